Context: an optimization exercise on an open-source flow, tuned for small area, a short achievable clock period and few clock cycles per item. The choices shown serve that exercise and are no tape-out recipe.
At most, simulation tests tie the RTL to the original design; equivalence was not proved.
Order is by start time. A run may have started before the one above it ended, and the first run may already hold edits.
Some runs may be left out. An edit can pass the tests and still lose a function that they never use.
The RTL of run 2 was laid out without a check of its function.
Power is estimated from default activity; no workload was simulated.

`flow/design.v`:
```
`timescale 1ns / 1ps
`default_nettype none
package bprd_pkg;
  localparam int PALETTE_DEPTH = 256;
  localparam int MAX_WIDTH     = 4096;
  localparam int MAX_ROWS      = 4096;
  localparam int PAL_AW    = $clog2(PALETTE_DEPTH);
  localparam int ENT_W     = $clog2(PALETTE_DEPTH + 1);
  localparam int PAL_CNT_W = ENT_W + 2;
  localparam int FMT_W        = 2;
  localparam int WIDTH_CFG_W  = 13;
  localparam int HEIGHT_CFG_W = 14;
  localparam int ENT_CFG_W    = 9;
  localparam int CFG_DATA_W   = 14;
  localparam int CFG_ADDR_W   = 2;
  localparam int W_W    = $clog2(MAX_WIDTH + 1);
  localparam int GW     = (W_W > WIDTH_CFG_W) ? W_W : WIDTH_CFG_W;
  localparam int RB_W   = $clog2(3 * MAX_WIDTH + 4);
  localparam int CC_W   = RB_W + 1;
  localparam int ROWS_W = $clog2(MAX_ROWS + 1);
  localparam int COL_OUT_W = 12;
  localparam int ROW_OUT_W = 12;
  localparam int RGB_W     = 24;
  localparam int OUT_DATA_W = 48;
  localparam logic [1:0] CMD_START   = 2'd0;
  localparam logic [1:0] CMD_PALETTE = 2'd1;
  localparam logic [1:0] CMD_PIXEL   = 2'd2;
  localparam logic [1:0] FMT_4BPP  = 2'd0;
  localparam logic [1:0] FMT_8BPP  = 2'd1;
  localparam logic [1:0] FMT_24BPP = 2'd2;
  localparam logic [1:0] FMT_NONE  = 2'd3;
  localparam logic [CFG_ADDR_W-1:0] CFG_PIXEL_FORMAT    = 2'd0;
  localparam logic [CFG_ADDR_W-1:0] CFG_IMAGE_WIDTH     = 2'd1;
  localparam logic [CFG_ADDR_W-1:0] CFG_IMAGE_HEIGHT    = 2'd2;
  localparam logic [CFG_ADDR_W-1:0] CFG_PALETTE_ENTRIES = 2'd3;
  localparam logic [1:0] LANE_ALPHA = 2'd3;
  typedef struct packed {
    logic              en;
    logic [PAL_AW-1:0] addr;
    logic [1:0]        lane;
    logic [7:0]        data;
  } pal_wr_t;
  typedef enum logic {
    CLR_SWEEP,
    CLR_DONE
  } clr_state_t;
endpackage
`default_nettype wire
`timescale 1ns / 1ps
`default_nettype none
module bprd_color_table (
  input  wire                           clk,
  input  wire                           rst_n,
  input  bprd_pkg::pal_wr_t             wr,
  input  wire                           rd_en,
  input  wire  [bprd_pkg::PAL_AW-1:0]   rd_addr0,
  input  wire  [bprd_pkg::PAL_AW-1:0]   rd_addr1,
  output logic [bprd_pkg::RGB_W-1:0]    rd_data0,
  output logic [bprd_pkg::RGB_W-1:0]    rd_data1,
  output logic                          ready
);
  logic [bprd_pkg::RGB_W-1:0]  mem [bprd_pkg::PALETTE_DEPTH];
  bprd_pkg::clr_state_t        state_r, state_nxt;
  logic [bprd_pkg::PAL_AW-1:0] clr_addr_r, clr_addr_nxt;
  logic                        clr_we;
  always_ff @(posedge clk) begin
    if (!rst_n) begin
      state_r    <= bprd_pkg::CLR_SWEEP;
      clr_addr_r <= '0;
    end else begin
      state_r    <= state_nxt;
      clr_addr_r <= clr_addr_nxt;
    end
  end
  always_comb begin
    state_nxt    = state_r;
    clr_addr_nxt = clr_addr_r;
    clr_we       = 1'b0;
    ready        = 1'b0;
    case (state_r)
      bprd_pkg::CLR_SWEEP: begin
        clr_we       = 1'b1;
        clr_addr_nxt = clr_addr_r + 1'b1;
        if (clr_addr_r == bprd_pkg::PAL_AW'(bprd_pkg::PALETTE_DEPTH - 1)) begin
          state_nxt    = bprd_pkg::CLR_DONE;
          clr_addr_nxt = '0;
        end
      end
      bprd_pkg::CLR_DONE: begin
        ready = 1'b1;
      end
      default: begin
        state_nxt = bprd_pkg::CLR_SWEEP;
      end
    endcase
  end
  always_ff @(posedge clk) begin
    if (clr_we) begin
      mem[clr_addr_r] <= '0;
    end else if (wr.en && wr.lane != bprd_pkg::LANE_ALPHA) begin
      mem[wr.addr][8*wr.lane +: 8] <= wr.data;
    end
  end
  always_ff @(posedge clk) begin
    if (rd_en) begin
      rd_data0 <= mem[rd_addr0];
      rd_data1 <= mem[rd_addr1];
    end
  end
endmodule
`default_nettype wire
`timescale 1ns / 1ps
`default_nettype none
module bmp_pixel_row_decoder_unit (
  input  wire                                 clk,
  input  wire                                 rst_n,
  input  wire                                 in_tvalid,
  output logic                                in_tready,
  input  wire  [7:0]                          in_tdata,    
  input  wire  [1:0]                          in_tuser,    
  output logic                                out_tvalid,
  input  wire                                 out_tready,
  output logic [bprd_pkg::OUT_DATA_W-1:0]     out_tdata,
  output logic                                out_tlast,   
  input  wire                                 cfg_we,
  input  wire  [bprd_pkg::CFG_ADDR_W-1:0]     cfg_addr,
  input  wire  [bprd_pkg::CFG_DATA_W-1:0]     cfg_wdata
);
  logic [bprd_pkg::FMT_W-1:0]        fmt_r;
  logic [bprd_pkg::WIDTH_CFG_W-1:0]  width_r;
  logic [bprd_pkg::HEIGHT_CFG_W-1:0] height_r;
  logic [bprd_pkg::ENT_CFG_W-1:0]    pal_ent_r;
  always_ff @(posedge clk) begin
    if (!rst_n) begin
      fmt_r     <= bprd_pkg::FMT_8BPP;
      width_r   <= bprd_pkg::WIDTH_CFG_W'(1);
      height_r  <= bprd_pkg::HEIGHT_CFG_W'(1);
      pal_ent_r <= '0;
    end else if (cfg_we) begin
      case (cfg_addr)
        bprd_pkg::CFG_PIXEL_FORMAT:    fmt_r     <= cfg_wdata[bprd_pkg::FMT_W-1:0];
        bprd_pkg::CFG_IMAGE_WIDTH:     width_r   <= cfg_wdata[bprd_pkg::WIDTH_CFG_W-1:0];
        bprd_pkg::CFG_IMAGE_HEIGHT:    height_r  <= cfg_wdata[bprd_pkg::HEIGHT_CFG_W-1:0];
        bprd_pkg::CFG_PALETTE_ENTRIES: pal_ent_r <= cfg_wdata[bprd_pkg::ENT_CFG_W-1:0];
        default: begin
        end
      endcase
    end
  end
  logic [bprd_pkg::PAL_CNT_W-1:0] pal_cnt_r, pal_cnt_nxt;
  logic [bprd_pkg::RB_W-1:0]      rbc_r, rbc_nxt;
  logic [bprd_pkg::CC_W-1:0]      col_r, col_nxt;
  logic [bprd_pkg::ROWS_W-1:0]    rows_r, rows_nxt;
  logic [15:0]                    pc_r, pc_nxt;
  logic [1:0]                     phase_r, phase_nxt;
  logic                              s1_valid_r, s1_valid_nxt;
  logic [1:0]                        s1_pend_r, s1_pend_nxt;
  logic [1:0]                        s1_oob_r;
  logic                              s1_direct_r;
  logic [bprd_pkg::RGB_W-1:0]        s1_rgb_r;
  logic [bprd_pkg::COL_OUT_W-1:0]    s1_col0_r, s1_col1_r;
  logic [bprd_pkg::ROW_OUT_W-1:0]    s1_row_r;
  logic                              out_valid_r, out_valid_nxt;
  logic                              out_last_r;
  logic [bprd_pkg::RGB_W-1:0]        out_rgb_r;
  logic [bprd_pkg::COL_OUT_W-1:0]    out_col_r;
  logic [bprd_pkg::ROW_OUT_W-1:0]    out_row_r;
  bprd_pkg::pal_wr_t             pal_wr;
  logic [bprd_pkg::PAL_AW-1:0]   rd_addr0, rd_addr1;
  logic [bprd_pkg::RGB_W-1:0]    rd_data0, rd_data1;
  logic                          ct_ready;
  logic [bprd_pkg::GW-1:0]           w_g;
  logic [bprd_pkg::RB_W-1:0]         w;
  logic [bprd_pkg::RB_W-1:0]         data_bytes;
  logic [bprd_pkg::RB_W:0]           padded_x;
  logic [bprd_pkg::RB_W-1:0]         padded;
  logic [bprd_pkg::HEIGHT_CFG_W-1:0] mag_h;
  logic [bprd_pkg::ROWS_W-1:0]       mag;
  logic [bprd_pkg::ROWS_W-1:0]       row;
  logic [bprd_pkg::ENT_W-1:0]        ent;
  logic [bprd_pkg::PAL_CNT_W-1:0]    pal_limit;
  logic [bprd_pkg::RB_W-1:0]         rbc_inc;
  logic [bprd_pkg::CC_W-1:0]         w_c, col_p1;
  logic in_acc, s1_move, s1_done;
  logic in_data, emit0, emit1, direct;
  logic [7:0] idx0, idx1;
  logic [bprd_pkg::RGB_W-1:0] rgb0, rgb1;
  assign in_acc  = in_tvalid && in_tready;
  assign s1_move = s1_valid_r && (!out_valid_r || out_tready);
  assign s1_done = s1_move && (s1_pend_r != 2'b11);
  assign in_tready = ct_ready && (!s1_valid_r || s1_done);
  always_comb begin
    w_g = bprd_pkg::GW'(width_r);
    if (width_r == '0) begin
      w_g = bprd_pkg::GW'(1);
    end else if (int'(width_r) > bprd_pkg::MAX_WIDTH) begin
      w_g = bprd_pkg::GW'(bprd_pkg::MAX_WIDTH);
    end
    w = bprd_pkg::RB_W'(w_g);
    case (fmt_r)
      bprd_pkg::FMT_4BPP: data_bytes = bprd_pkg::RB_W'(({1'b0, w} + 1'b1) >> 1);
      bprd_pkg::FMT_8BPP: data_bytes = w;
      default:            data_bytes = bprd_pkg::RB_W'({w, 1'b0} + {1'b0, w});
    endcase
    padded_x = {1'b0, data_bytes} + 2'd3;
    padded   = {padded_x[bprd_pkg::RB_W-1:2], 2'b00};
    mag_h = height_r[bprd_pkg::HEIGHT_CFG_W-1] ? (~height_r + 1'b1) : height_r;
    mag   = (int'(mag_h) > bprd_pkg::MAX_ROWS) ? bprd_pkg::ROWS_W'(bprd_pkg::MAX_ROWS)
                                               : bprd_pkg::ROWS_W'(mag_h);
    row   = height_r[bprd_pkg::HEIGHT_CFG_W-1] ? rows_r : (mag - 1'b1 - rows_r);
    ent = bprd_pkg::ENT_W'(pal_ent_r);
    if (pal_ent_r == '0) begin
      ent = (fmt_r == bprd_pkg::FMT_4BPP) ? bprd_pkg::ENT_W'(16)
                                          : bprd_pkg::ENT_W'(bprd_pkg::PALETTE_DEPTH);
    end else if (int'(pal_ent_r) > bprd_pkg::PALETTE_DEPTH) begin
      ent = bprd_pkg::ENT_W'(bprd_pkg::PALETTE_DEPTH);
    end
    pal_limit = {ent, 2'b00};
  end
  assign rbc_inc = rbc_r + 1'b1;
  assign w_c     = bprd_pkg::CC_W'(w);
  assign col_p1  = col_r + 1'b1;
  assign in_data = (rbc_r < data_bytes);
  assign idx0    = (fmt_r == bprd_pkg::FMT_4BPP) ? {4'd0, in_tdata[7:4]} : in_tdata;
  assign idx1    = {4'd0, in_tdata[3:0]};
  assign rd_addr0 = bprd_pkg::PAL_AW'(idx0);
  assign rd_addr1 = bprd_pkg::PAL_AW'(idx1);
  always_comb begin
    pal_cnt_nxt = pal_cnt_r;
    rbc_nxt     = rbc_r;
    col_nxt     = col_r;
    rows_nxt    = rows_r;
    pc_nxt      = pc_r;
    phase_nxt   = phase_r;
    emit0       = 1'b0;
    emit1       = 1'b0;
    direct      = 1'b0;
    pal_wr.en   = 1'b0;
    pal_wr.addr = bprd_pkg::PAL_AW'(pal_cnt_r[bprd_pkg::PAL_CNT_W-1:2]);
    pal_wr.lane = pal_cnt_r[1:0];
    pal_wr.data = in_tdata;
    if (in_acc) begin
      case (in_tuser)
        bprd_pkg::CMD_START: begin
          pal_cnt_nxt = '0;
          rbc_nxt     = '0;
          col_nxt     = '0;
          rows_nxt    = '0;
          pc_nxt      = '0;
          phase_nxt   = '0;
        end
        bprd_pkg::CMD_PALETTE: begin
          if (fmt_r != bprd_pkg::FMT_NONE && pal_cnt_r < pal_limit) begin
            pal_wr.en   = 1'b1;
            pal_cnt_nxt = pal_cnt_r + 1'b1;
          end
        end
        bprd_pkg::CMD_PIXEL: begin
          if (fmt_r != bprd_pkg::FMT_NONE && rows_r < mag) begin
            if (in_data) begin
              case (fmt_r)
                bprd_pkg::FMT_4BPP: begin
                  emit0   = (col_r < w_c);
                  emit1   = (col_p1 < w_c);
                  col_nxt = col_r + 2'd2;
                end
                bprd_pkg::FMT_8BPP: begin
                  emit0   = (col_r < w_c);
                  col_nxt = col_p1;
                end
                default: begin
                  case (phase_r)
                    2'd0: begin
                      pc_nxt    = {pc_r[15:8], in_tdata};
                      phase_nxt = 2'd1;
                    end
                    2'd1: begin
                      pc_nxt    = {in_tdata, pc_r[7:0]};
                      phase_nxt = 2'd2;
                    end
                    default: begin
                      emit0     = (col_r < w_c);
                      direct    = 1'b1;
                      col_nxt   = col_p1;
                      phase_nxt = 2'd0;
                    end
                  endcase
                end
              endcase
            end
            rbc_nxt = rbc_inc;
            if (rbc_inc >= padded) begin
              rbc_nxt   = '0;
              col_nxt   = '0;
              phase_nxt = '0;
              rows_nxt  = rows_r + 1'b1;
            end
          end
        end
        default: begin
        end
      endcase
    end
  end
  always_ff @(posedge clk) begin
    if (!rst_n) begin
      pal_cnt_r <= '0;
      rbc_r     <= '0;
      col_r     <= '0;
      rows_r    <= '0;
      pc_r      <= '0;
      phase_r   <= '0;
    end else begin
      pal_cnt_r <= pal_cnt_nxt;
      rbc_r     <= rbc_nxt;
      col_r     <= col_nxt;
      rows_r    <= rows_nxt;
      pc_r      <= pc_nxt;
      phase_r   <= phase_nxt;
    end
  end
  bprd_color_table u_color_table (
    .clk      (clk),
    .rst_n    (rst_n),
    .wr       (pal_wr),
    .rd_en    (in_acc),
    .rd_addr0 (rd_addr0),
    .rd_addr1 (rd_addr1),
    .rd_data0 (rd_data0),
    .rd_data1 (rd_data1),
    .ready    (ct_ready)
  );
  always_comb begin
    s1_valid_nxt = s1_valid_r;
    s1_pend_nxt  = s1_pend_r;
    if (in_acc) begin
      s1_valid_nxt = emit0 || emit1;
      s1_pend_nxt  = {emit1, emit0};
    end else if (s1_done) begin
      s1_valid_nxt = 1'b0;
    end else if (s1_move) begin
      s1_pend_nxt = 2'b10;
    end
  end
  always_ff @(posedge clk) begin
    if (!rst_n) begin
      s1_valid_r <= 1'b0;
      s1_pend_r  <= '0;
    end else begin
      s1_valid_r <= s1_valid_nxt;
      s1_pend_r  <= s1_pend_nxt;
    end
  end
  always_ff @(posedge clk) begin
    if (in_acc) begin
      s1_oob_r    <= {int'(idx1) >= bprd_pkg::PALETTE_DEPTH,
                      int'(idx0) >= bprd_pkg::PALETTE_DEPTH};
      s1_direct_r <= direct;
      s1_rgb_r    <= {in_tdata, pc_r};
      s1_col0_r   <= bprd_pkg::COL_OUT_W'(col_r);
      s1_col1_r   <= bprd_pkg::COL_OUT_W'(col_p1);
      s1_row_r    <= bprd_pkg::ROW_OUT_W'(row);
    end
  end
  assign rgb0 = s1_direct_r ? s1_rgb_r : (s1_oob_r[0] ? '0 : rd_data0);
  assign rgb1 = s1_oob_r[1] ? '0 : rd_data1;
  always_comb begin
    out_valid_nxt = out_valid_r;
    if (s1_move) begin
      out_valid_nxt = 1'b1;
    end else if (out_tready) begin
      out_valid_nxt = 1'b0;
    end
  end
  always_ff @(posedge clk) begin
    if (!rst_n) begin
      out_valid_r <= 1'b0;
    end else begin
      out_valid_r <= out_valid_nxt;
    end
  end
  always_ff @(posedge clk) begin
    if (s1_move) begin
      out_last_r <= (s1_pend_r != 2'b11);
      out_row_r  <= s1_row_r;
      if (s1_pend_r[0]) begin
        out_rgb_r <= rgb0;
        out_col_r <= s1_col0_r;
      end else begin
        out_rgb_r <= rgb1;
        out_col_r <= s1_col1_r;
      end
    end
  end
  assign out_tvalid = out_valid_r;
  assign out_tlast  = out_last_r;
  assign out_tdata  = {out_row_r, out_col_r,
                       out_rgb_r[7:0], out_rgb_r[15:8], out_rgb_r[23:16]};
endmodule
`default_nettype wire
```
`flow/run.sh`:
```
#!/bin/bash
# synth_recipe.tcl (not shown) runs the flow's synth.tcl, then flattens the netlist and writes it again
# the make line also repeats each setting of config.mk as NAME=value (left out here)
make -C /OpenROAD-flow-scripts/flow DESIGN_CONFIG=/design/flow/config.mk WORK_HOME=/design/flow/orfs CLKGATE_MAP_FILE= SYNTH_SCRIPT=/design/flow/synth_recipe.tcl finish
```
`flow/config.mk`:
```
export PLATFORM = sky130hd
export DESIGN_NAME = bmp_pixel_row_decoder_unit
export DESIGN_NICKNAME = bmp_pixel_row_decoder_unit
export VERILOG_FILES = /design/flow/design.v
export SDC_FILE = /design/flow/constraint.sdc
export NUM_CORES = 4
export LEC_CHECK = 0
export CAP_MARGIN = 20
export CORE_MARGIN = 2
export CORE_UTILIZATION = 30
export PLACE_DENSITY = 0.45
export SLEW_MARGIN = 20
export SYNTH_MEMORY_MAX_BITS = 8192
```
`flow/constraint.sdc`:
```
create_clock -name core_clock -period 6.0 [get_ports {clk}]
set_input_delay 1.2000 -clock core_clock [delete_from_list [all_inputs] [get_ports {clk}]]
set_output_delay 1.2000 -clock core_clock [all_outputs]
set_load 0.01 [all_outputs]
```
==> flow_summary.json, run 1 <==
{
  "status": "no timing/DRC/antenna violations",
  "synth_area_leader_cell": "edfxtp_1",
  "crit_path_cell_trace": "clkinv_1 > nand2_1 > inv_1 > ha_2 > ha_1 > a21oi_1 > a21oi_1 > o21ai_0 > a211oi_1 > a211o_1 > a21oi_1 > mux2_2 > ha_1 > nand4_1 > or2_2 > a211oi_1 > nor3b_1 > a2111oi_1 > buf_4 > o21ai_1 > o22ai_1",
  "synth_ff_type": "edfxtp_1",
  "fin_crit_sh_pct": 91.9,
  "io_pins": 82,
  "syn_inst": 15900,
  "drv_cap": 0,
  "syn_avg_cell_area_um2": 16.3,
  "wirelength_mm": 812,
  "cp.arrival_ns": 6.57,
  "synth_common_cells": "edfxtp_1, nand2_1, clkbuf_1",
  "period_minus_slack_ns": 5.51,
  "core_um2": 862000,
  "wire_per_inst_um": 28.1,
  "critPathKind": "reg2reg",
  "hp-class": "reg2reg",
  "ys_seq_elements": 6424,
  "startpoint_type": "register",
  "postRouteAntennaNets": 0,
  "p_total_mw": 94.6,
  "synth_warnings": 2,
  "synth_area_um2": 259000,
  "grt_pass1_wl_mm": 1160,
  "grt_pass1_vias": 150000,
  "placed_cell_area_um2": 285000,
  "row_count": 341,
  "fp.dieH_um": 934,
  "ys_seq_area_share_pct": 74.0,
  "dp_hpwl_mm": 503,
  "final_area_um2": 307000,
  "crit_fanout": 12,
  "grt_max_degree": 129,
  "finalNetCount": 17000,
  "clockBufferDepth": 4,
  "p_leak_nw": 101,
  "worstSetupEndpointType": "register",
  "slew_headroom_pct": 23.3,
  "drc": 0,
  "dp_cells": 27600,
  "finalMaxSlewViolations": 0,
  "synth_area_leaders": "edfxtp_1, mux4_2, nand2_1, a31oi_1, mux2i_1",
  "cts_hold_buffers": 0,
  "cts_tree": "built",
  "root_buffer": "clkbuf_16",
  "cts_buffers": 676,
  "tns_ns": 0,
  "peakVddDrop_v": 0.000326,
  "yosys.area.top_type_share_pct": 73.0,
  "die_w_um": 934,
  "clk_pin_slew_worst_paths_ns": 0.06,
  "layoutNonFillerInstCount": 28900,
  "synth_enable_flop_cells": 6302,
  "grt-ovfl-total": 0,
  "gp_congestion": 0.823,
  "clk-insertion-delay-late_ns": 1.16,
  "yosysMostFrequentCell": "edfxtp_1",
  "drive_gt1_share_pct": 20.8,
  "cpPeakStageDelay_ns": 0.55,
  "fillers": 81600,
  "die-area_um2": 871000,
  "cp_common_cell": "a21oi_1",
  "synth-async-reset-ratio_pct": 0,
  "clock_skew_ns": 0.0904,
  "cpMaxStageDelayCell": "a2111oi_1",
  "power_density_nw_per_um2": 308,
  "drt-initial-drc-count": 14300,
  "cts.htree.levels": 6,
  "setup_viol": 0,
  "port_buffers": 81,
  "synth_cell_type_count": 77,
  "rsz0062_at_grt": "false",
  "via_count": 151000,
  "syn2layout_area_growth_pct": 18.5,
  "tightest_slew_ns": 1.14,
  "critPathRequiredTime_ns": 7.05,
  "start_util_pct": 30.1,
  "max_clock_freq_mhz": 181,
  "first_pass_iters": 6,
  "grt_antenna_before_repair": 53,
  "finalHoldViolCount": 0,
  "clkSinkCount": 6424,
  "viasPerCell": 5.23,
  "grt.total_usage_pct": 18.0,
  "syn-num-nets": 16100
}
==> critical path: cells and delay by family (launching register included) <==
kind	cells	cell delay, ns
compound gates	10	2.56
fa+ha+maj	3	0.81
simple gates	4	0.77
buf+inv	3	0.56
mux	1	0.39
flops	1	0.34
==> power by group <==
part | total, mW | switching, mW | internal [mW]
clock | 41.0 | 17.9 | 23.1
combinational | 4.96 | 3.34 | 1.61
sequential | 48.6 | 0.0436 | 48.6
total | 94.6 | 21.3 | 73.3
==> state kept, by name, summed over array words and instances (netlist names), 14 cells and up <==
register / cells
u_color_table.mem: 6144
out_rgb_r: 24
s1_rgb_r: 24
u_color_table.rd_data0: 24
u_color_table.rd_data1: 24
pc_r: 16
col_r: 15
height_r: 14
rbc_r: 14
==> cells in the final DEF, fill, tap and decap left out, types with 48 or more instances in the layout <==
master	instances
nand2_1	2722
clkinv_2	87
o22ai_1	150
inv_1	68
nand4_1	125
mux2i_1	343
clkbuf_16	683
clkinv_1	183
a32oi_1	293
nor4_4	87
nor4_1	451
clkbuf_1	149
nor4_2	177
nor3_1	103
dfxtp_1	121
a21oi_1	232
a31oi_1	683
a22oi_1	97
nand3_1	625
bufinv_16	48
a22o_1	288
nor2_1	120
o21ai_0	130
ha_1	99
edfxtp_1	6302
mux4_2	888
buf_12	294
buf_4	1110
clkdlybuf4s50_1	77
==> routing by layer <==
| layer | part of all wire, % | up-vias | track usage, % |
|---|---|---|---|
| met3 | 5.2 | 909 | 2.20 |
| met4 | 2.2 | 6 | 3.94 |
| li1 | - | 65500 | - |
| met2 | 47 | 4511 | 28.9 |
| met1 | 46 | 80100 | 26.2 |
| met5 | 0.0049 | - | 0 |
==> layout make-up <==
class	count	area, um^2	area share, %
Antenna cell	13	32.5	0.0106
Sequential cell	6424	192000	62.4
Clock buffer	834	17700	5.75
Clock inverter	388	3610	1.17
Tap cell	11500	14400	4.68
Multi-Input combinational cell	8152	64400	21.0
Inverter	71	272	0.0884
Timing Repair Buffer	1502	15100	4.92
==> cells by family after synthesis <==
| kind of cell | share of synthesized area [%] |
|---|---|
| muxes | 9.24 |
| buffers and inverters | 2.07 |
| AOI/OAI and AO/OA | 5.53 |
| adders and majority gates | 0.490 |
| DFF | 74.0 |
| and+or+nand+nor | 8.50 |
| xor gates and xnor gates | 0.223 |
==> worst paths after layout <==
kind	from	to	slack, ns	depth (start not counted)
max	width_r[12]$_SDFFE_PN0P_	col_r[8]$_SDFFE_PN0P_	0.49	21
min	s1_row_r[9]$_DFFE_PP_	out_row_r[9]$_DFFE_PP_	0.42	0
max reg2reg	width_r[12]$_SDFFE_PN0P_	col_r[8]$_SDFFE_PN0P_	0.49	21
min reg2reg	s1_row_r[9]$_DFFE_PP_	out_row_r[9]$_DFFE_PP_	0.42	0
==> timing repair <==
item / in CTS / in global routing
setup buffers: 0 / 0
gates resized for setup: 0 / 8
setup endpoints to repair: 0 / 34
==> metrics by stage <==
step | worst slack, ns | util [%] | hold slack [ns]
global placement | -0.0332 | 33.0 | 0.404
finish | 0.485 | 35.6 | 0.421
CTS | 0.111 | 35.6 | 0.425
detailed placement | 0.153 | 33.1 | 0.412
floorplan | -1.08 | - | 0.400
global route | 0.0692 | 35.6 | 0.427
Testbench counts, summed over its fixed seeds: cycles 102,143, pixels 44,278.
==> run 2: changes to the inputs <==
--- a/flow/design.v
+++ b/flow/design.v
@@ -50,61 +50,30 @@
 `default_nettype none
 module bprd_color_table (
   input  wire                           clk,
-  input  wire                           rst_n,
-  input  bprd_pkg::pal_wr_t             wr,
-  input  wire                           rd_en,
-  input  wire  [bprd_pkg::PAL_AW-1:0]   rd_addr0,
-  input  wire  [bprd_pkg::PAL_AW-1:0]   rd_addr1,
-  output logic [bprd_pkg::RGB_W-1:0]    rd_data0,
-  output logic [bprd_pkg::RGB_W-1:0]    rd_data1,
-  output logic                          ready
+  input  wire                           clr,
+  input  wire                           wr_en,
+  input  wire  [bprd_pkg::PAL_AW-1:0]   wr_addr,
+  input  wire  [1:0]                    wr_lane,
+  input  wire  [7:0]                    wr_data,
+  input  wire  [bprd_pkg::PAL_AW-1:0]   rd_addr,
+  output logic [bprd_pkg::RGB_W-1:0]    rd_data
 );
-  logic [bprd_pkg::RGB_W-1:0]  mem [bprd_pkg::PALETTE_DEPTH];
-  bprd_pkg::clr_state_t        state_r, state_nxt;
-  logic [bprd_pkg::PAL_AW-1:0] clr_addr_r, clr_addr_nxt;
-  logic                        clr_we;
-  always_ff @(posedge clk) begin
-    if (!rst_n) begin
-      state_r    <= bprd_pkg::CLR_SWEEP;
-      clr_addr_r <= '0;
-    end else begin
-      state_r    <= state_nxt;
-      clr_addr_r <= clr_addr_nxt;
-    end
-  end
-  always_comb begin
-    state_nxt    = state_r;
-    clr_addr_nxt = clr_addr_r;
-    clr_we       = 1'b0;
-    ready        = 1'b0;
-    case (state_r)
-      bprd_pkg::CLR_SWEEP: begin
-        clr_we       = 1'b1;
-        clr_addr_nxt = clr_addr_r + 1'b1;
-        if (clr_addr_r == bprd_pkg::PAL_AW'(bprd_pkg::PALETTE_DEPTH - 1)) begin
-          state_nxt    = bprd_pkg::CLR_DONE;
-          clr_addr_nxt = '0;
+  logic [bprd_pkg::RGB_W-1:0] mem [bprd_pkg::PALETTE_DEPTH];
+  logic [7:0]                 wdata;
+  assign wdata = clr ? 8'd0 : wr_data;
+  for (genvar i = 0; i < bprd_pkg::PALETTE_DEPTH; i++) begin : g_ent
+    for (genvar l = 0; l < 3; l++) begin : g_lane
+      always_ff @(posedge clk) begin
+        if (clr || (wr_en && wr_addr == i && wr_lane == l)) begin
+          mem[i][8*l +: 8] <= wdata;
         end
       end
-      bprd_pkg::CLR_DONE: begin
-        ready = 1'b1;
-      end
-      default: begin
-        state_nxt = bprd_pkg::CLR_SWEEP;
-      end
-    endcase
-  end
-  always_ff @(posedge clk) begin
-    if (clr_we) begin
-      mem[clr_addr_r] <= '0;
-    end else if (wr.en && wr.lane != bprd_pkg::LANE_ALPHA) begin
-      mem[wr.addr][8*wr.lane +: 8] <= wr.data;
     end
   end
-  always_ff @(posedge clk) begin
-    if (rd_en) begin
-      rd_data0 <= mem[rd_addr0];
-      rd_data1 <= mem[rd_addr1];
+  always_comb begin
+    rd_data = '0;
+    for (int i = 0; i < bprd_pkg::PALETTE_DEPTH; i++) begin
+      rd_data = rd_data | (mem[i] & {bprd_pkg::RGB_W{rd_addr == i}});
     end
   end
 endmodule
@@ -153,22 +122,25 @@
   logic [bprd_pkg::ROWS_W-1:0]    rows_r, rows_nxt;
   logic [15:0]                    pc_r, pc_nxt;
   logic [1:0]                     phase_r, phase_nxt;
-  logic                              s1_valid_r, s1_valid_nxt;
-  logic [1:0]                        s1_pend_r, s1_pend_nxt;
-  logic [1:0]                        s1_oob_r;
-  logic                              s1_direct_r;
-  logic [bprd_pkg::RGB_W-1:0]        s1_rgb_r;
-  logic [bprd_pkg::COL_OUT_W-1:0]    s1_col0_r, s1_col1_r;
-  logic [bprd_pkg::ROW_OUT_W-1:0]    s1_row_r;
-  logic                              out_valid_r, out_valid_nxt;
-  logic                              out_last_r;
-  logic [bprd_pkg::RGB_W-1:0]        out_rgb_r;
-  logic [bprd_pkg::COL_OUT_W-1:0]    out_col_r;
-  logic [bprd_pkg::ROW_OUT_W-1:0]    out_row_r;
-  bprd_pkg::pal_wr_t             pal_wr;
-  logic [bprd_pkg::PAL_AW-1:0]   rd_addr0, rd_addr1;
-  logic [bprd_pkg::RGB_W-1:0]    rd_data0, rd_data1;
-  logic                          ct_ready;
+  logic                           clr_r;
+  logic                           wr_en_r, wr_en_nxt;
+  logic [bprd_pkg::PAL_AW-1:0]    wr_addr_r;
+  logic [1:0]                     wr_lane_r;
+  logic [7:0]                     wr_data_r;
+  logic                           j_valid_r, j2_valid_r;
+  logic                           j_two_r, j2_two_r;
+  logic                           j_direct_r, j2_direct_r;
+  logic [7:0]                     j_idx_r, j2_idx_r;
+  logic [3:0]                     j_nib_r, j2_nib_r;
+  logic [15:0]                    j_bg_r, j2_bg_r;
+  logic [bprd_pkg::COL_OUT_W-1:0] j_col_r, j2_col_r;
+  logic [bprd_pkg::ROW_OUT_W-1:0] j_row_r, j2_row_r;
+  logic                           in_rdy_r;
+  logic                           out_valid_r;
+  logic                           out_last_r;
+  logic [bprd_pkg::RGB_W-1:0]     out_rgb_r;
+  logic [bprd_pkg::COL_OUT_W-1:0] out_col_r;
+  logic [bprd_pkg::ROW_OUT_W-1:0] out_row_r;
   logic [bprd_pkg::GW-1:0]           w_g;
   logic [bprd_pkg::RB_W-1:0]         w;
   logic [bprd_pkg::RB_W-1:0]         data_bytes;
@@ -180,15 +152,17 @@
   logic [bprd_pkg::ENT_W-1:0]        ent;
   logic [bprd_pkg::PAL_CNT_W-1:0]    pal_limit;
   logic [bprd_pkg::RB_W-1:0]         rbc_inc;
+  logic [bprd_pkg::RB_W-1:0]         w_r, db_r, pad_r;
+  logic [bprd_pkg::ROWS_W-1:0]       mag_r, magm1_r;
+  logic                              neg_r;
+  logic [bprd_pkg::PAL_CNT_W-1:0]    pal_lim_r;
   logic [bprd_pkg::CC_W-1:0]         w_c, col_p1;
-  logic in_acc, s1_move, s1_done;
-  logic in_data, emit0, emit1, direct;
-  logic [7:0] idx0, idx1;
-  logic [bprd_pkg::RGB_W-1:0] rgb0, rgb1;
-  assign in_acc  = in_tvalid && in_tready;
-  assign s1_move = s1_valid_r && (!out_valid_r || out_tready);
-  assign s1_done = s1_move && (s1_pend_r != 2'b11);
-  assign in_tready = ct_ready && (!s1_valid_r || s1_done);
+  logic in_acc, in_data, emit0, emit1, direct;
+  logic [7:0] idx0;
+  logic o_can, j_free;
+  logic [bprd_pkg::RGB_W-1:0] rd_data, rgb;
+  assign in_tready = in_rdy_r;
+  assign in_acc    = in_tvalid && in_rdy_r;
   always_comb begin
     w_g = bprd_pkg::GW'(width_r);
     if (width_r == '0) begin
@@ -207,7 +181,6 @@
     mag_h = height_r[bprd_pkg::HEIGHT_CFG_W-1] ? (~height_r + 1'b1) : height_r;
     mag   = (int'(mag_h) > bprd_pkg::MAX_ROWS) ? bprd_pkg::ROWS_W'(bprd_pkg::MAX_ROWS)
                                                : bprd_pkg::ROWS_W'(mag_h);
-    row   = height_r[bprd_pkg::HEIGHT_CFG_W-1] ? rows_r : (mag - 1'b1 - rows_r);
     ent = bprd_pkg::ENT_W'(pal_ent_r);
     if (pal_ent_r == '0) begin
       ent = (fmt_r == bprd_pkg::FMT_4BPP) ? bprd_pkg::ENT_W'(16)
@@ -217,14 +190,31 @@
     end
     pal_limit = {ent, 2'b00};
   end
+  always_ff @(posedge clk) begin
+    if (!rst_n) begin
+      w_r        <= bprd_pkg::RB_W'(1);
+      db_r       <= bprd_pkg::RB_W'(1);
+      pad_r      <= bprd_pkg::RB_W'(4);
+      mag_r      <= bprd_pkg::ROWS_W'(1);
+      magm1_r    <= '0;
+      neg_r      <= 1'b0;
+      pal_lim_r  <= bprd_pkg::PAL_CNT_W'(4 * bprd_pkg::PALETTE_DEPTH);
+    end else begin
+      w_r        <= w;
+      db_r       <= data_bytes;
+      pad_r      <= padded;
+      mag_r      <= mag;
+      magm1_r    <= mag - 1'b1;
+      neg_r      <= height_r[bprd_pkg::HEIGHT_CFG_W-1];
+      pal_lim_r  <= pal_limit;
+    end
+  end
+  assign row = neg_r ? rows_r : (magm1_r - rows_r);
   assign rbc_inc = rbc_r + 1'b1;
-  assign w_c     = bprd_pkg::CC_W'(w);
+  assign w_c     = bprd_pkg::CC_W'(w_r);
   assign col_p1  = col_r + 1'b1;
-  assign in_data = (rbc_r < data_bytes);
+  assign in_data = (rbc_r < db_r);
   assign idx0    = (fmt_r == bprd_pkg::FMT_4BPP) ? {4'd0, in_tdata[7:4]} : in_tdata;
-  assign idx1    = {4'd0, in_tdata[3:0]};
-  assign rd_addr0 = bprd_pkg::PAL_AW'(idx0);
-  assign rd_addr1 = bprd_pkg::PAL_AW'(idx1);
   always_comb begin
     pal_cnt_nxt = pal_cnt_r;
     rbc_nxt     = rbc_r;
@@ -235,10 +225,7 @@
     emit0       = 1'b0;
     emit1       = 1'b0;
     direct      = 1'b0;
-    pal_wr.en   = 1'b0;
-    pal_wr.addr = bprd_pkg::PAL_AW'(pal_cnt_r[bprd_pkg::PAL_CNT_W-1:2]);
-    pal_wr.lane = pal_cnt_r[1:0];
-    pal_wr.data = in_tdata;
+    wr_en_nxt   = 1'b0;
     if (in_acc) begin
       case (in_tuser)
         bprd_pkg::CMD_START: begin
@@ -250,13 +237,13 @@
           phase_nxt   = '0;
         end
         bprd_pkg::CMD_PALETTE: begin
-          if (fmt_r != bprd_pkg::FMT_NONE && pal_cnt_r < pal_limit) begin
-            pal_wr.en   = 1'b1;
+          if (fmt_r != bprd_pkg::FMT_NONE && pal_cnt_r < pal_lim_r) begin
+            wr_en_nxt   = (pal_cnt_r[1:0] != bprd_pkg::LANE_ALPHA);
             pal_cnt_nxt = pal_cnt_r + 1'b1;
           end
         end
         bprd_pkg::CMD_PIXEL: begin
-          if (fmt_r != bprd_pkg::FMT_NONE && rows_r < mag) begin
+          if (fmt_r != bprd_pkg::FMT_NONE && rows_r < mag_r) begin
             if (in_data) begin
               case (fmt_r)
                 bprd_pkg::FMT_4BPP: begin
@@ -289,7 +276,7 @@
               endcase
             end
             rbc_nxt = rbc_inc;
-            if (rbc_inc >= padded) begin
+            if (rbc_inc >= pad_r) begin
               rbc_nxt   = '0;
               col_nxt   = '0;
               phase_nxt = '0;
@@ -310,6 +297,7 @@
       rows_r    <= '0;
       pc_r      <= '0;
       phase_r   <= '0;
+      wr_en_r   <= 1'b0;
     end else begin
       pal_cnt_r <= pal_cnt_nxt;
       rbc_r     <= rbc_nxt;
@@ -317,79 +305,91 @@
       rows_r    <= rows_nxt;
       pc_r      <= pc_nxt;
       phase_r   <= phase_nxt;
+      wr_en_r   <= wr_en_nxt;
     end
   end
+  always_ff @(posedge clk) begin
+    clr_r     <= !rst_n;
+    wr_addr_r <= bprd_pkg::PAL_AW'(pal_cnt_r[bprd_pkg::PAL_CNT_W-1:2]);
+    wr_lane_r <= pal_cnt_r[1:0];
+    wr_data_r <= in_tdata;
+  end
   bprd_color_table u_color_table (
-    .clk      (clk),
-    .rst_n    (rst_n),
-    .wr       (pal_wr),
-    .rd_en    (in_acc),
-    .rd_addr0 (rd_addr0),
-    .rd_addr1 (rd_addr1),
-    .rd_data0 (rd_data0),
-    .rd_data1 (rd_data1),
-    .ready    (ct_ready)
+    .clk     (clk),
+    .clr     (clr_r),
+    .wr_en   (wr_en_r),
+    .wr_addr (wr_addr_r),
+    .wr_lane (wr_lane_r),
+    .wr_data (wr_data_r),
+    .rd_addr (j_idx_r),
+    .rd_data (rd_data)
   );
-  always_comb begin
-    s1_valid_nxt = s1_valid_r;
-    s1_pend_nxt  = s1_pend_r;
-    if (in_acc) begin
-      s1_valid_nxt = emit0 || emit1;
-      s1_pend_nxt  = {emit1, emit0};
-    end else if (s1_done) begin
-      s1_valid_nxt = 1'b0;
-    end else if (s1_move) begin
-      s1_pend_nxt = 2'b10;
-    end
-  end
+  assign o_can  = !out_valid_r || out_tready;
+  assign j_free = !j_valid_r || (o_can && !j_two_r);
   always_ff @(posedge clk) begin
     if (!rst_n) begin
-      s1_valid_r <= 1'b0;
-      s1_pend_r  <= '0;
+      j_valid_r  <= 1'b0;
+      j2_valid_r <= 1'b0;
+      in_rdy_r   <= 1'b1;
     end else begin
-      s1_valid_r <= s1_valid_nxt;
-      s1_pend_r  <= s1_pend_nxt;
+      if (j_free) begin
+        j_valid_r  <= j2_valid_r || emit0;
+        j2_valid_r <= 1'b0;
+        in_rdy_r   <= 1'b1;
+      end else if (emit0) begin
+        j2_valid_r <= 1'b1;
+        in_rdy_r   <= 1'b0;
+      end
     end
   end
   always_ff @(posedge clk) begin
-    if (in_acc) begin
-      s1_oob_r    <= {int'(idx1) >= bprd_pkg::PALETTE_DEPTH,
-                      int'(idx0) >= bprd_pkg::PALETTE_DEPTH};
-      s1_direct_r <= direct;
-      s1_rgb_r    <= {in_tdata, pc_r};
-      s1_col0_r   <= bprd_pkg::COL_OUT_W'(col_r);
-      s1_col1_r   <= bprd_pkg::COL_OUT_W'(col_p1);
-      s1_row_r    <= bprd_pkg::ROW_OUT_W'(row);
-    end
-  end
-  assign rgb0 = s1_direct_r ? s1_rgb_r : (s1_oob_r[0] ? '0 : rd_data0);
-  assign rgb1 = s1_oob_r[1] ? '0 : rd_data1;
-  always_comb begin
-    out_valid_nxt = out_valid_r;
-    if (s1_move) begin
-      out_valid_nxt = 1'b1;
-    end else if (out_tready) begin
-      out_valid_nxt = 1'b0;
+    if (j_free) begin
+      if (j2_valid_r) begin
+        j_two_r    <= j2_two_r;
+        j_direct_r <= j2_direct_r;
+        j_idx_r    <= j2_idx_r;
+        j_nib_r    <= j2_nib_r;
+        j_bg_r     <= j2_bg_r;
+        j_col_r    <= j2_col_r;
+        j_row_r    <= j2_row_r;
+      end else begin
+        j_two_r    <= emit1;
+        j_direct_r <= direct;
+        j_idx_r    <= idx0;
+        j_nib_r    <= in_tdata[3:0];
+        j_bg_r     <= pc_r;
+        j_col_r    <= bprd_pkg::COL_OUT_W'(col_r);
+        j_row_r    <= bprd_pkg::ROW_OUT_W'(row);
+      end
+    end else if (o_can) begin
+      j_two_r <= 1'b0;
+      j_idx_r <= {4'd0, j_nib_r};
+      j_col_r <= j_col_r + 1'b1;
+    end
+    if (!j2_valid_r) begin
+      j2_two_r    <= emit1;
+      j2_direct_r <= direct;
+      j2_idx_r    <= idx0;
+      j2_nib_r    <= in_tdata[3:0];
+      j2_bg_r     <= pc_r;
+      j2_col_r    <= bprd_pkg::COL_OUT_W'(col_r);
+      j2_row_r    <= bprd_pkg::ROW_OUT_W'(row);
     end
   end
+  assign rgb = j_direct_r ? {j_idx_r, j_bg_r} : rd_data;
   always_ff @(posedge clk) begin
     if (!rst_n) begin
       out_valid_r <= 1'b0;
-    end else begin
-      out_valid_r <= out_valid_nxt;
+    end else if (o_can) begin
+      out_valid_r <= j_valid_r;
     end
   end
   always_ff @(posedge clk) begin
-    if (s1_move) begin
-      out_last_r <= (s1_pend_r != 2'b11);
-      out_row_r  <= s1_row_r;
-      if (s1_pend_r[0]) begin
-        out_rgb_r <= rgb0;
-        out_col_r <= s1_col0_r;
-      end else begin
-        out_rgb_r <= rgb1;
-        out_col_r <= s1_col1_r;
-      end
+    if (o_can && j_valid_r) begin
+      out_last_r <= !j_two_r;
+      out_rgb_r  <= rgb;
+      out_col_r  <= j_col_r;
+      out_row_r  <= j_row_r;
     end
   end
   assign out_tvalid = out_valid_r;
--- a/flow/config.mk
+++ b/flow/config.mk
@@ -7,7 +7,7 @@
 export LEC_CHECK = 0
 export CAP_MARGIN = 20
 export CORE_MARGIN = 2
-export CORE_UTILIZATION = 30
-export PLACE_DENSITY = 0.45
+export CORE_UTILIZATION = 55
+export PLACE_DENSITY = 0.65
 export SLEW_MARGIN = 20
 export SYNTH_MEMORY_MAX_BITS = 8192
==> flow_summary.json, run 2 <==
{
  "synth_cell_type_count": 105,
  "placed_cell_area_um2": 267000,
  "yosys.area.top_type_share_pct": 76.3,
  "row_count": 245,
  "post_cts_buffers": 0,
  "synth_area_um2": 246000,
  "yosysMostFrequentCell": "edfxtp_1",
  "cts_buffers": 659,
  "grt_pass1_vias": 219000,
  "syn-num-nets": 14900,
  "firstError": "[ERROR GRT-0116] Global routing finished with congestion. Check the congestion regions in the DRC Viewer.",
  "port_buffers": 81,
  "synth_common_cells": "edfxtp_1, a22oi_1, nand2_1",
  "grt_pass1_wl_mm": 2570,
  "grt-ovfl-total": 2630,
  "synth-async-reset-ratio_pct": 0,
  "root_buffer": "clkbuf_16",
  "clockBufferDepth": 4,
  "synth_area_leaders": "edfxtp_1, a22oi_1, dfxtp_1, o21bai_1, nand2_1",
  "ys_seq_elements": 6508,
  "cts_resized": 0,
  "ys_seq_area_share_pct": 78.5,
  "synth_enable_flop_cells": 6247,
  "dp_hpwl_mm": 1280,
  "grt_max_degree": 199,
  "clkSinkCount": 6508,
  "io_pins": 82,
  "status": "did not finish",
  "start_util_pct": 55.2,
  "synth_warnings": 3,
  "gp_congestion": 1.38,
  "cts.htree.levels": 6,
  "die_w_um": 672,
  "syn_avg_cell_area_um2": 16.7,
  "synth_area_leader_cell": "edfxtp_1",
  "cts_hold_buffers": 0,
  "synth_ff_type": "edfxtp_1",
  "syn_inst": 14800,
  "grt.total_usage_pct": 87.4,
  "haltStage": "global routing (5_1_grt)",
  "fp.dieH_um": 672
}
==> run 2: cell types whose count changed after synthesis, sizes merged, moves of 339 or more <==
| cell | before | now |
|---|---|---|
| nand2 | 2726 | 785 |
| clkbuf | 920 | 581 |
| mux4 | 888 | 0 |
| nor4 | 715 | 177 |
| nand3 | 627 | 136 |
| nor2 | 123 | 540 |
| a31oi | 687 | 24 |
| a22oi | 97 | 2510 |
| o21bai | 2 | 511 |
| mux2i | 368 | 12 |
==> run 2: cell families after synthesis <==
group / share of synthesized area [%]
xor gates and xnor gates: 0.299
buffers and inverters: 1.74
DFF: 78.5
muxes: 0.246
adders and majority gates: 0.520
AOI/OAI and AO/OA: 14.0
and+or+nand+nor: 4.74
==> run 2: stage by stage <==
stage / setup slack, ns / utilization, % / cells / setup TNS (ns) / total power [mW]
after floorplan: -2.11 / - / 14800 / - / 57.8
after global placement: -0.0436 / 59.8 / 21300 / -0.0436 / 63.0
after detailed placement: 0.310 / 60.1 / 21400 / 0 / 63.1
after CTS: 0.333 / 64.9 / 22600 / 0 / 103
==> run 2: how the worst max path moves through the flow <==
stage,startpoint,to,slack [ns]
floorplan,clr_r$_DFF_P_,u_color_table.mem[0][0]$_DFFE_PP_,-2.11
global placement,j_idx_r[4]$_SDFFCE_PN0P_,out_rgb_r[21]$_DFFE_PP_,-0.04
detailed placement,j_idx_r[5]$_SDFFCE_PN0P_,out_rgb_r[23]$_DFFE_PP_,0.31
CTS,j_idx_r[5]$_SDFFCE_PN0P_,out_rgb_r[23]$_DFFE_PP_,0.33
==> run 2: power by group through the flow <==
stage	registers [mW]	clock network (mW)	logic, mW
2_1_floorplan	55.5	0	2.27
3_3_place_gp	56.1	0	6.96
3_5_place_dp	56.1	0	7.00
4_1_cts	55.2	41.1	7.01
==> run 2: routing by layer <==
metal  GRT overflow  track usage, %
met1            409            88.2
met4            751            81.7
met2           1000            94.1
met5             61            73.0
met3            409            82.7
==> run 3: changes to the inputs <==
--- a/flow/design.v
+++ b/flow/design.v
@@ -55,8 +55,10 @@
   input  wire  [bprd_pkg::PAL_AW-1:0]   wr_addr,
   input  wire  [1:0]                    wr_lane,
   input  wire  [7:0]                    wr_data,
-  input  wire  [bprd_pkg::PAL_AW-1:0]   rd_addr,
-  output logic [bprd_pkg::RGB_W-1:0]    rd_data
+  input  wire  [15:0]                   rd_lo,
+  input  wire  [3:0]                    rd_mid,
+  input  wire  [bprd_pkg::RGB_W-1:0]    rd_extra,
+  output logic [4*bprd_pkg::RGB_W-1:0]  rd_part
 );
   logic [bprd_pkg::RGB_W-1:0] mem [bprd_pkg::PALETTE_DEPTH];
   logic [7:0]                 wdata;
@@ -70,10 +72,19 @@
       end
     end
   end
+  logic [bprd_pkg::RGB_W-1:0] q [4];
+  logic [bprd_pkg::RGB_W-1:0] s;
   always_comb begin
-    rd_data = '0;
-    for (int i = 0; i < bprd_pkg::PALETTE_DEPTH; i++) begin
-      rd_data = rd_data | (mem[i] & {bprd_pkg::RGB_W{rd_addr == i}});
+    for (int g = 0; g < 4; g++) begin
+      q[g] = (g == 0) ? rd_extra : '0;
+      for (int m = 0; m < 4; m++) begin
+        s = '0;
+        for (int l = 0; l < 16; l++) begin
+          s = s | (mem[64*g + 16*m + l] & {bprd_pkg::RGB_W{rd_lo[l]}});
+        end
+        q[g] = q[g] | (s & {bprd_pkg::RGB_W{rd_mid[m]}});
+      end
+      rd_part[g*bprd_pkg::RGB_W +: bprd_pkg::RGB_W] = q[g];
     end
   end
 endmodule
@@ -123,19 +134,22 @@
   logic [15:0]                    pc_r, pc_nxt;
   logic [1:0]                     phase_r, phase_nxt;
   logic                           clr_r;
-  logic                           wr_en_r, wr_en_nxt;
+  logic                           wr_en_r, wr_en_nxt, wr_go;
   logic [bprd_pkg::PAL_AW-1:0]    wr_addr_r;
   logic [1:0]                     wr_lane_r;
   logic [7:0]                     wr_data_r;
   logic                           j_valid_r, j2_valid_r;
   logic                           j_two_r, j2_two_r;
   logic                           j_direct_r, j2_direct_r;
-  logic [7:0]                     j_idx_r, j2_idx_r;
+  logic [7:0]                     j_red_r, j2_idx_r;
+  logic [15:0]                    j_lo_r;
+  logic [3:0]                     j_mid_r, j_hi_r;
   logic [3:0]                     j_nib_r, j2_nib_r;
   logic [15:0]                    j_bg_r, j2_bg_r;
   logic [bprd_pkg::COL_OUT_W-1:0] j_col_r, j2_col_r;
   logic [bprd_pkg::ROW_OUT_W-1:0] j_row_r, j2_row_r;
   logic                           in_rdy_r;
+  logic                           j_valid_nxt, j2_valid_nxt, wr_pend_nxt;
   logic                           out_valid_r;
   logic                           out_last_r;
   logic [bprd_pkg::RGB_W-1:0]     out_rgb_r;
@@ -160,7 +174,17 @@
   logic in_acc, in_data, emit0, emit1, direct;
   logic [7:0] idx0;
   logic o_can, j_free;
-  logic [bprd_pkg::RGB_W-1:0] rd_data, rgb;
+  logic [4*bprd_pkg::RGB_W-1:0] rd_part;
+  logic [bprd_pkg::RGB_W-1:0]   rgb;
+  logic [15:0]                  ld_lo;
+  logic [3:0]                   ld_mid, ld_hi;
+  logic                         p_free;
+  logic                           p_valid_r;
+  logic                           p_last_r;
+  logic [3:0]                     p_hi_r;
+  logic [4*bprd_pkg::RGB_W-1:0]   p_part_r;
+  logic [bprd_pkg::COL_OUT_W-1:0] p_col_r;
+  logic [bprd_pkg::ROW_OUT_W-1:0] p_row_r;
   assign in_tready = in_rdy_r;
   assign in_acc    = in_tvalid && in_rdy_r;
   always_comb begin
@@ -305,49 +329,73 @@
       rows_r    <= rows_nxt;
       pc_r      <= pc_nxt;
       phase_r   <= phase_nxt;
-      wr_en_r   <= wr_en_nxt;
+      wr_en_r   <= wr_en_nxt || (wr_en_r && !wr_go);
     end
   end
+  assign wr_go = wr_en_r && !j_valid_r && !j2_valid_r;
   always_ff @(posedge clk) begin
-    clr_r     <= !rst_n;
-    wr_addr_r <= bprd_pkg::PAL_AW'(pal_cnt_r[bprd_pkg::PAL_CNT_W-1:2]);
-    wr_lane_r <= pal_cnt_r[1:0];
-    wr_data_r <= in_tdata;
+    clr_r <= !rst_n;
+    if (wr_en_nxt) begin
+      wr_addr_r <= bprd_pkg::PAL_AW'(pal_cnt_r[bprd_pkg::PAL_CNT_W-1:2]);
+      wr_lane_r <= pal_cnt_r[1:0];
+      wr_data_r <= in_tdata;
+    end
   end
   bprd_color_table u_color_table (
-    .clk     (clk),
-    .clr     (clr_r),
-    .wr_en   (wr_en_r),
-    .wr_addr (wr_addr_r),
-    .wr_lane (wr_lane_r),
-    .wr_data (wr_data_r),
-    .rd_addr (j_idx_r),
-    .rd_data (rd_data)
+    .clk      (clk),
+    .clr      (clr_r),
+    .wr_en    (wr_go),
+    .wr_addr  (wr_addr_r),
+    .wr_lane  (wr_lane_r),
+    .wr_data  (wr_data_r),
+    .rd_lo    (j_lo_r),
+    .rd_mid   (j_mid_r),
+    .rd_extra (j_direct_r ? {j_red_r, j_bg_r} : 24'd0),
+    .rd_part  (rd_part)
   );
   assign o_can  = !out_valid_r || out_tready;
-  assign j_free = !j_valid_r || (o_can && !j_two_r);
+  assign p_free = !p_valid_r || o_can;
+  assign j_free = !j_valid_r || (p_free && !j_two_r);
+  always_comb begin
+    j_valid_nxt  = j_valid_r;
+    j2_valid_nxt = j2_valid_r;
+    if (j_free) begin
+      j_valid_nxt  = j2_valid_r || emit0;
+      j2_valid_nxt = 1'b0;
+    end else if (emit0) begin
+      j2_valid_nxt = 1'b1;
+    end
+    wr_pend_nxt = wr_en_nxt || (wr_en_r && !wr_go);
+  end
   always_ff @(posedge clk) begin
     if (!rst_n) begin
       j_valid_r  <= 1'b0;
       j2_valid_r <= 1'b0;
       in_rdy_r   <= 1'b1;
     end else begin
-      if (j_free) begin
-        j_valid_r  <= j2_valid_r || emit0;
-        j2_valid_r <= 1'b0;
-        in_rdy_r   <= 1'b1;
-      end else if (emit0) begin
-        j2_valid_r <= 1'b1;
-        in_rdy_r   <= 1'b0;
-      end
+      j_valid_r  <= j_valid_nxt;
+      j2_valid_r <= j2_valid_nxt;
+      in_rdy_r   <= !j2_valid_nxt && !(wr_pend_nxt && (j_valid_nxt || j2_valid_nxt));
     end
   end
+  always_comb begin
+    logic [7:0] a;
+    logic       d;
+    a = j2_valid_r ? j2_idx_r : idx0;
+    d = j2_valid_r ? j2_direct_r : direct;
+    ld_lo  = d ? 16'd0 : (16'd1 << a[3:0]);
+    ld_mid = d ? 4'd0  : (4'd1 << a[5:4]);
+    ld_hi  = d ? 4'd1  : (4'd1 << a[7:6]);
+  end
   always_ff @(posedge clk) begin
     if (j_free) begin
+      j_lo_r  <= ld_lo;
+      j_mid_r <= ld_mid;
+      j_hi_r  <= ld_hi;
       if (j2_valid_r) begin
         j_two_r    <= j2_two_r;
         j_direct_r <= j2_direct_r;
-        j_idx_r    <= j2_idx_r;
+        j_red_r    <= j2_idx_r;
         j_nib_r    <= j2_nib_r;
         j_bg_r     <= j2_bg_r;
         j_col_r    <= j2_col_r;
@@ -355,15 +403,17 @@
       end else begin
         j_two_r    <= emit1;
         j_direct_r <= direct;
-        j_idx_r    <= idx0;
+        j_red_r    <= idx0;
         j_nib_r    <= in_tdata[3:0];
         j_bg_r     <= pc_r;
         j_col_r    <= bprd_pkg::COL_OUT_W'(col_r);
         j_row_r    <= bprd_pkg::ROW_OUT_W'(row);
       end
-    end else if (o_can) begin
+    end else if (p_free) begin
       j_two_r <= 1'b0;
-      j_idx_r <= {4'd0, j_nib_r};
+      j_lo_r  <= 16'd1 << j_nib_r;
+      j_mid_r <= 4'd1;
+      j_hi_r  <= 4'd1;
       j_col_r <= j_col_r + 1'b1;
     end
     if (!j2_valid_r) begin
@@ -376,20 +426,41 @@
       j2_row_r    <= bprd_pkg::ROW_OUT_W'(row);
     end
   end
-  assign rgb = j_direct_r ? {j_idx_r, j_bg_r} : rd_data;
+  always_ff @(posedge clk) begin
+    if (!rst_n) begin
+      p_valid_r <= 1'b0;
+    end else if (p_free) begin
+      p_valid_r <= j_valid_r;
+    end
+  end
+  always_ff @(posedge clk) begin
+    if (p_free && j_valid_r) begin
+      p_last_r <= !j_two_r;
+      p_hi_r   <= j_hi_r;
+      p_part_r <= rd_part;
+      p_col_r  <= j_col_r;
+      p_row_r  <= j_row_r;
+    end
+  end
+  always_comb begin
+    rgb = '0;
+    for (int g = 0; g < 4; g++) begin
+      rgb = rgb | (p_part_r[g*bprd_pkg::RGB_W +: bprd_pkg::RGB_W] & {bprd_pkg::RGB_W{p_hi_r[g]}});
+    end
+  end
   always_ff @(posedge clk) begin
     if (!rst_n) begin
       out_valid_r <= 1'b0;
     end else if (o_can) begin
-      out_valid_r <= j_valid_r;
+      out_valid_r <= p_valid_r;
     end
   end
   always_ff @(posedge clk) begin
-    if (o_can && j_valid_r) begin
-      out_last_r <= !j_two_r;
+    if (o_can && p_valid_r) begin
+      out_last_r <= p_last_r;
       out_rgb_r  <= rgb;
-      out_col_r  <= j_col_r;
-      out_row_r  <= j_row_r;
+      out_col_r  <= p_col_r;
+      out_row_r  <= p_row_r;
     end
   end
   assign out_tvalid = out_valid_r;
--- a/flow/config.mk
+++ b/flow/config.mk
@@ -7,7 +7,11 @@
 export LEC_CHECK = 0
 export CAP_MARGIN = 20
 export CORE_MARGIN = 2
-export CORE_UTILIZATION = 55
-export PLACE_DENSITY = 0.65
+export CORE_UTILIZATION = 35
+export CTS_CLUSTER_DIAMETER = 100
+export CTS_CLUSTER_SIZE = 24
+export PLACE_DENSITY = 0.5
+export SETUP_SLACK_MARGIN = 3.0
 export SLEW_MARGIN = 20
 export SYNTH_MEMORY_MAX_BITS = 8192
+export TNS_END_PERCENT = 100
==> flow_summary.json, run 3 <==
{
  "critPathKind": "reg2reg",
  "fin_crit_sh_pct": 54.8,
  "syn2layout_area_growth_pct": 12.3,
  "synth_enable_flop_cells": 6414,
  "grt_pass1_wl_mm": 1170,
  "finalHoldViolCount": 0,
  "ys_seq_area_share_pct": 79.6,
  "clkSinkCount": 6658,
  "drive_gt1_share_pct": 13.9,
  "r2r_cells": 13,
  "first_pass_iters": 6,
  "io_pins": 82,
  "slew_headroom_pct": 19.2,
  "layout_commonest_cell": "edfxtp_1",
  "synth_area_um2": 248000,
  "cts_buffers": 321,
  "synth_ff_type": "edfxtp_1",
  "finalMaxSlewViolations": 0,
  "wirelength_mm": 858,
  "clock_skew_ns": 0.0920,
  "largest_reg_flops": 6144,
  "port_buffers": 81,
  "rsz0062_at_grt": "true",
  "postRouteAntennaNets": 0,
  "hold_depth": 0,
  "clk_pin_slew_worst_paths_ns": 0.09,
  "clkPwrFrac_pct": 29.3,
  "wl_met3_mm": 73.3,
  "hp-class": "reg2reg",
  "holdPathEnd": "out_row_r[3]$_DFFE_PP_",
  "finalNetCount": 14300,
  "top_register": "u_color_table.mem",
  "r2r_end": "pad_r[13]$_SDFF_PN0_",
  "power.switching_mw": 19.8,
  "grt_max_degree": 156,
  "startpoint_type": "register",
  "yosysMostFrequentCell": "edfxtp_1",
  "die_w_um": 846,
  "fp.dieH_um": 846,
  "grt_pass1_vias": 138000,
  "cpPeakStageDelay_ns": 0.54,
  "dp_hpwl_mm": 493,
  "viasPerCell": 6.14,
  "setup_viol": 0,
  "top_regs": "u_color_table.mem: 6144 flops, p_part_r: 96 flops, out_rgb_r: 24 flops",
  "peakVddDrop_v": 0.000225,
  "synth_area_leader_cell": "edfxtp_1",
  "clk-insertion-delay-late_ns": 1.05,
  "grt_antenna_before_repair": 39,
  "combPwrFrac_pct": 6.9,
  "row_count": 309,
  "cpMaxStageDelayCell": "fa_2",
  "cts_tree": "built",
  "drc": 0,
  "ys_seq_elements": 6658,
  "syn-num-nets": 14200,
  "cts.htree.levels": 5,
  "synth_area_leaders": "edfxtp_1, a22oi_1, a22o_1, a221oi_1, dfxtp_1",
  "fillers": 63800,
  "clockBufferDepth": 4,
  "synth_cell_type_count": 84,
  "cp_common_cell": "nor4_4",
  "timing.hold.ws_ns": 0.426,
  "die-area_um2": 715000,
  "p_seq_share_pct": 63.8,
  "start_util_pct": 35.1,
  "switching_share_pct": 23.3,
  "p_int_mw": 65.3,
  "yosys.area.top_type_share_pct": 77.6,
  "synth_common_cells": "edfxtp_1, a22oi_1, a22o_1",
  "drt-initial-drc-count": 20100,
  "crit_path_cell_trace": "nor4_4 > a31oi_4 > nor2_2 > ha_2 > fa_2 > nand2_1 > o31a_1 > a31o_2 > o21bai_4 > a211oi_4 > nand4_4 > nor4_4 > mux2_4",
  "root_buffer": "clkbuf_16",
  "syn_inst": 14100,
  "core_um2": 707000,
  "power_density_nw_per_um2": 306,
  "timing.rr.start": "width_r[0]$_SDFFE_PN1P_",
  "wl_met1_mm": 367,
  "period_minus_slack_ns": 3.29,
  "r2r_slack_ns": 2.71,
  "tightest_slew_ns": 1.21,
  "wl_met2_mm": 395,
  "p_leak_nw": 93.1,
  "synth_warnings": 4,
  "synth-async-reset-ratio_pct": 0,
  "crit_fanout": 4,
  "cp.arrival_ns": 4.15,
  "min_from": "p_row_r[3]$_DFFE_PP_",
  "wire_per_inst_um": 36.5,
  "worstSetupEndpointType": "register",
  "gp_congestion": 0.810,
  "status": "no timing/DRC/antenna violations",
  "grt-ovfl-total": 0,
  "drv_cap": 0,
  "top_layer_used": "met5",
  "tns_ns": 0,
  "syn_avg_cell_area_um2": 17.6,
  "critPathRequiredTime_ns": 6.86,
  "max_clock_freq_mhz": 304,
  "via_count": 144000,
  "grt.total_usage_pct": 22.8,
  "most-common-layout-cells": "edfxtp_1, a22oi_1, a22o_1, a221oi_1, nand4_1"
}
==> run 3: logic make-up after synthesis <==
kind of cell,Yosys count,synth area share (%)
buf+inv,1095,1.67
compound gates,4566,14.4
flops,6658,79.6
mux,58,0.254
fa+ha+maj,101,0.516
xor+xnor,83,0.293
simple gates,1545,3.23
==> run 3: area by class of cell <==
cell class	count	area, um^2	share of cell area, %
repair buffers	707	8340	2.99
inverters	92	352	0.126
well taps	9330	11700	4.19
clock inverters	26	413	0.148
diodes	18	45.0	0.0162
multi-input cells	6353	51800	18.6
clock buffers	350	8380	3.01
flip-flops and latches	6658	198000	70.9
==> run 3: metrics by stage <==
stage | power [mW] | utilization (%) | worst slack [ns] | cell area (um^2) | cells
2_1_floorplan | 58.1 | - | -2.11 | 248000 | 14100
3_3_place_gp | 60.8 | 37.0 | 1.39 | 262000 | 22900
3_5_place_dp | 60.9 | 37.0 | 1.42 | 262000 | 22900
4_1_cts | 85.3 | 39.0 | 2.67 | 276000 | 23400
5_1_grt | 87.3 | 39.4 | 2.59 | 279000 | 23500
6_report | 85.2 | 39.4 | 2.71 | 279000 | 23500
==> run 3: power by group through the flow <==
stage                     Sequential (mW)  Combinational (mW)  Clock, mW
final                                54.3                5.88       24.9
after global routing                 54.5                6.15       26.6
after CTS                            54.3                5.74       25.2
after detailed placement             55.4                5.47          0
after global placement               55.4                5.45          0
after floorplan                      55.2                2.85          0
==> run 3: what timing repair did <==
| action | CTS | global route |
|---|---|---|
| gates resized for setup | 1060 | 333 |
| endpoints found under the setup margin | 6068 | 3940 |
| pin swaps | 70 | 112 |
| setup buffers | 122 | 88 |
| hold buffers | 0 | 0 |
| gates cloned | 10 | 8 |
==> run 3: how the worst max path moves through the flow <==
stage / to / depth (start not counted) / slack [ns] / start
finish: pad_r[13]$_SDFF_PN0_ / 13 / 2.71 / width_r[0]$_SDFFE_PN1P_
CTS: u_color_table.mem[120][22]$_DFFE_PP_ / 7 / 2.67 / j_valid_r$_SDFF_PN0_
global placement: pad_r[13]$_SDFF_PN0_ / 13 / 1.39 / width_r[3]$_SDFFE_PN0P_
global route: pad_r[13]$_SDFF_PN0_ / 13 / 2.59 / width_r[0]$_SDFFE_PN1P_
detailed placement: pad_r[13]$_SDFF_PN0_ / 13 / 1.42 / width_r[3]$_SDFFE_PN0P_
floorplan: u_color_table.mem[0][0]$_DFFE_PP_ / 3 / -2.11 / clr_r$_DFF_P_
==> run 3: worst max-delay path, delay by kind of cell (launching register included) <==
family / cells / cell delay [ns]
simple gates: 5 / 0.63
mux: 1 / 0.32
flops: 1 / 0.39
fa+ha+maj: 2 / 0.76
compound gates: 5 / 1.01
==> run 3: metal layers <==
metal | global-route usage (%) | vias to the layer above
li1 | - | 58700
met1 | 33.2 | 77700
met2 | 35.8 | 7046
met3 | 3.76 | 927
met4 | 5.35 | 26
met5 | 0 | -
Testbench counts for the RTL of run 3, summed over its fixed seeds: cycles 100,165, pixels 44,278.
==> run 4: changes to the inputs <==
--- a/flow/design.v
+++ b/flow/design.v
@@ -50,10 +50,9 @@
 `default_nettype none
 module bprd_color_table (
   input  wire                           clk,
-  input  wire                           clr,
-  input  wire                           wr_en,
-  input  wire  [bprd_pkg::PAL_AW-1:0]   wr_addr,
-  input  wire  [1:0]                    wr_lane,
+  input  wire  [15:0]                   wr_hi,
+  input  wire  [15:0]                   wr_lo,
+  input  wire  [2:0]                    wr_go,
   input  wire  [7:0]                    wr_data,
   input  wire  [15:0]                   rd_lo,
   input  wire  [3:0]                    rd_mid,
@@ -61,13 +60,11 @@
   output logic [4*bprd_pkg::RGB_W-1:0]  rd_part
 );
   logic [bprd_pkg::RGB_W-1:0] mem [bprd_pkg::PALETTE_DEPTH];
-  logic [7:0]                 wdata;
-  assign wdata = clr ? 8'd0 : wr_data;
   for (genvar i = 0; i < bprd_pkg::PALETTE_DEPTH; i++) begin : g_ent
     for (genvar l = 0; l < 3; l++) begin : g_lane
       always_ff @(posedge clk) begin
-        if (clr || (wr_en && wr_addr == i && wr_lane == l)) begin
-          mem[i][8*l +: 8] <= wdata;
+        if (wr_hi[i / 16] && wr_lo[i % 16] && wr_go[l]) begin
+          mem[i][8*l +: 8] <= wr_data;
         end
       end
     end
@@ -133,10 +130,9 @@
   logic [bprd_pkg::ROWS_W-1:0]    rows_r, rows_nxt;
   logic [15:0]                    pc_r, pc_nxt;
   logic [1:0]                     phase_r, phase_nxt;
-  logic                           clr_r;
-  logic                           wr_en_r, wr_en_nxt, wr_go;
-  logic [bprd_pkg::PAL_AW-1:0]    wr_addr_r;
-  logic [1:0]                     wr_lane_r;
+  logic                           wr_en_nxt, wr_pend_r, wr_go_nxt;
+  logic [15:0]                    wr_hi_r, wr_lo_r;
+  logic [2:0]                     wr_lane_r, wr_go_r, wr_lane_nxt;
   logic [7:0]                     wr_data_r;
   logic                           j_valid_r, j2_valid_r;
   logic                           j_two_r, j2_two_r;
@@ -172,6 +168,7 @@
   logic [bprd_pkg::PAL_CNT_W-1:0]    pal_lim_r;
   logic [bprd_pkg::CC_W-1:0]         w_c, col_p1;
   logic in_acc, in_data, emit0, emit1, direct;
+  logic dat_r, ge1_r, rok_r, dat_nxt, ge1_nxt, rok_nxt, pix_go;
   logic [7:0] idx0;
   logic o_can, j_free;
   logic [4*bprd_pkg::RGB_W-1:0] rd_part;
@@ -196,9 +193,9 @@
     end
     w = bprd_pkg::RB_W'(w_g);
     case (fmt_r)
-      bprd_pkg::FMT_4BPP: data_bytes = bprd_pkg::RB_W'(({1'b0, w} + 1'b1) >> 1);
-      bprd_pkg::FMT_8BPP: data_bytes = w;
-      default:            data_bytes = bprd_pkg::RB_W'({w, 1'b0} + {1'b0, w});
+      bprd_pkg::FMT_4BPP: data_bytes = bprd_pkg::RB_W'(({1'b0, w_r} + 1'b1) >> 1);
+      bprd_pkg::FMT_8BPP: data_bytes = w_r;
+      default:            data_bytes = bprd_pkg::RB_W'({w_r, 1'b0} + {1'b0, w_r});
     endcase
     padded_x = {1'b0, data_bytes} + 2'd3;
     padded   = {padded_x[bprd_pkg::RB_W-1:2], 2'b00};
@@ -228,7 +225,7 @@
       db_r       <= data_bytes;
       pad_r      <= padded;
       mag_r      <= mag;
-      magm1_r    <= mag - 1'b1;
+      magm1_r    <= mag_r - 1'b1;
       neg_r      <= height_r[bprd_pkg::HEIGHT_CFG_W-1];
       pal_lim_r  <= pal_limit;
     end
@@ -237,7 +234,7 @@
   assign rbc_inc = rbc_r + 1'b1;
   assign w_c     = bprd_pkg::CC_W'(w_r);
   assign col_p1  = col_r + 1'b1;
-  assign in_data = (rbc_r < db_r);
+  assign in_data = dat_r;
   assign idx0    = (fmt_r == bprd_pkg::FMT_4BPP) ? {4'd0, in_tdata[7:4]} : in_tdata;
   always_comb begin
     pal_cnt_nxt = pal_cnt_r;
@@ -267,7 +264,7 @@
           end
         end
         bprd_pkg::CMD_PIXEL: begin
-          if (fmt_r != bprd_pkg::FMT_NONE && rows_r < mag_r) begin
+          if (fmt_r != bprd_pkg::FMT_NONE && rok_r) begin
             if (in_data) begin
               case (fmt_r)
                 bprd_pkg::FMT_4BPP: begin
@@ -300,7 +297,7 @@
               endcase
             end
             rbc_nxt = rbc_inc;
-            if (rbc_inc >= pad_r) begin
+            if (ge1_r) begin
               rbc_nxt   = '0;
               col_nxt   = '0;
               phase_nxt = '0;
@@ -313,6 +310,33 @@
       endcase
     end
   end
+  assign pix_go = in_acc && in_tuser == bprd_pkg::CMD_PIXEL && fmt_r != bprd_pkg::FMT_NONE
+                  && rok_r;
+  always_comb begin
+    dat_nxt = (rbc_r < db_r);
+    ge1_nxt = (rbc_inc >= pad_r);
+    rok_nxt = (rows_r < mag_r);
+    if ((in_acc && in_tuser == bprd_pkg::CMD_START) || (pix_go && ge1_r)) begin
+      dat_nxt = (db_r != '0);
+      ge1_nxt = (pad_r <= bprd_pkg::RB_W'(1));
+      rok_nxt = (in_acc && in_tuser == bprd_pkg::CMD_START) ? (mag_r != '0)
+                                                            : (rows_r + 1'b1 < mag_r);
+    end else if (pix_go) begin
+      dat_nxt = (rbc_inc < db_r);
+      ge1_nxt = (rbc_r + 2'd2 >= pad_r);
+    end
+  end
+  always_ff @(posedge clk) begin
+    if (!rst_n) begin
+      dat_r <= 1'b1;
+      ge1_r <= 1'b0;
+      rok_r <= 1'b1;
+    end else begin
+      dat_r <= dat_nxt;
+      ge1_r <= ge1_nxt;
+      rok_r <= rok_nxt;
+    end
+  end
   always_ff @(posedge clk) begin
     if (!rst_n) begin
       pal_cnt_r <= '0;
@@ -321,7 +345,6 @@
       rows_r    <= '0;
       pc_r      <= '0;
       phase_r   <= '0;
-      wr_en_r   <= 1'b0;
     end else begin
       pal_cnt_r <= pal_cnt_nxt;
       rbc_r     <= rbc_nxt;
@@ -329,24 +352,36 @@
       rows_r    <= rows_nxt;
       pc_r      <= pc_nxt;
       phase_r   <= phase_nxt;
-      wr_en_r   <= wr_en_nxt || (wr_en_r && !wr_go);
     end
   end
-  assign wr_go = wr_en_r && !j_valid_r && !j2_valid_r;
+  always_comb begin
+    wr_lane_nxt = wr_en_nxt ? (3'd1 << pal_cnt_r[1:0]) : wr_lane_r;
+    wr_go_nxt   = wr_pend_nxt && !j_valid_nxt && !j2_valid_nxt;
+  end
   always_ff @(posedge clk) begin
-    clr_r <= !rst_n;
-    if (wr_en_nxt) begin
-      wr_addr_r <= bprd_pkg::PAL_AW'(pal_cnt_r[bprd_pkg::PAL_CNT_W-1:2]);
-      wr_lane_r <= pal_cnt_r[1:0];
-      wr_data_r <= in_tdata;
+    if (!rst_n) begin
+      wr_pend_r <= 1'b1;
+      wr_go_r   <= 3'b111;
+      wr_hi_r   <= '1;
+      wr_lo_r   <= '1;
+      wr_lane_r <= 3'b111;
+      wr_data_r <= '0;
+    end else begin
+      wr_pend_r <= wr_pend_nxt;
+      wr_go_r   <= wr_go_nxt ? wr_lane_nxt : 3'b000;
+      if (wr_en_nxt) begin
+        wr_hi_r   <= 16'd1 << pal_cnt_r[9:6];
+        wr_lo_r   <= 16'd1 << pal_cnt_r[5:2];
+        wr_lane_r <= wr_lane_nxt;
+        wr_data_r <= in_tdata;
+      end
     end
   end
   bprd_color_table u_color_table (
     .clk      (clk),
-    .clr      (clr_r),
-    .wr_en    (wr_go),
-    .wr_addr  (wr_addr_r),
-    .wr_lane  (wr_lane_r),
+    .wr_hi    (wr_hi_r),
+    .wr_lo    (wr_lo_r),
+    .wr_go    (wr_go_r),
     .wr_data  (wr_data_r),
     .rd_lo    (j_lo_r),
     .rd_mid   (j_mid_r),
@@ -365,7 +400,7 @@
     end else if (emit0) begin
       j2_valid_nxt = 1'b1;
     end
-    wr_pend_nxt = wr_en_nxt || (wr_en_r && !wr_go);
+    wr_pend_nxt = wr_en_nxt || (wr_pend_r && (wr_go_r == 3'b000));
   end
   always_ff @(posedge clk) begin
     if (!rst_n) begin
--- a/flow/config.mk
+++ b/flow/config.mk
@@ -7,10 +7,10 @@
 export LEC_CHECK = 0
 export CAP_MARGIN = 20
 export CORE_MARGIN = 2
-export CORE_UTILIZATION = 35
+export CORE_UTILIZATION = 45
 export CTS_CLUSTER_DIAMETER = 100
 export CTS_CLUSTER_SIZE = 24
-export PLACE_DENSITY = 0.5
+export PLACE_DENSITY = 0.6
 export SETUP_SLACK_MARGIN = 3.0
 export SLEW_MARGIN = 20
 export SYNTH_MEMORY_MAX_BITS = 8192
==> flow_summary.json, run 4 <==
{
  "ys_seq_elements": 6688,
  "postRouteAntennaNets": 0,
  "layoutNonFillerInstCount": 21600,
  "tns_ns": 0,
  "startpoint_type": "register",
  "drc": 0,
  "critPathRequiredTime_ns": 6.90,
  "synth_warnings": 4,
  "synth_enable_flop_cells": 6396,
  "die_w_um": 747,
  "synth_area_leaders": "edfxtp_1, a22oi_1, a221oi_1, a22o_1, dfxtp_1",
  "top_register": "u_color_table.mem",
  "final_area_um2": 269000,
  "clockBufferDepth": 4,
  "gp_congestion": 0.827,
  "finalHoldViolCount": 0,
  "clock_skew_ns": 0.0698,
  "power.switching_mw": 23.6,
  "power_density_nw_per_um2": 347,
  "wirelength_mm": 759,
  "cts_buffers": 320,
  "synth-async-reset-ratio_pct": 0,
  "port_buffers": 81,
  "syn2layout_area_growth_pct": 8.08,
  "clkPwrFrac_pct": 26.4,
  "clk_pin_slew_worst_paths_ns": 0.10,
  "grt_pass1_wl_mm": 1060,
  "cpMaxStageDelayCell": "or4b_4",
  "grt_max_degree": 204,
  "switching_share_pct": 25.3,
  "tightest_slew_ns": 1.28,
  "fp.dieH_um": 747,
  "clk-insertion-delay-late_ns": 1.05,
  "synth_area_um2": 248000,
  "start_util_pct": 45.2,
  "grt-ovfl-total": 0,
  "crit_path_cell_trace": "ha_4 > fa_2 > a211oi_4 > o21ai_2 > o221ai_2 > a21oi_2 > or4b_4 > nor3_4 > nand4b_1 > mux2_1",
  "synth_cell_type_count": 88,
  "largest_reg_flops": 6144,
  "crit_fanout": 4,
  "most-common-layout-cells": "edfxtp_1, a22oi_1, a22o_1, and3_1, a221oi_1",
  "worstSetupEndpointType": "register",
  "dp_hpwl_mm": 424,
  "p_int_mw": 69.7,
  "die-area_um2": 558000,
  "syn-num-nets": 14500,
  "layout_commonest_cell": "edfxtp_1",
  "cp.arrival_ns": 4.00,
  "syn_inst": 14400,
  "period_minus_slack_ns": 3.11,
  "first_pass_iters": 9,
  "top_regs": "u_color_table.mem: 6144 flops, p_part_r: 96 flops, out_rgb_r: 24 flops",
  "p_seq_share_pct": 64.0,
  "dp_cells": 20900,
  "drv_cap": 0,
  "finalNetCount": 14300,
  "hp-class": "reg2reg",
  "cts.htree.levels": 5,
  "via_count": 145000,
  "setup_viol": 0,
  "grt_antenna_before_repair": 60,
  "ys_seq_area_share_pct": 79.7,
  "grt.total_usage_pct": 26.2,
  "drt-initial-drc-count": 24100,
  "yosysMostFrequentCell": "edfxtp_1",
  "syn_avg_cell_area_um2": 17.3,
  "root_buffer": "clkbuf_16",
  "synth_common_cells": "edfxtp_1, a22oi_1, clkbuf_1",
  "clkSinkCount": 6688,
  "row_count": 272,
  "fin_crit_sh_pct": 51.8,
  "io_pins": 82,
  "drive_gt1_share_pct": 6.79,
  "combPwrFrac_pct": 9.6,
  "yosys.area.top_type_share_pct": 77.3,
  "p_leak_nw": 90.7,
  "synth_area_leader_cell": "edfxtp_1",
  "slew_headroom_pct": 14.4,
  "synth_ff_type": "edfxtp_1",
  "finalMaxSlewViolations": 0,
  "placed_cell_area_um2": 258000,
  "wire_per_inst_um": 35.2,
  "peakVddDrop_v": 0.000234,
  "rsz0062_at_grt": "true",
  "max_clock_freq_mhz": 322,
  "cts_tree": "built",
  "cpPeakStageDelay_ns": 0.58,
  "core_um2": 549000,
  "grt_pass1_vias": 136000,
  "viasPerCell": 6.70,
  "status": "no timing/DRC/antenna violations",
  "critPathKind": "reg2reg"
}
run 4: cell count changes after synthesis, moves of 62 or more:
| cell | change |
|---|---|
| and3_1 | +783 |
| a21o_1 | -389 |
| o21bai_1 | -386 |
| a22oi_1 | +201 |
| a22o_1 | -124 |
| a221oi_1 | -108 |
| o21ai_0 | +74 |
| clkbuf_1 | +62 |
run 4: logic make-up after synthesis:
group           after synthesis  share of synthesized area (%)
compound gates             3893                           12.1
xor+xnor                    108                          0.381
fa+ha+maj                   144                          0.731
buf+inv                    1179                           1.79
flops                      6688                           79.7
mux                          60                          0.260
simple gates               2285                           5.07
run 4: worst paths after layout:
path	startpoint	end	slack, ns	cells past startpoint
worst max-delay path	w_c[1]$_SDFF_PP0_	pad_r[13]$_SDFF_PN0_	2.89	10
worst min-delay path	pal_ent_r[8]$_SDFFE_PN0P_	pal_lim_r[6]$_SDFF_PN0_	0.43	1
worst max register to register	w_c[1]$_SDFF_PP0_	pad_r[13]$_SDFF_PN0_	2.89	10
worst min register to register	pal_ent_r[8]$_SDFFE_PN0P_	pal_lim_r[6]$_SDFF_PN0_	0.43	1
run 4: layout make-up:
type / count / area, um^2
fillers: 45400 / 281000
inverters: 101 / 382
diodes: 190 / 475
multi-input cells: 6490 / 46500
clock inverters: 31 / 549
clock buffers: 353 / 8280
flip-flops and latches: 6688 / 198000
repair buffers: 480 / 5200
well taps: 7261 / 9080
run 4: metrics by stage:
stage | total power, mW | setup slack (ns) | utilization [%] | hold WS [ns]
global placement | 69.2 | 1.46 | 47.0 | 0.406
finish | 93.3 | 2.89 | 48.9 | 0.426
global route | 95.6 | 2.83 | 48.8 | 0.435
detailed placement | 69.5 | 1.44 | 47.0 | 0.405
floorplan | 64.7 | 2.10 | - | 0.400
CTS | 93.2 | 2.80 | 48.7 | 0.425
run 4: what timing repair did:
item,CTS,global route
setup buffers,49,22
hold endpoints to repair,0,0
pin swaps,6,30
endpoints found under the setup margin,275,108
gates resized for setup,156,79
hold buffers,0,0
run 4: per-layer routing:
layer / wire, um / GRT usage [%] / vias to the layer above
li1: - / - / 58900
met1: 305000 / 38.3 / 75700
met2: 353000 / 41.0 / 9115
met3: 81700 / 4.35 / 1010
met5: 339 / 0 / -
met4: 19400 / 7.25 / 8
run 4: critical path: cells and delay by family, from the launching register on:
kind,cells,cell delay (ns)
fa+ha+maj,2,0.57
compound gates,4,0.74
flops,1,0.38
simple gates,3,0.98
mux,1,0.33
run 4: power groups by stage:
stage	Sequential (mW)	Clock, mW	Combinational [mW]
2_1_floorplan	60.2	0	4.51
3_3_place_gp	60.5	0	8.72
3_5_place_dp	60.7	0	8.78
4_1_cts	59.6	24.7	8.87
5_1_grt	60.1	26.2	9.32
6_report	59.7	24.6	8.93
Testbench counts for the RTL of run 4, summed over its fixed seeds: cycles 100,165, pixels 44,278.
==> run 5: changes to the inputs <==
--- a/flow/design.v
+++ b/flow/design.v
@@ -50,9 +50,9 @@
 `default_nettype none
 module bprd_color_table (
   input  wire                           clk,
-  input  wire  [15:0]                   wr_hi,
-  input  wire  [15:0]                   wr_lo,
-  input  wire  [2:0]                    wr_go,
+  input  wire  [15:0]                   wr_hi_n,
+  input  wire  [15:0]                   wr_lo_n,
+  input  wire  [2:0]                    wr_go_n,
   input  wire  [7:0]                    wr_data,
   input  wire  [15:0]                   rd_lo,
   input  wire  [3:0]                    rd_mid,
@@ -63,7 +63,7 @@
   for (genvar i = 0; i < bprd_pkg::PALETTE_DEPTH; i++) begin : g_ent
     for (genvar l = 0; l < 3; l++) begin : g_lane
       always_ff @(posedge clk) begin
-        if (wr_hi[i / 16] && wr_lo[i % 16] && wr_go[l]) begin
+        if (!(wr_hi_n[i / 16] || wr_lo_n[i % 16] || wr_go_n[l])) begin
           mem[i][8*l +: 8] <= wr_data;
         end
       end
@@ -131,17 +131,16 @@
   logic [15:0]                    pc_r, pc_nxt;
   logic [1:0]                     phase_r, phase_nxt;
   logic                           wr_en_nxt, wr_pend_r, wr_go_nxt;
-  logic [15:0]                    wr_hi_r, wr_lo_r;
-  logic [2:0]                     wr_lane_r, wr_go_r, wr_lane_nxt;
+  logic [15:0]                    wr_hi_n_r, wr_lo_n_r;
+  logic [2:0]                     wr_lane_r, wr_go_n_r, wr_lane_nxt;
   logic [7:0]                     wr_data_r;
   logic                           j_valid_r, j2_valid_r;
   logic                           j_two_r, j2_two_r;
   logic                           j_direct_r, j2_direct_r;
-  logic [7:0]                     j_red_r, j2_idx_r;
+  logic [7:0]                     j_byte_r, j2_byte_r, j2_idx;
   logic [15:0]                    j_lo_r;
   logic [3:0]                     j_mid_r, j_hi_r;
-  logic [3:0]                     j_nib_r, j2_nib_r;
-  logic [15:0]                    j_bg_r, j2_bg_r;
+  logic [15:0]                    j_bg_r;
   logic [bprd_pkg::COL_OUT_W-1:0] j_col_r, j2_col_r;
   logic [bprd_pkg::ROW_OUT_W-1:0] j_row_r, j2_row_r;
   logic                           in_rdy_r;
@@ -162,7 +161,7 @@
   logic [bprd_pkg::ENT_W-1:0]        ent;
   logic [bprd_pkg::PAL_CNT_W-1:0]    pal_limit;
   logic [bprd_pkg::RB_W-1:0]         rbc_inc;
-  logic [bprd_pkg::RB_W-1:0]         w_r, db_r, pad_r;
+  logic [bprd_pkg::RB_W-1:0]         w_r, w3_r, db_r, pad_r;
   logic [bprd_pkg::ROWS_W-1:0]       mag_r, magm1_r;
   logic                              neg_r;
   logic [bprd_pkg::PAL_CNT_W-1:0]    pal_lim_r;
@@ -193,12 +192,22 @@
     end
     w = bprd_pkg::RB_W'(w_g);
     case (fmt_r)
-      bprd_pkg::FMT_4BPP: data_bytes = bprd_pkg::RB_W'(({1'b0, w_r} + 1'b1) >> 1);
-      bprd_pkg::FMT_8BPP: data_bytes = w_r;
-      default:            data_bytes = bprd_pkg::RB_W'({w_r, 1'b0} + {1'b0, w_r});
+      bprd_pkg::FMT_4BPP: begin
+        data_bytes = bprd_pkg::RB_W'(({1'b0, w_r} + 1'b1) >> 1);
+        padded_x   = {1'b0, w_r} + 3'd7;
+        padded     = {1'b0, padded_x[bprd_pkg::RB_W-1:3], 2'b00};
+      end
+      bprd_pkg::FMT_8BPP: begin
+        data_bytes = w_r;
+        padded_x   = {1'b0, w_r} + 2'd3;
+        padded     = {padded_x[bprd_pkg::RB_W-1:2], 2'b00};
+      end
+      default: begin
+        data_bytes = w3_r;
+        padded_x   = {1'b0, w3_r} + 2'd3;
+        padded     = {padded_x[bprd_pkg::RB_W-1:2], 2'b00};
+      end
     endcase
-    padded_x = {1'b0, data_bytes} + 2'd3;
-    padded   = {padded_x[bprd_pkg::RB_W-1:2], 2'b00};
     mag_h = height_r[bprd_pkg::HEIGHT_CFG_W-1] ? (~height_r + 1'b1) : height_r;
     mag   = (int'(mag_h) > bprd_pkg::MAX_ROWS) ? bprd_pkg::ROWS_W'(bprd_pkg::MAX_ROWS)
                                                : bprd_pkg::ROWS_W'(mag_h);
@@ -214,6 +223,7 @@
   always_ff @(posedge clk) begin
     if (!rst_n) begin
       w_r        <= bprd_pkg::RB_W'(1);
+      w3_r       <= bprd_pkg::RB_W'(3);
       db_r       <= bprd_pkg::RB_W'(1);
       pad_r      <= bprd_pkg::RB_W'(4);
       mag_r      <= bprd_pkg::ROWS_W'(1);
@@ -222,6 +232,7 @@
       pal_lim_r  <= bprd_pkg::PAL_CNT_W'(4 * bprd_pkg::PALETTE_DEPTH);
     end else begin
       w_r        <= w;
+      w3_r       <= bprd_pkg::RB_W'({w, 1'b0} + {1'b0, w});
       db_r       <= data_bytes;
       pad_r      <= padded;
       mag_r      <= mag;
@@ -361,17 +372,17 @@
   always_ff @(posedge clk) begin
     if (!rst_n) begin
       wr_pend_r <= 1'b1;
-      wr_go_r   <= 3'b111;
-      wr_hi_r   <= '1;
-      wr_lo_r   <= '1;
+      wr_go_n_r <= 3'b000;
+      wr_hi_n_r <= '0;
+      wr_lo_n_r <= '0;
       wr_lane_r <= 3'b111;
       wr_data_r <= '0;
     end else begin
       wr_pend_r <= wr_pend_nxt;
-      wr_go_r   <= wr_go_nxt ? wr_lane_nxt : 3'b000;
+      wr_go_n_r <= wr_go_nxt ? ~wr_lane_nxt : 3'b111;
       if (wr_en_nxt) begin
-        wr_hi_r   <= 16'd1 << pal_cnt_r[9:6];
-        wr_lo_r   <= 16'd1 << pal_cnt_r[5:2];
+        wr_hi_n_r <= ~(16'd1 << pal_cnt_r[9:6]);
+        wr_lo_n_r <= ~(16'd1 << pal_cnt_r[5:2]);
         wr_lane_r <= wr_lane_nxt;
         wr_data_r <= in_tdata;
       end
@@ -379,13 +390,13 @@
   end
   bprd_color_table u_color_table (
     .clk      (clk),
-    .wr_hi    (wr_hi_r),
-    .wr_lo    (wr_lo_r),
-    .wr_go    (wr_go_r),
+    .wr_hi_n  (wr_hi_n_r),
+    .wr_lo_n  (wr_lo_n_r),
+    .wr_go_n  (wr_go_n_r),
     .wr_data  (wr_data_r),
     .rd_lo    (j_lo_r),
     .rd_mid   (j_mid_r),
-    .rd_extra (j_direct_r ? {j_red_r, j_bg_r} : 24'd0),
+    .rd_extra (j_direct_r ? {j_byte_r, j_bg_r} : 24'd0),
     .rd_part  (rd_part)
   );
   assign o_can  = !out_valid_r || out_tready;
@@ -400,7 +411,7 @@
     end else if (emit0) begin
       j2_valid_nxt = 1'b1;
     end
-    wr_pend_nxt = wr_en_nxt || (wr_pend_r && (wr_go_r == 3'b000));
+    wr_pend_nxt = wr_en_nxt || (wr_pend_r && (wr_go_n_r == 3'b111));
   end
   always_ff @(posedge clk) begin
     if (!rst_n) begin
@@ -413,10 +424,11 @@
       in_rdy_r   <= !j2_valid_nxt && !(wr_pend_nxt && (j_valid_nxt || j2_valid_nxt));
     end
   end
+  assign j2_idx = (fmt_r == bprd_pkg::FMT_4BPP) ? {4'd0, j2_byte_r[7:4]} : j2_byte_r;
   always_comb begin
     logic [7:0] a;
     logic       d;
-    a = j2_valid_r ? j2_idx_r : idx0;
+    a = j2_valid_r ? j2_idx : idx0;
     d = j2_valid_r ? j2_direct_r : direct;
     ld_lo  = d ? 16'd0 : (16'd1 << a[3:0]);
     ld_mid = d ? 4'd0  : (4'd1 << a[5:4]);
@@ -430,23 +442,21 @@
       if (j2_valid_r) begin
         j_two_r    <= j2_two_r;
         j_direct_r <= j2_direct_r;
-        j_red_r    <= j2_idx_r;
-        j_nib_r    <= j2_nib_r;
-        j_bg_r     <= j2_bg_r;
+        j_byte_r   <= j2_byte_r;
+        j_bg_r     <= pc_r;
         j_col_r    <= j2_col_r;
         j_row_r    <= j2_row_r;
       end else begin
         j_two_r    <= emit1;
         j_direct_r <= direct;
-        j_red_r    <= idx0;
-        j_nib_r    <= in_tdata[3:0];
+        j_byte_r   <= in_tdata;
         j_bg_r     <= pc_r;
         j_col_r    <= bprd_pkg::COL_OUT_W'(col_r);
         j_row_r    <= bprd_pkg::ROW_OUT_W'(row);
       end
     end else if (p_free) begin
       j_two_r <= 1'b0;
-      j_lo_r  <= 16'd1 << j_nib_r;
+      j_lo_r  <= 16'd1 << j_byte_r[3:0];
       j_mid_r <= 4'd1;
       j_hi_r  <= 4'd1;
       j_col_r <= j_col_r + 1'b1;
@@ -454,9 +464,7 @@
     if (!j2_valid_r) begin
       j2_two_r    <= emit1;
       j2_direct_r <= direct;
-      j2_idx_r    <= idx0;
-      j2_nib_r    <= in_tdata[3:0];
-      j2_bg_r     <= pc_r;
+      j2_byte_r   <= in_tdata;
       j2_col_r    <= bprd_pkg::COL_OUT_W'(col_r);
       j2_row_r    <= bprd_pkg::ROW_OUT_W'(row);
     end
--- a/flow/config.mk
+++ b/flow/config.mk
@@ -7,10 +7,10 @@
 export LEC_CHECK = 0
 export CAP_MARGIN = 20
 export CORE_MARGIN = 2
-export CORE_UTILIZATION = 45
+export CORE_UTILIZATION = 50
 export CTS_CLUSTER_DIAMETER = 100
 export CTS_CLUSTER_SIZE = 24
-export PLACE_DENSITY = 0.6
+export PLACE_DENSITY = 0.62
 export SETUP_SLACK_MARGIN = 3.0
 export SLEW_MARGIN = 20
 export SYNTH_MEMORY_MAX_BITS = 8192
==> flow_summary.json, run 5 <==
{
  "status": "no timing/DRC/antenna violations",
  "multi_input_area_um2": 45600,
  "io_pins": 82,
  "slew_headroom_pct": 14.9,
  "die_w_um": 707,
  "tightest_slew_ns": 1.28,
  "synth_area_leaders": "edfxtp_1, a221oi_1, a22o_1, a22oi_1, dfxtp_1",
  "fin_crit_sh_pct": 54.2,
  "ys_seq_area_share_pct": 80.0,
  "syn2layout_area_growth_pct": 7.39,
  "drt-initial-drc-count": 21500,
  "rsz0062_at_grt": "true",
  "synth_enable_flop_cells": 6392,
  "fp.dieH_um": 707,
  "synth_ff_type": "edfxtp_1",
  "grt_max_degree": 212,
  "top_register": "u_color_table.mem",
  "cpMaxStageDelayCell": "edfxtp_1",
  "dp_hpwl_mm": 415,
  "yosys.area.top_type_share_pct": 77.7,
  "grt-ovfl-total": 0,
  "synth_common_cells": "edfxtp_1, a221oi_1, a22o_1",
  "clock_skew_ns": 0.0668,
  "row_count": 258,
  "syn_inst": 14300,
  "period_minus_slack_ns": 3.25,
  "finalHoldViolCount": 0,
  "dp_cells": 20100,
  "grt_pass1_wl_mm": 1020,
  "synth_area_leader_cell": "edfxtp_1",
  "p_leak_nw": 88.9,
  "r2r_cells": 8,
  "postRouteAntennaNets": 0,
  "setup_viol": 0,
  "largest_reg_flops": 6144,
  "wirelength_mm": 736,
  "grt.total_usage_pct": 28.4,
  "clk-insertion-delay-late_ns": 1.02,
  "cts_tree": "built",
  "clkSinkCount": 6677,
  "max_clock_freq_mhz": 308,
  "root_buffer": "clkbuf_16",
  "finalMaxSlewViolations": 0,
  "cpPeakStageDelay_ns": 0.79,
  "viasPerCell": 6.87,
  "gp_congestion": 0.840,
  "grt_pass1_vias": 133000,
  "cts_buffers": 318,
  "synth_area_um2": 247000,
  "finalNetCount": 14200,
  "critPathRequiredTime_ns": 4.80,
  "syn-num-nets": 14500,
  "yosysMostFrequentCell": "edfxtp_1",
  "synth_cell_type_count": 78,
  "clockBufferDepth": 4,
  "drive_gt1_share_pct": 6.78,
  "hold_depth": 0,
  "startpoint_type": "register",
  "drv_cap": 0,
  "crit_cells": 1,
  "critPathKind": "reg2out",
  "power_density_nw_per_um2": 336,
  "synth_warnings": 4,
  "hp-class": "reg2reg",
  "core_um2": 493000,
  "wire_per_inst_um": 35.8,
  "clk_pin_slew_worst_paths_ns": 0.09,
  "critPathBufInv": 1,
  "syn_avg_cell_area_um2": 17.3,
  "cp.arrival_ns": 2.05,
  "port_buffers": 81,
  "worstSetupEndpointType": "primary output",
  "first_pass_iters": 9,
  "crit_fanout": 9,
  "top_regs": "u_color_table.mem: 6144 flops, p_part_r: 96 flops, out_rgb_r: 24 flops",
  "layoutNonFillerInstCount": 20600,
  "ys_seq_elements": 6677,
  "tns_ns": 0,
  "fillers": 38400,
  "drc": 0,
  "via_count": 141000,
  "cts.htree.levels": 5,
  "cts_hold_buffers": 0,
  "path_delay_family": "flip-flops",
  "layout_commonest_cell": "edfxtp_1",
  "die-area_um2": 499000,
  "synth-async-reset-ratio_pct": 0,
  "start_util_pct": 50.1,
  "most-common-layout-cells": "edfxtp_1, a22o_1, a221oi_1, a22oi_1, nor2_1",
  "peakVddDrop_v": 0.000256,
  "crit_path_cell_trace": "buf_2",
  "seqCellArea_um2": 198000,
  "grt_antenna_before_repair": 32
}
-- run 5: changes by cell type after synthesis, moves of 33 or more --
cell      previous run  this run
or2_2               11        59
and3_1             808        32
a22oi_1           1549      1038
buf_1              199       157
nand3_1            437       404
o21ai_0            349       264
nor2_1             168       996
a22o_1             805      1081
a221oi_1           806      1081
nand2_1            314       273
nand4_1            388       349
-- run 5: logic make-up (layout without fill, tap and decap cells) --
| family | count (synthesis) | in the layout | share of synthesized area, % |
|---|---|---|---|
| and+or+nand+nor | 2305 | 2306 | 4.37 |
| muxes | 58 | 58 | 0.275 |
| buffers and inverters | 1129 | 887 | 1.72 |
| AOI/OAI and AO/OA | 3860 | 3860 | 12.4 |
| xor gates and xnor gates | 109 | 109 | 0.387 |
| other | 0 | 33 | 0 |
| DFF | 6677 | 6677 | 80.0 |
| adders and majority gates | 146 | 146 | 0.746 |
-- run 5: metrics by stage --
step	total power [mW]	area, um^2	hold slack, ns	util, %	worst slack [ns]
CTS	89.1	264000	0.419	53.6	2.70
detailed placement	65.7	255000	0.405	51.8	1.80
finish	89.1	265000	0.422	53.8	2.75
floorplan	61.7	247000	0.400	-	2.10
global route	91.3	265000	0.434	53.8	2.73
global placement	65.5	255000	0.401	51.8	1.87
-- run 5: layout make-up --
type	instances	area share (%)
Clock buffer	362	3.15
Antenna cell	33	0.0311
Inverter	104	0.151
Clock inverter	23	0.111
Multi-Input combinational cell	6479	17.2
Sequential cell	6677	74.6
Tap cell	6500	3.07
Timing Repair Buffer	398	1.73
-- run 5: report_power, final --
part | switching [mW] | internal (mW)
registers | 1.34 | 56.0
logic | 6.07 | 1.45
clock network | 14.3 | 10.0
total | 21.7 | 67.5
-- run 5: routing by layer --
metal	global-route usage, %	share of wire [%]	vias up
met5	0	0.021	-
met4	9.12	3.9	24
met3	4.81	10	1122
met2	44.0	46	8475
met1	41.4	40	73800
li1	-	-	57900
-- run 5: timing repair --
item	in CTS	in global routing
gates cloned	0	8
setup buffers	33	6
pin swaps	15	29
setup endpoints to repair	171	112
endpoints found under the hold margin	0	0
gates resized for setup	154	118
-- run 5: final timing paths --
kind / slack, ns / from / to
setup / recovery: 2.75 / out_rgb_r[17]$_DFFE_PP_ / out_tdata[1]
hold / removal: 0.42 / j_row_r[9]$_DFFE_PN_ / p_row_r[9]$_DFFE_PP_
setup reg to reg: 2.83 / j_lo_r[0]$_DFFE_PP_ / p_part_r[56]$_DFFE_PP_
hold reg to reg: 0.42 / j_row_r[9]$_DFFE_PN_ / p_row_r[9]$_DFFE_PP_
Testbench counts for the RTL of run 5, summed over its fixed seeds: cycles 100,165, pixels 44,278.
==> run 6: changes to the inputs <==
--- a/flow/config.mk
+++ b/flow/config.mk
@@ -7,10 +7,10 @@
 export LEC_CHECK = 0
 export CAP_MARGIN = 20
 export CORE_MARGIN = 2
-export CORE_UTILIZATION = 50
+export CORE_UTILIZATION = 42
 export CTS_CLUSTER_DIAMETER = 100
 export CTS_CLUSTER_SIZE = 24
-export PLACE_DENSITY = 0.62
+export PLACE_DENSITY = 0.56
 export SETUP_SLACK_MARGIN = 3.0
 export SLEW_MARGIN = 20
 export SYNTH_MEMORY_MAX_BITS = 8192
==> flow_summary.json, run 6 <==
{
  "critPathKind": "reg2reg",
  "crit_fanout": 18,
  "ys_seq_elements": 6677,
  "postRouteAntennaNets": 0,
  "synth_area_leader_cell": "edfxtp_1",
  "cpPeakStageDelay_ns": 1.07,
  "first_pass_iters": 7,
  "status": "no timing/DRC/antenna violations",
  "syn-num-nets": 14500,
  "peakVddDrop_v": 0.000246,
  "ys_seq_area_share_pct": 80.0,
  "worstSetupEndpointType": "register",
  "grt-ovfl-total": 0,
  "gp_congestion": 0.821,
  "clkPwrFrac_pct": 27.4,
  "synth_cell_type_count": 78,
  "placed_cell_area_um2": 257000,
  "finalNetCount": 14200,
  "fin_crit_sh_pct": 51.6,
  "p_seq_share_pct": 64.0,
  "combPwrFrac_pct": 8.6,
  "period_minus_slack_ns": 3.10,
  "crit_path_end": "u_color_table.mem[205][7]$_DFFE_PN_",
  "die-area_um2": 594000,
  "cts_buffers": 321,
  "crit_cells": 2,
  "finalMaxSlewViolations": 0,
  "clock_skew_ns": 0.0961,
  "power_density_nw_per_um2": 335,
  "hp-class": "reg2reg",
  "max_clock_freq_mhz": 323,
  "drv_cap": 0,
  "grt_max_degree": 209,
  "switching_share_pct": 24.7,
  "synth-async-reset-ratio_pct": 0,
  "startpoint_type": "register",
  "viasPerCell": 6.44,
  "yosys.area.top_type_share_pct": 77.7,
  "grt_busiest_layer": "met2",
  "cts_tree": "built",
  "yosysMostFrequentCell": "edfxtp_1",
  "grt_pass1_vias": 134000,
  "grt_pass1_wl_mm": 1070,
  "die_w_um": 771,
  "cts.htree.levels": 5,
  "met3_usage_pct": 3.93,
  "synth_area_leaders": "edfxtp_1, a221oi_1, a22o_1, a22oi_1, dfxtp_1",
  "start_util_pct": 42.2,
  "drive_gt1_share_pct": 7.39,
  "p_leak_nw": 89.4,
  "wire_per_inst_um": 35.3,
  "drt-initial-drc-count": 19900,
  "io_pins": 82,
  "wirelength_mm": 773,
  "path_delay_family": "simple AND/OR/NAND/NOR gates",
  "clockBufferDepth": 4,
  "synth_area_um2": 247000,
  "tns_ns": 0,
  "tightest_slew_ns": 1.28,
  "synth_warnings": 4,
  "top_register": "u_color_table.mem",
  "critPathBufInv": 0,
  "core_um2": 586000,
  "via_count": 141000,
  "r2r_slack_ns": 2.90,
  "dp_hpwl_mm": 433,
  "synth_common_cells": "edfxtp_1, a221oi_1, a22o_1",
  "final_area_um2": 268000,
  "slew_headroom_pct": 14.8,
  "r2r_end": "u_color_table.mem[205][7]$_DFFE_PN_",
  "synth_ff_type": "edfxtp_1",
  "setup_viol": 0,
  "root_buffer": "clkbuf_16",
  "cpMaxStageDelayCell": "or2_2",
  "syn2layout_area_growth_pct": 8.44,
  "fin_util_pct": 45.7,
  "grt_antenna_before_repair": 39,
  "port_buffers": 81,
  "row_count": 281,
  "crit_start": "wr_go_n_r[0]$_SDFF_PN0_",
  "crit_path_cell_trace": "or2_2 > nor2_1",
  "timing.hold.ws_ns": 0.411,
  "top_regs": "u_color_table.mem: 6144 flops, p_part_r: 96 flops, out_rgb_r: 24 flops",
  "drc": 0,
  "r2r_cells": 2,
  "finalHoldViolCount": 0,
  "p_int_mw": 67.5,
  "grt.total_usage_pct": 25.0,
  "layout_commonest_cell": "edfxtp_1",
  "critPathRequiredTime_ns": 6.59,
  "largest_reg_flops": 6144,
  "fp.dieH_um": 771,
  "clk_pin_slew_worst_paths_ns": 0.10,
  "timing.rr.start": "wr_go_n_r[0]$_SDFF_PN0_",
  "clk-insertion-delay-late_ns": 1.09,
  "grt_use_met1_pct": 36.2,
  "syn_avg_cell_area_um2": 17.3,
  "power.switching_mw": 22.1,
  "most-common-layout-cells": "edfxtp_1, a22o_1, a221oi_1, a22oi_1, nor2_1",
  "synth_enable_flop_cells": 6392,
  "clkSinkCount": 6677,
  "rsz0062_at_grt": "true",
  "cp.arrival_ns": 3.68,
  "grt_use_met2_pct": 39.6,
  "syn_inst": 14300
}
-- run 6: changes by cell type in the layout (fill, tap and decap cells not counted), moves of 8 or more --
cell,delta
o21ai_0,-9
clkbuf_1,-8
buf_12,+12
buf_4,+37
o21ai_1,+9
a221oi_2,+13
diode_2,-14
a22oi_2,-8
a221oi_1,-15
a22oi_1,+8
-- run 6: worst min-delay path by stage --
stage,startpoint,end,slack [ns],cells after the start
detailed placement,p_col_r[0]$_DFFE_PP_,out_col_r[0]$_DFFE_PP_,0.40,0
floorplan,p_col_r[0]$_DFFE_PP_,out_col_r[0]$_DFFE_PP_,0.40,0
global route,j_hi_r[1]$_SDFFCE_PP0P_,p_hi_r[1]$_DFFE_PP_,0.43,0
CTS,j_row_r[11]$_DFFE_PN_,p_row_r[11]$_DFFE_PP_,0.40,0
finish,j_row_r[0]$_DFFE_PN_,p_row_r[0]$_DFFE_PP_,0.41,0
global placement,j_hi_r[1]$_SDFFCE_PP0P_,p_hi_r[1]$_DFFE_PP_,0.40,0
-- run 6: kinds of logic after synthesis --
| family | after synthesis | synth area share (%) |
|---|---|---|
| buf+inv | 1129 | 1.72 |
| mux | 58 | 0.275 |
| flops | 6677 | 80.0 |
| fa+ha+maj | 146 | 0.746 |
| simple gates | 2305 | 4.37 |
| compound gates | 3860 | 12.4 |
| xor+xnor | 109 | 0.387 |
-- run 6: cell type report --
cell class                      instances  area [um^2]
Clock inverter                         32          444
Multi-Input combinational cell       6479        45800
Fill cell                           50100       318000
Antenna cell                           19         47.5
Sequential cell                      6677       198000
Clock buffer                          352         8280
Tap cell                             7782         9740
Inverter                              104          400
Timing Repair Buffer                  455         5340
-- run 6: power by group through the flow --
| stage | registers [mW] | logic [mW] | clock network (mW) |
|---|---|---|---|
| after CTS | 57.3 | 7.67 | 24.8 |
| after global routing | 57.7 | 8.10 | 26.2 |
| after global placement | 58.2 | 7.51 | 0 |
| after detailed placement | 58.4 | 7.57 | 0 |
| after floorplan | 58.0 | 3.68 | 0 |
| final | 57.3 | 7.74 | 24.6 |
-- run 6: what timing repair did --
item | in CTS | in global routing
hold buffers | 0 | 0
endpoints found under the setup margin | 161 | 150
resized for setup | 217 | 124
pin swaps | 20 | 32
gates cloned | 6 | 9
setup buffers | 22 | 21
-- run 6: routing by layer --
metal / part of all wire [%] / vias to the layer above
met3: 8.9 / 996
met2: 46 / 7327
li1: - / 58100
met1: 42 / 74500
met4: 3.1 / 24
met5: 0.021 / -
-- run 6: per-stage QoR --
stage                     power, mW  setup WS, ns  std cells
final                          89.6          2.90      21900
after global routing           92.0          2.80      21900
after floorplan                61.7          2.10      14300
after global placement         65.7          1.78      21400
after detailed placement       65.9          1.74      21400
after CTS                      89.7          2.87      21800

[separate check: timing with driven ports]
In the flow no input, the clock included, has a driving cell. The finished layouts below were timed again as built, in two steps. Step 1: set_driving_cell puts a clkbuf_16 on clk and a buf_2 on each other input, an assumption about the parent block. Step 2 times the ports against the registers' clock, not the clock port: input delays grow and output delays shrink by t, the midpoint of the rising clock arrivals with the driver on. Slacks: ideal / step 1 / step 2; pairs: ideal / step 1.
| run | shift t [ns] | setup WS [ns] | slew at the worst register clock pin (ns) |
|---|---|---|---|
| run 1 | 1.262 | 0.485 / 0.485 / 0.138 | 0.07 / 0.07 |
| run 3 | 1.132 | 2.710 / 2.657 / 2.156 | 0.11 / 0.11 |
| run 4 | 1.149 | 2.893 / 2.846 / 2.026 | 0.10 / 0.10 |
| run 5 | 1.112 | 2.750 / 2.629 / 2.143 | 0.11 / 0.11 |
| run 6 | 1.147 | 2.905 / 2.890 / 2.086 | 0.10 / 0.10 |
After both steps every run listed still meets setup and hold. The setup slack of run 4, which loses most, moves by -0.047 ns with the drivers and by -0.867 ns with both steps.
